Background: an optimization exercise with open tools, aiming at small area and a short achievable clock period. Do not read the settings as production practice. Where RTL was checked, it was by simulation tests only, not by an equivalence proof against the original. Runs are listed by start time; runs that overlapped did not see each other's results, and the first one shown may already differ from the original design. The series may have gaps, and a smaller design here may also do less where the tests do not look. Function not checked in run 3: the RTL went through the layout flow alone.

==> flow/design.v <==
module chan_reload_streamer #(
  parameter int FIFO_AW = 6,
  parameter int DATA_W  = 32
) (
  input  logic              user_clk,
  input  logic              user_rstn,
  input  logic [DATA_W-1:0] cfg_reload_data,
  input  logic              cfg_reload_update,
  input  logic              cfg_reload_last,
  input  logic              cfg_chan_reset,
  output logic [DATA_W-1:0] m_axis_reload_tdata,
  output logic              m_axis_reload_tvalid,
  output logic              m_axis_reload_tlast,
  input  logic              m_axis_reload_tready,
  output logic [7:0]        m_axis_config_tdata,
  output logic              m_axis_config_tvalid,
  input  logic              m_axis_config_tready,
  output logic              status_reload_overflow,
  output logic              status_reload_busy,
  output logic [15:0]       status_frames_done
);
  localparam int DEPTH = 1 << FIFO_AW;
  localparam int W     = DATA_W + 1;
  logic [W-1:0]       r_mem [DEPTH];
  logic [FIFO_AW-1:0] r_wp;
  logic [FIFO_AW-1:0] r_rp;           
  logic [FIFO_AW:0]   r_cnt;          
  logic [FIFO_AW:0]   r_pend;         
  logic               r_upd_q;
  logic               r_ovf;
  logic               r_busy;
  logic [15:0]        r_fd;
  logic               r_tv;
  logic               r_tl;
  logic [DATA_W-1:0]  r_td;
  logic             w_full;
  logic             w_push_req;
  logic             w_push;
  logic             w_hs;
  logic             w_hs_last;
  logic             w_hold;
  logic             w_adv;
  logic             w_pend_nz;
  logic             w_pend_ge2;
  logic [W-1:0]     w_rd;
  assign w_full     = r_cnt[FIFO_AW];
  assign w_push_req = cfg_reload_update & ~r_upd_q & ~cfg_chan_reset;
  assign w_push     = w_push_req & ~w_full;
  assign w_hs       = r_tv & m_axis_reload_tready;
  assign w_hs_last  = w_hs & r_tl;
  assign w_pend_nz  = (r_pend != '0);
  assign w_pend_ge2 = (r_pend[FIFO_AW:1] != '0);
  assign w_hold     = r_tv & ~m_axis_reload_tready;
  assign w_adv      = r_tv ? (~r_tl | w_pend_ge2) : w_pend_nz;
  always_comb begin
    w_rd = '0;
    for (int i = 0; i < DEPTH; i++)
      w_rd = w_rd | (r_mem[i] & {W{r_rp == FIFO_AW'(i)}});
  end
  always_ff @(posedge user_clk) begin
    if (w_push) r_mem[r_wp] <= {cfg_reload_last, cfg_reload_data};
  end
  always_ff @(posedge user_clk or negedge user_rstn) begin
    if (!user_rstn) begin
      r_wp    <= '0;
      r_rp    <= '0;
      r_cnt   <= '0;
      r_pend  <= '0;
      r_upd_q <= 1'b0;
      r_ovf   <= 1'b0;
      r_busy  <= 1'b0;
      r_fd    <= '0;
      r_tv    <= 1'b0;
      r_tl    <= 1'b0;
      r_td    <= '0;
    end else begin
      r_upd_q <= cfg_reload_update;
      if (w_hs_last) r_fd <= r_fd + 16'd1;
      if (cfg_chan_reset) begin
        r_wp   <= '0;
        r_rp   <= '0;
        r_cnt  <= '0;
        r_pend <= '0;
        r_ovf  <= 1'b0;
        r_busy <= 1'b0;
        r_tv   <= 1'b0;
        r_tl   <= 1'b0;
        r_td   <= '0;
      end else begin
        if (w_push_req && w_full) r_ovf <= 1'b1;
        if (w_push) r_wp <= r_wp + 1'b1;
        r_cnt  <= r_cnt + {{FIFO_AW{1'b0}}, w_push} - {{FIFO_AW{1'b0}}, w_hs};
        r_pend <= r_pend + {{FIFO_AW{1'b0}}, w_push & cfg_reload_last} - {{FIFO_AW{1'b0}}, w_hs_last};
        r_busy <= w_push | (r_cnt[FIFO_AW:1] != '0) | (r_cnt[0] & ~w_hs);
        if (!w_hold) begin
          r_tv <= w_adv;
          if (w_adv) begin
            r_rp <= r_rp + 1'b1;
            {r_tl, r_td} <= w_rd;
          end else begin
            {r_tl, r_td} <= '0;
          end
        end
      end
    end
  end
  assign m_axis_reload_tdata    = r_td;
  assign m_axis_reload_tvalid   = r_tv;
  assign m_axis_reload_tlast    = r_tl;
  assign m_axis_config_tdata    = 8'h00;
  assign m_axis_config_tvalid   = 1'b0;
  assign status_reload_overflow = r_ovf;
  assign status_reload_busy     = r_busy;
  assign status_frames_done     = r_fd;
  logic w_unused_cfg_tready;
  assign w_unused_cfg_tready = m_axis_config_tready;
endmodule
==> flow/run.sh <==
#!/bin/bash
# synth_recipe.tcl (not shown) runs the flow's synth.tcl, then flattens the netlist and writes it again
# the make line also repeats each setting of config.mk as NAME=value (left out here)
make -C /OpenROAD-flow-scripts/flow DESIGN_CONFIG=/design/flow/config.mk WORK_HOME=/design/flow/orfs CLKGATE_MAP_FILE= SYNTH_SCRIPT=/design/flow/synth_recipe.tcl finish
==> flow/config.mk <==
export PLATFORM = sky130hd
export DESIGN_NAME = chan_reload_streamer
export DESIGN_NICKNAME = chan_reload_streamer
export VERILOG_FILES = /design/flow/design.v
export SDC_FILE = /design/flow/constraint.sdc
export NUM_CORES = 4
export LEC_CHECK = 0
export CAP_MARGIN = 20
export CORE_MARGIN = 2
export CORE_UTILIZATION = 45
export PLACE_DENSITY = 0.6
export SLEW_MARGIN = 20
==> flow/constraint.sdc <==
create_clock -name core_clock -period 5.8 [get_ports {user_clk}]
set_input_delay 1.1600 -clock core_clock [delete_from_list [all_inputs] [get_ports {user_clk}]]
set_output_delay 1.1600 -clock core_clock [all_outputs]
set_load 0.01 [all_outputs]
==> results.py, run 1 <==
metrics = {
    "outcome": {
        "outcome": "complete, no violations",
    },
    "logic_synthesis": {
        "seq_area_frac_synth": 0.7701,
        "yosys.area.top_type": "edfxtp_1",
        "synthTopCellsByCount": "2112 x edfxtp_1, 1035 x and3_1, 390 x nand3_1",
        "async_flop_share": 0.03606,
        "synth_most_common_cell": "edfxtp_1",
        "yosys_warnings": 1,
        "syn_inst": 5316,
        "synth_area_leaders": "edfxtp_1 75%, and3_1 7.6%, a2111oi_0 3.0%",
        "synth_edf_count": 2112,
        "synth.distinct_cells": 69,
        "synth.ff_latch_count": 2191,
        "synth_flop_cell": "edfxtp_1",
        "synth_top_area_share": 0.7468,
        "syn_area_mm2": 0.08492,
        "avgSynthCellArea_um2": 15.97,
    },
    "worst_setup_path": {
        "reg2reg_depth": 8,
        "crit_arrival_ns": 5.35,
        "start_kind": "register",
        "cp_top_family": "simple AND/OR/NAND/NOR gates",
        "crit_chain": "nand2b_1 -> nor2_2 -> buf_4 -> a2111oi_0 -> nand4_1 -> nor4_1 -> buf_4 -> o21ai_0",
        "crit_path_max_fanout": 52,
        "slowest_delay_ns": 0.99,
        "cpMostUsedCell": "buf_4",
        "endpoint_kind": "register",
        "crit_type": "reg -> reg",
        "timing.rr.start": "r_rp[3]$_DFFE_PN0P_",
        "required_ns": 6.54,
        "r2r_slack_ns": 1.18,
        "cpMaxStageDelayCell": "dfrtp_4",
        "r2r_end": "r_td[30]$_DFFE_PN0P_",
        "cp_num_buf_inv": 2,
    },
    "die": {
        "die_w_um": 438.4,
        "rows": 159,
        "core-area_mm2": 0.1876,
        "ios": 100,
        "dieArea_mm2": 0.1922,
        "die_y_um": 438.4,
        "start_util": 0.4527,
    },
    "finish": {
        "nNetsFinal": 5548,
        "syn2layout_area_growth_pct": 14.72,
        "drive_gt1_frac": 0.1319,
        "final_util": 0.5193,
        "fillers": 15140,
    },
    "sta": {
        "rsz0062_at_grt": "no",
        "fin_ws_ns": 1.184,
        "fmax_mhz": 216.6,
        "tightestPinTransition_ns": 1.315,
        "relSlewSlack": 0.1222,
        "min_period_over_period": 0.7959,
        "fin_crit_ns": 4.616,
        "tns_ns": 0,
        "setup_viol": 0,
        "whs_ns": 0.2690,
        "hold_violations": 0,
        "slew_violations": 0,
        "clock_skew_ns": 0.06051,
    },
    "cts": {
        "root_buffer": "clkbuf_16",
        "cts_tree": "done",
        "ctsResizeCount": 0,
        "ctsHtreeMaxLevel": 4,
        "clock_latency_ns": 0.90,
        "holdBufCountCts": 0,
        "cts_buffers": 217,
        "clock_sinks": 2191,
        "cts_max_path_buffers": 3,
        "clk_pin_slew_ns": 0.06,
        "cts_setup_buffers": 0,
    },
    "place": {
        "post-place-ws_ns": 0.8488,
        "io_buffer_count": 89,
        "dp_hpwl_um": 182400,
        "place.gp.congestion": 0.8966,
    },
    "drt": {
        "postRouteAntennaNets": 0,
        "drt_iter0_markers": 10850,
        "first_pass_iters": 7,
        "vias_per_cell": 6.961,
        "post_drt_wl_per_cell_um": 40.44,
        "num_vias": 56870,
        "drcViolationCount": 0,
        "wl_um": 330300,
    },
    "global_route": {
        "overflow": 0,
        "grt_pass1_vias": 52410,
        "antenna_found_initial": 43,
        "grt_first_pass_wirelength_um": 444700,
        "grt_max_degree": 104,
        "track_usage": 0.3376,
    },
    "min_path": {
        "hold_class": "in -> async",
    },
    "run": {
        "max_cap_viol_count": 0,
    },
}
[kinds of logic after synthesis]
| logic type | after synthesis | synth area share |
|---|---|---|
| flip-flops | 2191 | 0.7701 |
| AND/OR/NAND/NOR | 1949 | 0.1337 |
| AO/OA/AOI/OAI | 650 | 0.06511 |
| buffers and inverters | 459 | 0.02265 |
| adder cells (fa/ha/maj) | 30 | 0.004597 |
| XOR/XNOR | 30 | 0.003094 |
| multiplexers | 6 | 0.0007220 |
| other | 1 | 0.00004416 |
[cell type report]
| type | count | area [µm²] | area share |
|---|---|---|---|
| Tap cell | 2495 | 3122 | 0.03204 |
| Clock buffer | 281 | 5772 | 0.05925 |
| Timing Repair Buffer | 353 | 3433 | 0.03524 |
| Clock inverter | 121 | 1152 | 0.01183 |
| Inverter | 42 | 157.7 | 0.001618 |
| Antenna cell | 12 | 30.03 | 0.0003082 |
| Multi-Input combinational cell | 2674 | 18350 | 0.1884 |
| Sequential cell | 2191 | 65400 | 0.6713 |
[how the worst max path moves through the flow]
stage | startpoint | to | depth (start not counted)
6_report | r_rp[3]$_DFFE_PN0P_ | r_td[30]$_DFFE_PN0P_ | 8
5_1_grt | r_rp[0]$_DFFE_PN0P_ | r_td[7]$_DFFE_PN0P_ | 10
2_1_floorplan | cfg_reload_update | r_mem[40][0]$_DFFE_PP_ | 6
3_3_place_gp | cfg_reload_update | r_mem[39][9]$_DFFE_PP_ | 8
3_5_place_dp | cfg_reload_update | r_mem[39][9]$_DFFE_PP_ | 8
4_1_cts | r_rp[3]$_DFFE_PN0P_ | r_td[26]$_DFFE_PN0P_ | 7
[cell usage in the layout, fill, tap and decap left out, drive strengths merged, types with 79 or more instances in the layout]
master / netlist / final
edfxtp: 2112 / 2112
and3: 1036 / 1036
nand3: 391 / 391
buf: 98 / 298
a2111oi: 288 / 288
clkbuf: 319 / 281
nand4: 163 / 163
nor2: 142 / 142
clkinv: 0 / 93
a221oi: 84 / 84
dfrtp: 79 / 79
[registers in the layout, indices dropped and copies added (netlist names), 6 cells and up]
register,count
r_cnt,7
r_fd,16
r_mem,2112
r_pend,7
r_rp,6
r_td,32
r_wp,6
[per-layer routing]
layer	track usage	wire length (µm)	up-vias
met4	0.1822	21050	22
met2	0.5074	146200	4855
met1	0.4509	117500	29040
li1	-	-	22000
met5	0	211	-
met3	0.08766	45380	947
[through the flow]
step                      instances  cell area (µm²)
after floorplan                5324            84950
after global placement         7755            90410
after detailed placement       7755            90410
after CTS                      8157            97340
after global routing           8161            97400
final                          8169            97420
[worst register-to-register path, cell delays in order (launching register included)]
cell and delay [ns]:
dfrtp_4 0.99, nand2b_1 0.58, nor2_2 0.33, buf_4 0.38, a2111oi_0 0.79, nand4_1 0.37
nor4_1 0.71, buf_4 0.26, o21ai_0 0.07
Testbench counts, summed over its fixed seeds: drain cycles 8,517.
Power of run 1 is not shown: the default activity estimate is doubtful for this run.
==> run 2: changes to the inputs <==
--- a/flow/design.v
+++ b/flow/design.v
@@ -45,2 +45,8 @@
   logic [W-1:0]     w_rd;
+  logic [DEPTH-1:0] r_rsel;
+  always_ff @(posedge user_clk or negedge user_rstn) begin
+    if (!user_rstn) r_rsel <= DEPTH'(1);
+    else if (cfg_chan_reset) r_rsel <= DEPTH'(1);
+    else if (!w_hold && w_adv) r_rsel <= {r_rsel[DEPTH-2:0], r_rsel[DEPTH-1]};
+  end
   assign w_full     = r_cnt[FIFO_AW];
@@ -57,3 +63,3 @@
     for (int i = 0; i < DEPTH; i++)
-      w_rd = w_rd | (r_mem[i] & {W{r_rp == FIFO_AW'(i)}});
+      w_rd = w_rd | (r_mem[i] & {W{r_rsel[i]}});
   end
==> run 2 against run 1 <==
Critical path depth is 1 higher. Routed wire length is 0.12% lower. Flip-flop and latch count is 58 higher. Clock-buffer cell count is 8 higher. Synthesized area is 3.3% lower. Hold slack better by 0.085 ns. Clock skew is 0.029 ns lower. Sequential share of layout area is 4.7 points higher.
==> results.py, run 2 <==
metrics = {
    "outcome": {
        "outcome": "complete, no violations",
    },
    "min_path": {
        "hold_class": "in -> async",
    },
    "worst_setup_path": {
        "cp_top_family": "simple AND/OR/NAND/NOR gates",
        "start_kind": "input pin",
        "cpMaxStageDelayCell": "nand3_1",
        "cp-startpoint": "cfg_reload_update",
        "required_ns": 6.28,
        "cp_num_buf_inv": 4,
        "cpMostUsedCell": "buf_4",
        "cp.depth": 9,
        "crit_chain": "clkdlybuf4s50_1 -> nor3b_2 -> buf_4 -> and2_1 -> inv_1 -> nor2_1 -> nand3_1 -> nor2_4 -> buf_4",
        "crit_path_max_fanout": 25,
        "reg2reg_depth": 8,
        "timing.rr.start": "r_upd_q$_DFF_PN0_",
        "crit_type": "in -> reg",
        "slowest_delay_ns": 0.74,
        "endpoint_kind": "register",
        "crit_arrival_ns": 4.56,
    },
    "cts": {
        "clk_pin_slew_ns": 0.06,
        "clock_sinks": 2249,
        "clock_latency_ns": 0.88,
        "ctsResizeCount": 0,
        "cts_setup_buffers": 0,
        "root_buffer": "clkbuf_16",
        "ctsHtreeMaxLevel": 4,
        "cts_max_path_buffers": 3,
        "cts_buffers": 215,
        "holdBufCountCts": 0,
        "cts_tree": "done",
    },
    "drt": {
        "wl_um": 329900,
        "vias_per_cell": 7.309,
        "first_pass_iters": 8,
        "postRouteAntennaNets": 0,
        "num_vias": 51530,
        "route.top_layer_used": "met5",
        "drt_iter0_markers": 10400,
        "wl_met3_um": 52030,
        "drcViolationCount": 0,
        "met2_length_um": 142900,
        "post_drt_wl_per_cell_um": 46.80,
        "wirelength_met1_um": 113500,
    },
    "logic_synthesis": {
        "synthTopCellsByCount": "2112 x edfxtp_1, 561 x a22o_1, 515 x a221oi_1",
        "synth_top_area_share": 0.7722,
        "synth_edf_count": 2112,
        "synth_area_leaders": "edfxtp_1 77%, a22o_1 6.0%, a221oi_1 5.5%",
        "avgSynthCellArea_um2": 19.23,
        "syn_inst": 4271,
        "synth.distinct_cells": 49,
        "seq_area_frac_synth": 0.8139,
        "synth_most_common_cell": "edfxtp_1",
        "synth.ff_latch_count": 2249,
        "yosys.area.top_type": "edfxtp_1",
        "yosys_warnings": 1,
        "async_flop_share": 0.06092,
        "syn_area_mm2": 0.08213,
        "synth_flop_cell": "edfxtp_1",
    },
    "place": {
        "dp_hpwl_um": 172900,
        "place.gp.congestion": 0.8678,
        "dp_cells": 6630,
        "io_buffer_count": 89,
        "placed_cell_area_mm2": 0.08611,
    },
    "finish": {
        "final_util": 0.5147,
        "syn2layout_area_growth_pct": 13.50,
        "reg_top3": "r_mem: 2112 flops, r_rsel: 64 flops, r_td: 32 flops",
        "layout_common_cells": "2112 x edfxtp_1, 561 x a22o_1, 515 x a221oi_1, 218 x clkbuf_16, 186 x buf_4",
        "seq_area_mm2": 0.06693,
        "largest_register_ffs": 2112,
        "nNetsFinal": 4544,
        "stdcell_count": 7050,
        "drive_gt1_frac": 0.1478,
        "top_register": "r_mem",
        "multiInputGateArea_mm2": 0.01356,
        "final_common_cell": "edfxtp_1",
        "fillers": 14320,
        "design_area_mm2": 0.09323,
    },
    "sta": {
        "rsz0062_at_grt": "no",
        "tightestPinTransition_ns": 1.264,
        "hold_violations": 0,
        "setup_viol": 0,
        "relSlewSlack": 0.1573,
        "tns_ns": 0,
        "clock_skew_ns": 0.03118,
        "slew_violations": 0,
        "fin_crit_ns": 4.077,
        "fmax_mhz": 245.3,
        "min_period_over_period": 0.7030,
    },
    "global_route": {
        "overflow": 0,
        "track_usage": 0.3485,
        "grt_first_pass_wirelength_um": 430800,
        "grt_max_degree": 82,
        "grt_pass1_vias": 47090,
        "antenna_found_initial": 16,
    },
    "die": {
        "die_y_um": 431.2,
        "dieArea_mm2": 0.1860,
        "die_w_um": 431.2,
        "rows": 156,
        "core-area_mm2": 0.1811,
        "start_util": 0.4534,
        "ios": 100,
    },
    "run": {
        "max_cap_viol_count": 0,
    },
}
run 2: stage by stage:
stage	hold slack, ns	worst slack [ns]
finish	0.3544	1.723
global route	0.4105	1.693
CTS	0.3559	1.914
detailed placement	0.4729	1.029
global placement	0.4649	1.049
floorplan	0.5075	0.9258
run 2: cells by family (layout without fill, tap and decap cells):
| logic type | Yosys count | in the layout | share of synthesized area |
|---|---|---|---|
| XOR/XNOR | 23 | 23 | 0.002453 |
| flip-flops | 2249 | 2249 | 0.8139 |
| multiplexers | 3 | 3 | 0.0003808 |
| adder cells (fa/ha/maj) | 26 | 26 | 0.004144 |
| buffers and inverters | 329 | 717 | 0.02751 |
| other | 1 | 22 | 0.00004566 |
| AND/OR/NAND/NOR | 464 | 464 | 0.02870 |
| AO/OA/AOI/OAI | 1176 | 1176 | 0.1228 |
run 2: per-layer routing:
layer  global-route usage  vias to the layer above
met5             0.001301                        -
met4               0.1905                        8
met3               0.1095                     1022
met2               0.5112                     5189
met1               0.4641                    26750
li1                     -                    18560
run 2: final cells by class:
class	count	share of cell area
Timing Repair Buffer	287	0.02836
Tap cell	2370	0.03181
Inverter	25	0.001007
Sequential cell	2249	0.7180
Clock inverter	116	0.01262
Clock buffer	289	0.06245
Multi-Input combinational cell	1701	0.1455
Antenna cell	13	0.0003490
run 2: worst paths after layout:
kind,endpoint,slack [ns]
worst max-delay path,r_mem[6][28]$_DFFE_PP_,1.72
worst max register to register,r_mem[6][28]$_DFFE_PP_,2.09
worst min-delay path,r_fd[13]$_DFFE_PN0P_,0.35
max in group asynchronous,r_rsel[38]$_DFFE_PN0P_,4.24
worst min register to register,r_fd[15]$_DFFE_PN0P_,0.48
min in group core_clock,r_fd[15]$_DFFE_PN0P_,0.48
Testbench counts for the RTL of run 2, summed over its fixed seeds: drain cycles 8,517.
Power of run 2 is not shown: the default activity estimate is doubtful for this run.
==> run 3: changes to the inputs <==
--- a/flow/design.v
+++ b/flow/design.v
@@ -24,4 +24,6 @@
   logic [W-1:0]       r_mem [DEPTH];
+  logic [W-1:0]       r_sd;           
+  logic               r_sv;           
   logic [FIFO_AW-1:0] r_wp;
-  logic [FIFO_AW-1:0] r_rp;           
+  logic [DEPTH-1:0]   r_rsel;         
   logic [FIFO_AW:0]   r_cnt;          
@@ -45,8 +47,2 @@
   logic [W-1:0]     w_rd;
-  logic [DEPTH-1:0] r_rsel;
-  always_ff @(posedge user_clk or negedge user_rstn) begin
-    if (!user_rstn) r_rsel <= DEPTH'(1);
-    else if (cfg_chan_reset) r_rsel <= DEPTH'(1);
-    else if (!w_hold && w_adv) r_rsel <= {r_rsel[DEPTH-2:0], r_rsel[DEPTH-1]};
-  end
   assign w_full     = r_cnt[FIFO_AW];
@@ -66,3 +62,4 @@
   always_ff @(posedge user_clk) begin
-    if (w_push) r_mem[r_wp] <= {cfg_reload_last, cfg_reload_data};
+    r_sd <= {cfg_reload_last, cfg_reload_data};
+    if (r_sv) r_mem[r_wp - 1'b1] <= r_sd;
   end
@@ -70,4 +67,5 @@
     if (!user_rstn) begin
+      r_sv    <= 1'b0;
       r_wp    <= '0;
-      r_rp    <= '0;
+      r_rsel  <= DEPTH'(1);
       r_cnt   <= '0;
@@ -83,2 +81,3 @@
       r_upd_q <= cfg_reload_update;
+      r_sv    <= w_push;
       if (w_hs_last) r_fd <= r_fd + 16'd1;
@@ -86,3 +85,3 @@
         r_wp   <= '0;
-        r_rp   <= '0;
+        r_rsel <= DEPTH'(1);
         r_cnt  <= '0;
@@ -98,3 +97,3 @@
         r_cnt  <= r_cnt + {{FIFO_AW{1'b0}}, w_push} - {{FIFO_AW{1'b0}}, w_hs};
-        r_pend <= r_pend + {{FIFO_AW{1'b0}}, w_push & cfg_reload_last} - {{FIFO_AW{1'b0}}, w_hs_last};
+        r_pend <= r_pend + {{FIFO_AW{1'b0}}, r_sv & r_sd[DATA_W]} - {{FIFO_AW{1'b0}}, w_hs_last};
         r_busy <= w_push | (r_cnt[FIFO_AW:1] != '0) | (r_cnt[0] & ~w_hs);
@@ -103,3 +102,3 @@
           if (w_adv) begin
-            r_rp <= r_rp + 1'b1;
+            r_rsel <= {r_rsel[DEPTH-2:0], r_rsel[DEPTH-1]};
             {r_tl, r_td} <= w_rd;
--- a/flow/config.mk
+++ b/flow/config.mk
@@ -11,2 +11,3 @@
 export PLACE_DENSITY = 0.6
+export SETUP_SLACK_MARGIN = 3.2
 export SLEW_MARGIN = 20
==> run 3 against run 2 <==
Still clean on timing, DRC and antenna. First-iteration DRC count grew 38%. Clock-buffer cell count grew 18. Non-clock buffer count grew 542. Hold slack lost 0.024 ns. Synthesized area grew 0.97%. Die area grew 0.96%. Setup slack gained 1.0 ns. Routed wire length grew 18%. Largest cell class unchanged.
==> results.py, run 3 <==
metrics = {
    "outcome": {
        "outcome": "complete, no violations",
    },
    "cts": {
        "cts_buffers": 222,
        "root_buffer": "clkbuf_16",
        "ctsHtreeMaxLevel": 4,
        "clock_sinks": 2283,
        "cts_tree": "done",
        "holdBufCountCts": 0,
        "clock_latency_ns": 0.92,
        "cts_max_path_buffers": 3,
        "clk_pin_slew_ns": 0.08,
    },
    "sta": {
        "min_period_over_period": 0.5281,
        "tightestPinTransition_ns": 1.228,
        "fmax_mhz": 326.5,
        "tns_ns": 0,
        "relSlewSlack": 0.1812,
        "hold_violations": 0,
        "clock_skew_ns": 0.07766,
        "rsz0062_at_grt": "yes",
        "slew_violations": 0,
        "fin_crit_ns": 3.063,
        "setup_viol": 0,
    },
    "logic_synthesis": {
        "async_flop_share": 0.06045,
        "synth.ff_latch_count": 2283,
        "syn_inst": 4325,
        "synth_flop_cell": "edfxtp_1",
        "synth_area_leaders": "edfxtp_1 76%, a22o_1 5.9%, a221oi_1 5.5%",
        "synth_most_common_cell": "edfxtp_1",
        "synthTopCellsByCount": "2112 x edfxtp_1, 561 x a22o_1, 520 x a221oi_1",
        "synth_edf_count": 2112,
        "yosys.area.top_type": "edfxtp_1",
        "seq_area_frac_synth": 0.8144,
        "syn_area_mm2": 0.08293,
        "avgSynthCellArea_um2": 19.17,
        "synth.distinct_cells": 53,
        "yosys_warnings": 1,
        "synth_top_area_share": 0.7648,
    },
    "drt": {
        "wl_um": 388300,
        "drt_iter0_markers": 14350,
        "first_pass_iters": 14,
        "num_vias": 58020,
        "postRouteAntennaNets": 0,
        "post_drt_wl_per_cell_um": 49.92,
        "vias_per_cell": 7.459,
        "drcViolationCount": 0,
    },
    "worst_setup_path": {
        "timing.rr.start": "r_wp[1]$_DFFE_PN0P_",
        "endpoint_kind": "register",
        "crit_end": "r_mem[14][14]$_DFFE_PP_",
        "required_ns": 6.36,
        "r2r_end": "r_mem[14][14]$_DFFE_PP_",
        "crit_arrival_ns": 3.62,
        "crit_type": "reg -> reg",
        "crit_path_max_fanout": 8,
        "r2r_slack_ns": 2.74,
        "start_kind": "register",
        "cp-startpoint": "r_wp[1]$_DFFE_PN0P_",
        "reg2reg_depth": 9,
    },
    "global_route": {
        "grt_pass1_vias": 49580,
        "grt_max_degree": 74,
        "grt_first_pass_wirelength_um": 466100,
        "track_usage": 0.3791,
        "antenna_found_initial": 30,
        "overflow": 0,
    },
    "finish": {
        "syn2layout_area_growth_pct": 25.91,
        "fillers": 13270,
        "largest_register_ffs": 2112,
        "final_common_cell": "edfxtp_1",
        "layout_common_cells": "2112 x edfxtp_1, 561 x a22o_1, 461 x a221oi_1, 292 x buf_4, 289 x clkbuf_16",
        "top_register": "r_mem",
        "seq_area_mm2": 0.06782,
        "drive_gt1_frac": 0.2667,
        "reg_top3": "r_mem: 2112 flops, r_rsel: 64 flops, r_sd: 33 flops",
        "nNetsFinal": 5149,
        "multiInputGateArea_mm2": 0.01452,
    },
    "place": {
        "io_buffer_count": 89,
        "dp_hpwl_um": 176900,
        "place.gp.congestion": 0.8710,
    },
    "die": {
        "core-area_mm2": 0.1831,
        "rows": 157,
        "die_w_um": 433.3,
        "start_util": 0.4530,
        "dieArea_mm2": 0.1877,
        "die_y_um": 433.3,
        "ios": 100,
    },
    "run": {
        "max_cap_viol_count": 0,
    },
    "min_path": {
        "hold_class": "in -> async",
    },
}
-- run 3: layout make-up --
class,instances,area share
clock inverter,105,0.008484
timing repair buffer,829,0.1130
clock buffer,307,0.05810
antenna,44,0.001054
tap,2464,0.02953
inverter,31,0.001174
multi-input combinational,1716,0.1391
sequential,2283,0.6495
-- run 3: through the flow --
step | area (µm²) | util | hold WS, ns | instances | setup slack [ns]
final | 104400 | 0.5703 | 0.3302 | 7779 | 2.737
after floorplan | 83710 | - | 0.5044 | 4333 | 2.664
after global placement | 87410 | 0.4774 | 0.4620 | 6773 | 2.048
after global routing | 104300 | 0.5698 | 0.3761 | 7737 | 2.815
after detailed placement | 87580 | 0.4784 | 0.4655 | 6780 | 2.062
after CTS | 100200 | 0.5474 | 0.3558 | 7553 | 2.981
-- run 3: worst max-delay path, stage by stage, from the launching register on --
cell	delay [ns]
dfrtp_1	0.43
or3_4	0.41
or3_4	0.40
buf_4	0.16
mux2_4	0.27
o22a_4	0.33
nor2_4	0.20
buf_6	0.15
buf_16	0.16
buf_12	0.17
-- run 3: worst min-delay path by stage --
stage	from	endpoint	cells after the start
CTS	user_rstn	r_cnt[4]$_DFF_PN0_	1
detailed placement	r_fd[15]$_DFFE_PN0P_	r_fd[15]$_DFFE_PN0P_	1
finish	user_rstn	r_cnt[4]$_DFF_PN0_	1
global placement	r_fd[15]$_DFFE_PN0P_	r_fd[15]$_DFFE_PN0P_	1
floorplan	r_cnt[6]$_DFF_PN0_	r_ovf$_DFFE_PN0P_	2
global route	user_rstn	r_cnt[4]$_DFF_PN0_	1
-- run 3: kinds of logic after synthesis --
group,Yosys count,synth area share
flip-flops,2283,0.8144
AO/OA/AOI/OAI,1190,0.1225
AND/OR/NAND/NOR,461,0.02809
buffers and inverters,334,0.02758
adder cells (fa/ha/maj),27,0.004255
XOR/XNOR,25,0.002640
multiplexers,4,0.0005280
other,1,0.00004522
-- run 3: routing by layer --
| metal | routed length [µm] | track usage | share of wire |
|---|---|---|---|
| met3 | 72690 | 0.1537 | 0.19 |
| met1 | 120400 | 0.4806 | 0.31 |
| met4 | 37640 | 0.2451 | 0.097 |
| met2 | 156500 | 0.5378 | 0.40 |
| met5 | 1089 | 0.002342 | 0.0028 |
-- run 3: repair_timing --
| item | 4_1_cts | 5_1_grt |
|---|---|---|
| pin swaps | 84 | 75 |
| cloned | 44 | 72 |
| setup buffers | 317 | 110 |
| gates resized for setup | 642 | 289 |
| endpoints found under the setup margin | 2189 | 1943 |
| endpoints found under the hold margin | 0 | 0 |
Power of run 3 is not shown: the default activity estimate is doubtful for this run.
==> run 4: changes to the inputs <==
--- a/flow/design.v
+++ b/flow/design.v
@@ -24,6 +24,4 @@
   logic [W-1:0]       r_mem [DEPTH];
-  logic [W-1:0]       r_sd;           
-  logic               r_sv;           
   logic [FIFO_AW-1:0] r_wp;
-  logic [DEPTH-1:0]   r_rsel;         
+  logic [FIFO_AW-1:0] r_rp;           
   logic [FIFO_AW:0]   r_cnt;          
@@ -47,2 +45,8 @@
   logic [W-1:0]     w_rd;
+  logic [DEPTH-1:0] r_rsel;
+  always_ff @(posedge user_clk or negedge user_rstn) begin
+    if (!user_rstn) r_rsel <= DEPTH'(1);
+    else if (cfg_chan_reset) r_rsel <= DEPTH'(1);
+    else if (!w_hold && w_adv) r_rsel <= {r_rsel[DEPTH-2:0], r_rsel[DEPTH-1]};
+  end
   assign w_full     = r_cnt[FIFO_AW];
@@ -62,4 +66,3 @@
   always_ff @(posedge user_clk) begin
-    r_sd <= {cfg_reload_last, cfg_reload_data};
-    if (r_sv) r_mem[r_wp - 1'b1] <= r_sd;
+    if (w_push) r_mem[r_wp] <= {cfg_reload_last, cfg_reload_data};
   end
@@ -67,5 +70,4 @@
     if (!user_rstn) begin
-      r_sv    <= 1'b0;
       r_wp    <= '0;
-      r_rsel  <= DEPTH'(1);
+      r_rp    <= '0;
       r_cnt   <= '0;
@@ -81,3 +83,2 @@
       r_upd_q <= cfg_reload_update;
-      r_sv    <= w_push;
       if (w_hs_last) r_fd <= r_fd + 16'd1;
@@ -85,3 +86,3 @@
         r_wp   <= '0;
-        r_rsel <= DEPTH'(1);
+        r_rp   <= '0;
         r_cnt  <= '0;
@@ -97,3 +98,3 @@
         r_cnt  <= r_cnt + {{FIFO_AW{1'b0}}, w_push} - {{FIFO_AW{1'b0}}, w_hs};
-        r_pend <= r_pend + {{FIFO_AW{1'b0}}, r_sv & r_sd[DATA_W]} - {{FIFO_AW{1'b0}}, w_hs_last};
+        r_pend <= r_pend + {{FIFO_AW{1'b0}}, w_push & cfg_reload_last} - {{FIFO_AW{1'b0}}, w_hs_last};
         r_busy <= w_push | (r_cnt[FIFO_AW:1] != '0) | (r_cnt[0] & ~w_hs);
@@ -102,3 +103,3 @@
           if (w_adv) begin
-            r_rsel <= {r_rsel[DEPTH-2:0], r_rsel[DEPTH-1]};
+            r_rp <= r_rp + 1'b1;
             {r_tl, r_td} <= w_rd;
==> run 4 against run 3 <==
Still clean. Sequential share of layout area rose by 3.8 points. Synthesized cell count decreased by 1.2%. Clock-buffer cell count down 29. Cell count decreased by 5.6%.
==> results.py, run 4 <==
metrics = {
    "sta": {
        "fin_ws_ns": 3.102,
        "setup_viol": 0,
        "slew_violations": 0,
        "fmax_mhz": 370.7,
        "rsz0062_at_grt": "yes",
        "fin_crit_ns": 2.698,
        "hold_violations": 0,
        "clock_skew_ns": 0.05257,
        "tightestPinTransition_ns": 1.111,
        "tns_ns": 0,
        "min_period_over_period": 0.4652,
        "relSlewSlack": 0.2590,
    },
    "worst_setup_path": {
        "crit_arrival_ns": 3.52,
        "required_ns": 6.62,
        "cp_num_buf_inv": 3,
        "endpoint_kind": "register",
        "cp_top_family": "compound AO/OA/AOI/OAI gates",
        "cpMaxStageDelayCell": "a2111oi_2",
        "crit_chain": "buf_4 -> clkinvlp_4 -> and2_4 -> nand2_4 -> ha_4 -> inv_2 -> ha_4 -> fa_2 -> nor2b_4 -> o21a_1 -> o21bai_2 -> a2111oi_2 -> nand3b_1",
        "crit_path_max_fanout": 35,
        "slowest_delay_ns": 0.40,
        "crit_type": "in -> reg",
        "cpMostUsedCell": "ha_4",
        "start_kind": "input pin",
    },
    "logic_synthesis": {
        "synth_top_area_share": 0.7722,
        "synth_area_leaders": "edfxtp_1 77%, a22o_1 6.0%, a221oi_1 5.5%",
        "synth_edf_count": 2112,
        "syn_area_mm2": 0.08213,
        "synth.ff_latch_count": 2249,
        "synth_flop_cell": "edfxtp_1",
        "yosys.area.top_type": "edfxtp_1",
        "async_flop_share": 0.06092,
        "synth_most_common_cell": "edfxtp_1",
        "avgSynthCellArea_um2": 19.23,
        "synthTopCellsByCount": "2112 x edfxtp_1, 561 x a22o_1, 515 x a221oi_1",
        "syn_inst": 4271,
        "synth.distinct_cells": 49,
        "seq_area_frac_synth": 0.8139,
        "yosys_warnings": 1,
    },
    "global_route": {
        "grt_util_met1": 0.4844,
        "grt_use_met3": 0.1191,
        "grt_max_degree": 72,
        "top_usage_layer": "met2",
        "overflow": 0,
        "track_usage": 0.3624,
        "grt_pass1_vias": 48360,
        "antenna_found_initial": 29,
        "grt_first_pass_wirelength_um": 446400,
        "use_met2": 0.5256,
    },
    "die": {
        "die_y_um": 431.2,
        "rows": 156,
        "dieArea_mm2": 0.1860,
        "core-area_mm2": 0.1811,
        "ios": 100,
        "start_util": 0.4534,
        "die_w_um": 431.2,
    },
    "cts": {
        "ctsHtreeMaxLevel": 4,
        "clk_pin_slew_ns": 0.06,
        "clock_sinks": 2249,
        "holdBufCountCts": 0,
        "cts_max_path_buffers": 3,
        "cts_buffers": 218,
        "clock_latency_ns": 0.88,
        "root_buffer": "clkbuf_16",
        "cts_tree": "done",
    },
    "finish": {
        "largest_register_ffs": 2112,
        "final_util": 0.5384,
        "reg_top3": "r_mem: 2112 flops, r_rsel: 64 flops, r_td: 32 flops",
        "fillers": 13920,
        "nNetsFinal": 4828,
        "syn2layout_area_growth_pct": 18.73,
        "top_register": "r_mem",
        "final_common_cell": "edfxtp_1",
        "drive_gt1_frac": 0.2403,
        "layout_common_cells": "2112 x edfxtp_1, 560 x a22o_1, 428 x a221oi_1, 317 x buf_4, 226 x clkbuf_16",
    },
    "drt": {
        "drt_iter0_markers": 11850,
        "first_pass_iters": 7,
        "post_drt_wl_per_cell_um": 47.26,
        "wl_um": 346900,
        "vias_per_cell": 7.304,
        "postRouteAntennaNets": 0,
        "num_vias": 53610,
        "drcViolationCount": 0,
    },
    "outcome": {
        "outcome": "complete, no violations",
    },
    "place": {
        "io_buffer_count": 89,
        "place.gp.congestion": 0.8972,
        "dp_hpwl_um": 182600,
        "post-place-ws_ns": 1.068,
    },
    "run": {
        "max_cap_viol_count": 0,
    },
    "min_path": {
        "hold_class": "in -> async",
    },
}
run 4: cell families after synthesis:
group,count (synthesis),share of synthesized area
simple gates,464,0.02870
flops,2249,0.8139
fa+ha+maj,26,0.004144
other cells,1,0.00004566
buf+inv,329,0.02751
mux,3,0.0003808
xor+xnor,23,0.002453
compound gates,1176,0.1228
run 4: area by class of cell:
type,instances,area [µm²],share of cell area
flip-flops and latches,2249,67070,0.6878
well taps,2370,2965,0.03041
multi-input cells,1702,14530,0.1490
repair buffers,567,5804,0.05952
diodes,17,42.54,0.0004362
clock buffers,278,5801,0.05948
clock inverters,132,1204,0.01234
inverters,25,100.1,0.001026
run 4: per-stage QoR:
stage | area, µm² | instances | hold WS (ns)
5_1_grt | 97490 | 7330 | 0.4303
3_3_place_gp | 86300 | 6660 | 0.4672
4_1_cts | 96330 | 7288 | 0.3982
3_5_place_dp | 86310 | 6660 | 0.4693
2_1_floorplan | 82670 | 4279 | 0.5075
6_report | 97510 | 7340 | 0.4068
run 4: routing by layer:
metal / part of all wire / vias up
met1: 0.33 / 27490
met3: 0.17 / 1167
met2: 0.42 / 5768
met4: 0.070 / 14
met5: 0.00037 / -
li1: - / 19170
run 4: what timing repair did:
item                                    in CTS  in global routing
setup buffers                              217                 25
cloned                                       1                  8
pin swaps                                   47                 35
gates resized for setup                    501                139
endpoints found under the setup margin    2207                620
run 4: path summary, 6_finish.rpt:
check / startpoint / to / slack [ns] / cells past startpoint
worst min register to register: r_td[29]$_DFFE_PN0P_ / r_td[29]$_DFFE_PN0P_ / 0.51 / 1
worst max-delay path: cfg_chan_reset / r_pend[6]$_DFF_PN0_ / 3.10 / 13
max in group asynchronous: user_rstn / r_rsel[18]$_DFFE_PN0P_ / 4.19 / 2
worst min-delay path: user_rstn / r_rsel[39]$_DFFE_PN0P_ / 0.41 / 1
min in group core_clock: cfg_reload_update / r_upd_q$_DFF_PN0_ / 0.44 / 1
worst max register to register: r_upd_q$_DFF_PN0_ / r_pend[6]$_DFF_PN0_ / 3.11 / 12
Testbench counts for the RTL of run 4, summed over its fixed seeds: drain cycles 8,517.
Power of run 4 is not shown: the default activity estimate is doubtful for this run.
==> run 5: changes to the inputs <==
--- a/flow/design.v
+++ b/flow/design.v
@@ -24,4 +24,6 @@
   logic [W-1:0]       r_mem [DEPTH];
+  logic [W-1:0]       r_sd;           
+  logic               r_sv;           
   logic [FIFO_AW-1:0] r_wp;
-  logic [FIFO_AW-1:0] r_rp;           
+  logic [DEPTH-1:0]   r_rsel;         
   logic [FIFO_AW:0]   r_cnt;          
@@ -45,8 +47,4 @@
   logic [W-1:0]     w_rd;
-  logic [DEPTH-1:0] r_rsel;
-  always_ff @(posedge user_clk or negedge user_rstn) begin
-    if (!user_rstn) r_rsel <= DEPTH'(1);
-    else if (cfg_chan_reset) r_rsel <= DEPTH'(1);
-    else if (!w_hold && w_adv) r_rsel <= {r_rsel[DEPTH-2:0], r_rsel[DEPTH-1]};
-  end
+  logic [FIFO_AW:0] w_cnt_nxt;
+  logic [FIFO_AW:0] w_pend_nxt;
   assign w_full     = r_cnt[FIFO_AW];
@@ -61,2 +59,14 @@
   always_comb begin
+    case ({w_push, w_hs})
+      2'b10:   w_cnt_nxt = r_cnt + 1'b1;
+      2'b01:   w_cnt_nxt = r_cnt - 1'b1;
+      default: w_cnt_nxt = r_cnt;
+    endcase
+    case ({r_sv & r_sd[DATA_W], w_hs_last})
+      2'b10:   w_pend_nxt = r_pend + 1'b1;
+      2'b01:   w_pend_nxt = r_pend - 1'b1;
+      default: w_pend_nxt = r_pend;
+    endcase
+  end
+  always_comb begin
     w_rd = '0;
@@ -66,3 +76,5 @@
   always_ff @(posedge user_clk) begin
-    if (w_push) r_mem[r_wp] <= {cfg_reload_last, cfg_reload_data};
+    r_sd <= {cfg_reload_last, cfg_reload_data};
+    for (int i = 0; i < DEPTH; i++)
+      if (r_sv && r_wp == FIFO_AW'(i + 1)) r_mem[i] <= r_sd;
   end
@@ -70,4 +82,5 @@
     if (!user_rstn) begin
+      r_sv    <= 1'b0;
       r_wp    <= '0;
-      r_rp    <= '0;
+      r_rsel  <= DEPTH'(1);
       r_cnt   <= '0;
@@ -83,2 +96,3 @@
       r_upd_q <= cfg_reload_update;
+      r_sv    <= w_push;
       if (w_hs_last) r_fd <= r_fd + 16'd1;
@@ -86,3 +100,3 @@
         r_wp   <= '0;
-        r_rp   <= '0;
+        r_rsel <= DEPTH'(1);
         r_cnt  <= '0;
@@ -97,4 +111,4 @@
         if (w_push) r_wp <= r_wp + 1'b1;
-        r_cnt  <= r_cnt + {{FIFO_AW{1'b0}}, w_push} - {{FIFO_AW{1'b0}}, w_hs};
-        r_pend <= r_pend + {{FIFO_AW{1'b0}}, w_push & cfg_reload_last} - {{FIFO_AW{1'b0}}, w_hs_last};
+        r_cnt  <= w_cnt_nxt;
+        r_pend <= w_pend_nxt;
         r_busy <= w_push | (r_cnt[FIFO_AW:1] != '0) | (r_cnt[0] & ~w_hs);
@@ -103,3 +117,3 @@
           if (w_adv) begin
-            r_rp <= r_rp + 1'b1;
+            r_rsel <= {r_rsel[DEPTH-2:0], r_rsel[DEPTH-1]};
             {r_tl, r_td} <= w_rd;
--- a/flow/config.mk
+++ b/flow/config.mk
@@ -10,2 +10,4 @@
 export CORE_UTILIZATION = 45
+export CTS_CLUSTER_DIAMETER = 60
+export CTS_CLUSTER_SIZE = 30
 export PLACE_DENSITY = 0.6
==> run 5 against run 4 <==
Cell count is 0.67% lower. Fmax shrank 1.5%. Global-route usage down 0.22 points. Die area is 0.68% higher. Via count shrank 1.2%. Still clean. Sequential share of layout area up 2.1 points. Synthesized area increased by 0.69%. Critical path depth decreased by 9. Utilization fell by 1.5 points. Design area decreased by 1.9%.
==> results.py, run 5 <==
metrics = {
    "worst_setup_path": {
        "timing.rr.start": "r_wp[2]$_DFFE_PN0P_",
        "r2r_slack_ns": 3.06,
        "crit_path_max_fanout": 33,
        "start_kind": "register",
        "required_ns": 6.26,
        "crit_arrival_ns": 3.20,
        "endpoint_kind": "register",
        "reg2reg_depth": 4,
        "r2r_end": "r_mem[22][4]$_DFFE_PP_",
        "crit_type": "reg -> reg",
    },
    "global_route": {
        "overflow": 0,
        "antenna_found_initial": 17,
        "grt_pass1_vias": 47460,
        "track_usage": 0.3602,
        "grt_first_pass_wirelength_um": 443700,
        "grt_max_degree": 86,
    },
    "die": {
        "dieArea_mm2": 0.1872,
        "ios": 100,
        "core-area_mm2": 0.1829,
        "die_y_um": 432.7,
        "rows": 157,
        "die_w_um": 432.7,
        "start_util": 0.4522,
    },
    "logic_synthesis": {
        "synth_top_area_share": 0.7669,
        "synth_xor_area_frac": 0.002648,
        "yosys.area.top_type": "edfxtp_1",
        "seq_area_frac_synth": 0.8167,
        "synthAdderAreaFrac": 0.002754,
        "yosys_warnings": 2,
        "synth_compound_area_frac": 0.1232,
        "syn_inst": 4302,
        "synth_most_common_cell": "edfxtp_1",
        "yosys-mux-area-fraction": 0.0001210,
        "avgSynthCellArea_um2": 19.22,
        "synth.distinct_cells": 51,
        "synth.ff_latch_count": 2283,
        "async_flop_share": 0.06045,
        "synth_flop_cell": "edfxtp_1",
        "synth_edf_count": 2112,
        "synth_comb_area_leader": "compound AO/OA/AOI/OAI gates",
        "synth_area_leaders": "edfxtp_1 77%, a22o_1 5.9%, a221oi_1 5.5%",
        "synthTopCellsByCount": "2112 x edfxtp_1, 561 x a22o_1, 523 x a221oi_1",
        "synth-simple-area-share": 0.02837,
        "syn_area_mm2": 0.08270,
    },
    "place": {
        "dp_hpwl_um": 174600,
        "io_buffer_count": 89,
        "place.gp.congestion": 0.8463,
    },
    "sta": {
        "tns_ns": 0,
        "clock_skew_ns": 0.06605,
        "tightestPinTransition_ns": 1.189,
        "rsz0062_at_grt": "yes",
        "hold_violations": 0,
        "fmax_mhz": 365.0,
        "setup_viol": 0,
        "min_period_over_period": 0.4724,
        "slew_violations": 0,
        "relSlewSlack": 0.2074,
        "fin_crit_ns": 2.740,
    },
    "drt": {
        "first_pass_iters": 7,
        "postRouteAntennaNets": 0,
        "drt_iter0_markers": 12440,
        "post_drt_wl_per_cell_um": 46.87,
        "vias_per_cell": 7.267,
        "num_vias": 52980,
        "wl_um": 341800,
        "drcViolationCount": 0,
    },
    "cts": {
        "holdBufCountCts": 0,
        "cts_tree": "done",
        "clock_sinks": 2283,
        "ctsHtreeMaxLevel": 4,
        "cts_buffers": 140,
        "clk_pin_slew_ns": 0.09,
        "clock_latency_ns": 0.88,
        "cts_max_path_buffers": 3,
        "root_buffer": "clkbuf_16",
    },
    "finish": {
        "fillers": 14240,
        "largest_register_ffs": 2112,
        "top_register": "r_mem",
        "syn2layout_area_growth_pct": 15.73,
        "final_common_cell": "edfxtp_1",
        "layout_common_cells": "2112 x edfxtp_1, 561 x a22o_1, 479 x a221oi_1, 312 x buf_4, 158 x nand2_1",
        "drive_gt1_frac": 0.2135,
        "nNetsFinal": 4756,
        "seq_area_mm2": 0.06784,
        "multiInputGateArea_mm2": 0.01407,
        "reg_top3": "r_mem: 2112 flops, r_rsel: 64 flops, r_sd: 33 flops",
    },
    "outcome": {
        "outcome": "complete, no violations",
    },
    "run": {
        "max_cap_viol_count": 0,
    },
    "min_path": {
        "hold_class": "in -> async",
    },
}
## run 5: worst max-delay path by stage
stage                               start                      to  cells past startpoint
global placement     m_axis_reload_tready   r_pend[6]$_DFFE_PN0P_                      9
global route          r_wp[2]$_DFFE_PN0P_  r_mem[22][8]$_DFFE_PP_                      4
detailed placement   m_axis_reload_tready   r_pend[5]$_DFFE_PN0P_                      9
floorplan             r_wp[4]$_DFFE_PN0P_   r_mem[3][0]$_DFFE_PP_                      4
finish                r_wp[2]$_DFFE_PN0P_  r_mem[22][4]$_DFFE_PP_                      4
CTS                 r_rsel[6]$_DFFE_PN0P_    r_td[21]$_DFFE_PN0P_                      7
## run 5: layout make-up
cell class	count	area share
Inverter	3	0.0001177
Multi-Input combinational cell	1719	0.1471
Clock inverter	99	0.01480
Sequential cell	2283	0.7089
Clock buffer	159	0.03968
Antenna cell	11	0.0002876
Tap cell	2464	0.03221
Timing Repair Buffer	553	0.05698
## run 5: metrics by stage
stage	cell area, µm²	worst slack [ns]	hold WS [ns]	instances	util
3_3_place_gp	86630	1.954	0.4627	6735	0.4737
6_report	95700	3.060	0.3894	7291	0.5233
5_1_grt	95680	3.083	0.4290	7280	0.5231
2_1_floorplan	82910	2.710	0.4728	4310	-
3_5_place_dp	86830	1.954	0.4696	6744	0.4748
4_1_cts	94890	3.159	0.3971	7244	0.5189
## run 5: metal layers
| metal | routed length, µm | GRT usage |
|---|---|---|
| met1 | 114900 | 0.4810 |
| met2 | 145800 | 0.5235 |
| met3 | 54760 | 0.1057 |
| met4 | 26290 | 0.2159 |
| met5 | 24 | 0 |
## run 5: critical path: stages, from the launching register on
cell and delay, ns:
dfrtp_1 0.64, nor2b_1 0.33, nand2_1 0.31, nor2_4 0.17, buf_4 0.84
## run 5: kinds of logic (layout without fill, tap and decap cells)
logic type | count (synthesis) | after routing
other | 1 | 20
muxes | 1 | 1
and+or+nand+nor | 468 | 468
AOI/OAI and AO/OA | 1199 | 1199
adders and majority gates | 17 | 17
buffers and inverters | 308 | 814
DFF | 2283 | 2283
xor gates and xnor gates | 25 | 25
## run 5: repair_timing
| action | 4_1_cts | 5_1_grt |
|---|---|---|
| pin swaps | 43 | 34 |
| setup buffers | 242 | 31 |
| endpoints found under the setup margin | 1386 | 386 |
| gates resized for setup | 425 | 67 |
Testbench counts for the RTL of run 5, summed over its fixed seeds: drain cycles 8,517.
Power of run 5 is not shown: the default activity estimate is doubtful for this run.
==> run 6: changes to the inputs <==
--- a/flow/design.v
+++ b/flow/design.v
@@ -26,9 +26,13 @@
   logic               r_sv;           
-  logic [FIFO_AW-1:0] r_wp;
+  logic [FIFO_AW:0]   r_wc;           
+  logic [FIFO_AW:0]   r_rc;           
+  logic [FIFO_AW:0]   r_pin;          
+  logic [FIFO_AW:0]   r_pout;         
   logic [DEPTH-1:0]   r_rsel;         
-  logic [FIFO_AW:0]   r_cnt;          
-  logic [FIFO_AW:0]   r_pend;         
+  logic               r_full;         
+  logic               r_busy;         
+  logic               r_pnz;          
+  logic               r_pge2;         
   logic               r_upd_q;
   logic               r_ovf;
-  logic               r_busy;
   logic [15:0]        r_fd;
@@ -37,3 +41,2 @@
   logic [DATA_W-1:0]  r_td;
-  logic             w_full;
   logic             w_push_req;
@@ -44,28 +47,23 @@
   logic             w_adv;
-  logic             w_pend_nz;
-  logic             w_pend_ge2;
+  logic             w_pinc;
+  logic [FIFO_AW:0] w_cnt;
+  logic [FIFO_AW:0] w_pend;
+  logic             w_cnt_eq1;
+  logic             w_cnt_ge2;
+  logic             w_cnt_eq63;
+  logic             w_pend_ge3;
   logic [W-1:0]     w_rd;
-  logic [FIFO_AW:0] w_cnt_nxt;
-  logic [FIFO_AW:0] w_pend_nxt;
-  assign w_full     = r_cnt[FIFO_AW];
   assign w_push_req = cfg_reload_update & ~r_upd_q & ~cfg_chan_reset;
-  assign w_push     = w_push_req & ~w_full;
+  assign w_push     = w_push_req & ~r_full;
   assign w_hs       = r_tv & m_axis_reload_tready;
   assign w_hs_last  = w_hs & r_tl;
-  assign w_pend_nz  = (r_pend != '0);
-  assign w_pend_ge2 = (r_pend[FIFO_AW:1] != '0);
   assign w_hold     = r_tv & ~m_axis_reload_tready;
-  assign w_adv      = r_tv ? (~r_tl | w_pend_ge2) : w_pend_nz;
-  always_comb begin
-    case ({w_push, w_hs})
-      2'b10:   w_cnt_nxt = r_cnt + 1'b1;
-      2'b01:   w_cnt_nxt = r_cnt - 1'b1;
-      default: w_cnt_nxt = r_cnt;
-    endcase
-    case ({r_sv & r_sd[DATA_W], w_hs_last})
-      2'b10:   w_pend_nxt = r_pend + 1'b1;
-      2'b01:   w_pend_nxt = r_pend - 1'b1;
-      default: w_pend_nxt = r_pend;
-    endcase
-  end
+  assign w_pinc     = r_sv & r_sd[DATA_W];
+  assign w_adv      = r_tv ? (~r_tl | r_pge2) : r_pnz;
+  assign w_cnt      = r_wc - r_rc;
+  assign w_pend     = r_pin - r_pout;
+  assign w_cnt_eq1  = (w_cnt == FIFO_AW'(1));
+  assign w_cnt_ge2  = (w_cnt[FIFO_AW:1] != '0);
+  assign w_cnt_eq63 = (w_cnt == (FIFO_AW + 1)'(DEPTH - 1));
+  assign w_pend_ge3 = (w_pend > (FIFO_AW + 1)'(2));
   always_comb begin
@@ -78,3 +76,3 @@
     for (int i = 0; i < DEPTH; i++)
-      if (r_sv && r_wp == FIFO_AW'(i + 1)) r_mem[i] <= r_sd;
+      if (r_sv && r_wc[FIFO_AW-1:0] == FIFO_AW'(i + 1)) r_mem[i] <= r_sd;
   end
@@ -83,9 +81,13 @@
       r_sv    <= 1'b0;
-      r_wp    <= '0;
+      r_wc    <= '0;
+      r_rc    <= '0;
+      r_pin   <= '0;
+      r_pout  <= '0;
       r_rsel  <= DEPTH'(1);
-      r_cnt   <= '0;
-      r_pend  <= '0;
+      r_full  <= 1'b0;
+      r_busy  <= 1'b0;
+      r_pnz   <= 1'b0;
+      r_pge2  <= 1'b0;
       r_upd_q <= 1'b0;
       r_ovf   <= 1'b0;
-      r_busy  <= 1'b0;
       r_fd    <= '0;
@@ -99,8 +101,12 @@
       if (cfg_chan_reset) begin
-        r_wp   <= '0;
+        r_wc   <= '0;
+        r_rc   <= '0;
+        r_pin  <= '0;
+        r_pout <= '0;
         r_rsel <= DEPTH'(1);
-        r_cnt  <= '0;
-        r_pend <= '0;
+        r_full <= 1'b0;
+        r_busy <= 1'b0;
+        r_pnz  <= 1'b0;
+        r_pge2 <= 1'b0;
         r_ovf  <= 1'b0;
-        r_busy <= 1'b0;
         r_tv   <= 1'b0;
@@ -109,7 +115,11 @@
       end else begin
-        if (w_push_req && w_full) r_ovf <= 1'b1;
-        if (w_push) r_wp <= r_wp + 1'b1;
-        r_cnt  <= w_cnt_nxt;
-        r_pend <= w_pend_nxt;
-        r_busy <= w_push | (r_cnt[FIFO_AW:1] != '0) | (r_cnt[0] & ~w_hs);
+        if (w_push_req && r_full) r_ovf <= 1'b1;
+        if (w_push) r_wc <= r_wc + 1'b1;
+        if (w_hs) r_rc <= r_rc + 1'b1;
+        if (w_pinc) r_pin <= r_pin + 1'b1;
+        if (w_hs_last) r_pout <= r_pout + 1'b1;
+        r_full <= ~w_hs & (r_full | (w_push & w_cnt_eq63));
+        r_busy <= w_push | w_cnt_ge2 | (w_cnt_eq1 & ~w_hs);
+        r_pnz  <= w_pinc | (w_hs_last ? r_pge2 : r_pnz);
+        r_pge2 <= w_pinc ? (w_hs_last ? r_pge2 : r_pnz) : (w_hs_last ? w_pend_ge3 : r_pge2);
         if (!w_hold) begin
==> run 6 against run 5 <==
Highest routed layer unchanged. Clock skew is 0.019 ns lower. Flip-flop and latch count grew 11. Largest cell class unchanged. Routed wire length is 0.61% higher. Global-route usage is 0.54 points lower. Design area rose by 0.15%. Setup slack lost 0.011 ns. Sequential share of layout area is 0.18 points higher. Critical path depth grew 1. Synthesized cell count increased by 2.0%. Clock-buffer cell count fell by 11.
==> results.py, run 6 <==
metrics = {
    "outcome": {
        "outcome": "complete, no violations",
    },
    "worst_setup_path": {
        "r2r_slack_ns": 3.05,
        "cp_top_family": "simple AND/OR/NAND/NOR gates",
        "required_ns": 6.54,
        "crit_end": "r_td[23]$_DFFE_PN0P_",
        "crit_type": "reg -> reg",
        "cp-startpoint": "r_rsel[58]$_DFFE_PN0P_",
        "slowest_delay_ns": 0.72,
        "endpoint_kind": "register",
        "reg2reg_depth": 5,
        "start_kind": "register",
        "crit_arrival_ns": 3.49,
        "cp.depth": 5,
        "crit_path_max_fanout": 24,
        "r2r_end": "r_td[23]$_DFFE_PN0P_",
        "cp_num_buf_inv": 1,
        "timing.rr.start": "r_rsel[58]$_DFFE_PN0P_",
        "cpMaxStageDelayCell": "or4_4",
        "crit_chain": "buf_8 -> a221oi_2 -> nand4_1 -> or4_4 -> a22o_1",
    },
    "logic_synthesis": {
        "synth_top_area_share": 0.7596,
        "synth_xor_area_frac": 0.004720,
        "synth_edf_count": 2112,
        "synth_most_common_cell": "edfxtp_1",
        "synth_flop_cell": "edfxtp_1",
        "syn_inst": 4387,
        "yosys_warnings": 2,
        "avgSynthCellArea_um2": 19.03,
        "synthAdderAreaFrac": 0.003477,
        "yosys-mux-area-fraction": 0.0003746,
        "synth_compound_area_frac": 0.1224,
        "synth_area_leaders": "edfxtp_1 76%, a22o_1 5.8%, a221oi_1 5.2%",
        "async_flop_share": 0.06495,
        "synth.ff_latch_count": 2294,
        "synthTopCellsByCount": "2112 x edfxtp_1, 551 x a22o_1, 495 x a221oi_1",
        "syn_area_mm2": 0.08350,
        "yosys.area.top_type": "edfxtp_1",
        "synth_comb_area_leader": "compound AO/OA/AOI/OAI gates",
        "seq_area_frac_synth": 0.8122,
        "synth-simple-area-share": 0.02979,
        "synth.distinct_cells": 56,
    },
    "place": {
        "dp_cells": 6845,
        "post-place-ws_ns": 2.311,
        "placed_cell_area_mm2": 0.08764,
        "place.gp.congestion": 0.8478,
        "dp_hpwl_um": 174900,
        "io_buffer_count": 89,
    },
    "run": {
        "max_cap_viol_count": 0,
    },
    "drt": {
        "vias_per_cell": 7.236,
        "num_vias": 53070,
        "first_pass_iters": 9,
        "drt_iter0_markers": 12210,
        "drcViolationCount": 0,
        "postRouteAntennaNets": 0,
        "post_drt_wl_per_cell_um": 46.89,
        "wl_um": 343800,
    },
    "sta": {
        "hold_violations": 0,
        "slew_violations": 0,
        "tns_ns": 0,
        "min_period_over_period": 0.4743,
        "tightestPinTransition_ns": 1.176,
        "setup_viol": 0,
        "fmax_mhz": 363.5,
        "relSlewSlack": 0.2160,
        "rsz0062_at_grt": "yes",
        "fin_ws_ns": 3.049,
        "fin_crit_ns": 2.751,
        "clock_skew_ns": 0.04714,
    },
    "finish": {
        "reg_top3": "r_mem: 2112 flops, r_rsel: 64 flops, r_sd: 33 flops",
        "design_area_mm2": 0.09585,
        "drive_gt1_frac": 0.2035,
        "largest_register_ffs": 2112,
        "syn2layout_area_growth_pct": 14.79,
        "fillers": 14510,
        "final_common_cell": "edfxtp_1",
        "layout_common_cells": "2112 x edfxtp_1, 551 x a22o_1, 454 x a221oi_1, 274 x buf_4, 165 x nand2_1",
        "stdcell_count": 7333,
        "top_register": "r_mem",
        "seq_area_mm2": 0.06811,
        "multiInputGateArea_mm2": 0.01437,
        "nNetsFinal": 4799,
    },
    "cts": {
        "ctsHtreeMaxLevel": 4,
        "clock_sinks": 2294,
        "cts_buffers": 136,
        "cts_tree": "done",
        "clk_pin_slew_ns": 0.10,
        "holdBufCountCts": 0,
        "root_buffer": "clkbuf_16",
        "clock_latency_ns": 0.85,
        "cts_max_path_buffers": 3,
    },
    "global_route": {
        "grt_first_pass_wirelength_um": 446800,
        "track_usage": 0.3548,
        "grt_max_degree": 76,
        "antenna_found_initial": 23,
        "grt_pass1_vias": 48030,
        "overflow": 0,
    },
    "die": {
        "die_w_um": 434.8,
        "start_util": 0.4517,
        "core-area_mm2": 0.1848,
        "die_y_um": 434.8,
        "ios": 100,
        "rows": 158,
        "dieArea_mm2": 0.1890,
    },
    "min_path": {
        "hold_class": "in -> async",
    },
}
-- run 6: timing repair --
item                                     CTS  global route
setup buffers                            200            30
gates cloned                               1             2
endpoints found under the setup margin  1472           354
pin swaps                                 55            27
gates resized for setup                  434            82
-- run 6: worst register-to-register path: cells and delay by family (launching register included) --
family,cells,cell delay [ns]
simple gates,2,1.07
compound gates,2,0.69
flops,1,0.61
buf+inv,1,0.31
-- run 6: worst min-delay path by stage --
stage	start	endpoint
after floorplan	r_full$_DFF_PN0_	r_full$_DFF_PN0_
after global placement	r_fd[15]$_DFFE_PN0P_	r_fd[15]$_DFFE_PN0P_
after detailed placement	r_fd[10]$_DFFE_PN0P_	r_fd[10]$_DFFE_PN0P_
after CTS	user_rstn	r_td[9]$_DFFE_PN0P_
after global routing	user_rstn	r_td[9]$_DFFE_PN0P_
final	user_rstn	r_td[1]$_DFFE_PN0P_
-- run 6: kinds of logic after synthesis --
group                      after synthesis
and+or+nand+nor                        500
adders and majority gates               22
buffers and inverters                  331
other                                    1
DFF                                   2294
muxes                                    3
xor gates and xnor gates                45
AOI/OAI and AO/OA                     1191
-- run 6: stage by stage --
| stage | util | hold slack [ns] |
|---|---|---|
| 5_1_grt | 0.5185 | 0.4289 |
| 4_1_cts | 0.5143 | 0.3721 |
| 3_3_place_gp | 0.4729 | 0.4661 |
| 2_1_floorplan | - | 0.4830 |
| 6_report | 0.5185 | 0.3766 |
| 3_5_place_dp | 0.4741 | 0.4881 |
-- run 6: cell type report --
cell class | count | area share
diodes | 8 | 0.0002089
flip-flops and latches | 2294 | 0.7106
well taps | 2480 | 0.03237
clock buffers | 148 | 0.03709
multi-input cells | 1770 | 0.1499
inverters | 24 | 0.0009399
clock inverters | 97 | 0.01406
repair buffers | 512 | 0.05482
-- run 6: layer usage --
layer  up-vias  wire length, µm  global-route usage
met3      1239            57310              0.1204
met5         -              243            0.002772
li1      19160                -                   -
met2      5513           145900              0.5136
met4        18            25920              0.2123
met1     27140           114500              0.4640
Testbench counts for the RTL of run 6, summed over its fixed seeds: drain cycles 8,517.
Power of run 6 is not shown: the default activity estimate is doubtful for this run.
==> run 7: changes to the inputs <==
--- a/flow/design.v
+++ b/flow/design.v
@@ -26,2 +26,4 @@
   logic               r_sv;           
+  logic [7:0]         r_whi;          
+  logic [7:0]         r_wlo;          
   logic [FIFO_AW:0]   r_wc;           
@@ -74,5 +76,6 @@
   always_ff @(posedge user_clk) begin
-    r_sd <= {cfg_reload_last, cfg_reload_data};
+    r_sd  <= {cfg_reload_last, cfg_reload_data};
+    r_wlo <= 8'(1) << r_wc[2:0];
     for (int i = 0; i < DEPTH; i++)
-      if (r_sv && r_wc[FIFO_AW-1:0] == FIFO_AW'(i + 1)) r_mem[i] <= r_sd;
+      if (r_whi[i / 8] && r_wlo[i % 8]) r_mem[i] <= r_sd;
   end
@@ -81,2 +84,3 @@
       r_sv    <= 1'b0;
+      r_whi   <= '0;
       r_wc    <= '0;
@@ -99,2 +103,3 @@
       r_sv    <= w_push;
+      r_whi   <= w_push ? 8'(1) << r_wc[5:3] : 8'd0;
       if (w_hs_last) r_fd <= r_fd + 16'd1;
==> run 7 against run 6 <==
Synthesized area increased by 0.37%. Cell count shrank 1.2%. First-iteration DRC count grew 1.2%. Sequential share of layout area grew 1.4 points. Design area down 1.4%. Clock skew is 0.027 ns higher. Fmax rose by 3.1%. Global-route usage fell by 0.57 points. Setup slack improved by 0.084 ns. Hold slack worse by 0.010 ns. Flip-flop and latch count up 16. Synthesized cell count up 0.14%.
==> results.py, run 7 <==
metrics = {
    "logic_synthesis": {
        "synth_area_leaders": "edfxtp_1 76%, a22o_1 5.9%, a221oi_1 5.5%",
        "synth_flop_cell": "edfxtp_1",
        "seq_area_frac_synth": 0.8135,
        "yosys_warnings": 2,
        "syn_area_mm2": 0.08380,
        "async_flop_share": 0.06797,
        "synth_edf_count": 2112,
        "syn_inst": 4393,
        "avgSynthCellArea_um2": 19.08,
        "synth_most_common_cell": "edfxtp_1",
        "synth_top_area_share": 0.7568,
        "yosys.area.top_type": "edfxtp_1",
        "synthTopCellsByCount": "2112 x edfxtp_1, 561 x a22o_1, 524 x a221oi_1",
        "synth.ff_latch_count": 2310,
        "synth.distinct_cells": 53,
    },
    "cts": {
        "clock_latency_ns": 0.88,
        "cts_buffers": 143,
        "ctsHtreeMaxLevel": 4,
        "cts_tree": "done",
        "clk_pin_slew_ns": 0.09,
        "holdBufCountCts": 0,
        "root_buffer": "clkbuf_16",
        "clock_sinks": 2310,
        "cts_max_path_buffers": 3,
    },
    "sta": {
        "tightestPinTransition_ns": 1.275,
        "fmax_mhz": 374.9,
        "hold_violations": 0,
        "setup_viol": 0,
        "min_period_over_period": 0.4599,
        "fin_crit_ns": 2.667,
        "slew_violations": 0,
        "tns_ns": 0,
        "relSlewSlack": 0.1501,
        "rsz0062_at_grt": "yes",
        "clock_skew_ns": 0.07379,
    },
    "die": {
        "ios": 100,
        "core-area_mm2": 0.1852,
        "die_y_um": 435.5,
        "start_util": 0.4524,
        "rows": 158,
        "dieArea_mm2": 0.1897,
        "die_w_um": 435.5,
    },
    "worst_setup_path": {
        "slowest_delay_ns": 0.66,
        "cp_num_buf_inv": 2,
        "crit_chain": "buf_12 -> buf_16 -> a22o_1 -> a221oi_1 -> nand4_1 -> or4_4 -> a22o_1",
        "crit_type": "reg -> reg",
        "timing.rr.start": "r_rsel[56]$_DFFE_PN0P_",
        "crit_path_max_fanout": 15,
        "required_ns": 6.54,
        "cp-startpoint": "r_rsel[56]$_DFFE_PN0P_",
        "cpMostUsedCell": "a22o_1",
        "endpoint_kind": "register",
        "crit_arrival_ns": 3.41,
        "start_kind": "register",
        "cpMaxStageDelayCell": "or4_4",
        "cp_top_family": "simple AND/OR/NAND/NOR gates",
    },
    "run": {
        "max_cap_viol_count": 0,
    },
    "drt": {
        "post_drt_wl_per_cell_um": 46.76,
        "first_pass_iters": 8,
        "postRouteAntennaNets": 0,
        "wl_um": 338700,
        "drcViolationCount": 0,
        "vias_per_cell": 7.319,
        "num_vias": 53020,
        "drt_iter0_markers": 12360,
    },
    "finish": {
        "reg_top3": "r_mem: 2112 flops, r_rsel: 64 flops, r_sd: 33 flops",
        "largest_register_ffs": 2112,
        "syn2layout_area_growth_pct": 12.76,
        "nNetsFinal": 4688,
        "drive_gt1_frac": 0.1733,
        "top_register": "r_mem",
        "layout_common_cells": "2112 x edfxtp_1, 560 x a22o_1, 509 x a221oi_1, 216 x buf_4, 161 x nand2_1",
        "final_common_cell": "edfxtp_1",
    },
    "place": {
        "place.gp.congestion": 0.8356,
        "dp_hpwl_um": 161400,
        "io_buffer_count": 89,
    },
    "global_route": {
        "grt_first_pass_wirelength_um": 441400,
        "overflow": 0,
        "track_usage": 0.3491,
        "antenna_found_initial": 20,
        "grt_pass1_vias": 47390,
        "grt_max_degree": 82,
    },
    "outcome": {
        "outcome": "complete, no violations",
    },
    "min_path": {
        "hold_class": "in -> async",
    },
}
[run 7: cell types whose count changed after synthesis, moves of 8 or more]
cell | before | now
buf_6 | 116 | 104
a22oi_1 | 20 | 0
a221oi_2 | 23 | 4
nor2_1 | 104 | 39
dfrtp_1 | 148 | 156
dfxtp_1 | 33 | 41
a22o_1 | 551 | 561
and2_1 | 4 | 72
a221oi_1 | 495 | 524
[run 7: through the flow]
| step | instances | hold slack [ns] | util | cell area [µm²] | worst slack (ns) |
|---|---|---|---|---|---|
| finish | 7244 | 0.3665 | 0.5101 | 94500 | 3.133 |
| CTS | 7206 | 0.3723 | 0.5077 | 94050 | 3.147 |
| floorplan | 4401 | 0.5075 | - | 83830 | 3.302 |
| global placement | 6789 | 0.4620 | 0.4696 | 86980 | 2.432 |
| global route | 7229 | 0.4181 | 0.5099 | 94460 | 3.138 |
| detailed placement | 6789 | 0.4781 | 0.4696 | 86980 | 2.410 |
[run 7: final cells by class]
cell class                 count  area (µm²)
multi-input combinational   1766       13910
tap                         2480        3103
timing repair buffer         384        3558
clock inverter               115        1647
fill                       14780       90740
sequential                  2310       68440
clock buffer                 151        3715
inverter                      22       82.58
antenna                       16       40.04
[run 7: cell families (layout without fill, tap and decap cells)]
logic type                 count (synthesis)  after routing  synth area share
xor gates and xnor gates                  45             45          0.004703
muxes                                      2              2         0.0002538
DFF                                     2310           2310            0.8135
and+or+nand+nor                          498            498           0.03168
AOI/OAI and AO/OA                       1190           1190            0.1207
other                                      1             25        0.00004475
buffers and inverters                    325            672           0.02565
adders and majority gates                 22             22          0.003464
[run 7: final timing paths]
| kind | endpoint | slack, ns | cells after the start |
|---|---|---|---|
| worst max register to register | r_td[0]$_DFFE_PN0P_ | 3.13 | 7 |
| worst min-delay path | r_fd[5]$_DFFE_PN0P_ | 0.37 | 1 |
| worst min register to register | r_fd[15]$_DFFE_PN0P_ | 0.48 | 1 |
| worst max-delay path | r_td[0]$_DFFE_PN0P_ | 3.13 | 7 |
| min in group core_clock | r_fd[15]$_DFFE_PN0P_ | 0.48 | 1 |
| max in group asynchronous | r_rsel[12]$_DFFE_PN0P_ | 4.23 | 2 |
[run 7: per-layer routing]
layer,share of wire,wire length (µm),GRT usage
met5,0.00043,145,0
met4,0.071,23950,0.2018
met3,0.16,54650,0.1055
met2,0.42,143900,0.5053
met1,0.34,116100,0.4685
[run 7: repair_timing]
item,4_1_cts,5_1_grt
pin swaps,8,12
setup buffers,150,20
gates resized for setup,369,34
gates cloned,1,0
setup endpoints to repair,85,46
Testbench counts for the RTL of run 7, summed over its fixed seeds: drain cycles 8,517.
Power of run 7 is not shown: the default activity estimate is doubtful for this run.
==> run 8: changes to the inputs <==
==> flow/flow/run.sh (new file) <==
#!/bin/bash
# The standard layout, with the clock tree built without dummy balancing loads.
set -euo pipefail
export CTS_ARGS="-sink_clustering_enable -repair_clock_nets -sink_clustering_size 30 -sink_clustering_max_diameter 60 -dont_use_dummy_load"
bash standard.sh > standard_flow.log 2>&1
==> flow/standard.sh (new file) <==
#!/bin/bash
# synth_recipe.tcl (not shown) runs the flow's synth.tcl, then flattens the netlist and writes it again
# the make line also repeats each setting of config.mk as NAME=value (left out here)
make -C /OpenROAD-flow-scripts/flow DESIGN_CONFIG=/design/flow/config.mk WORK_HOME=/design/flow/orfs CLKGATE_MAP_FILE= SYNTH_SCRIPT=/design/flow/synth_recipe.tcl "${@:-finish}"
removed: flow/run.sh
==> run 8 against run 7 <==
Hold slack improved by 0.034 ns. First-iteration DRC count rose by 0.77%. Register-to-register slack barely moved. Critical path depth fell by 1. Largest cell class unchanged. Highest routed layer unchanged.
==> results.py, run 8 <==
metrics = {
    "outcome": {
        "outcome": "complete, no violations",
    },
    "drt": {
        "postRouteAntennaNets": 0,
        "post_drt_wl_per_cell_um": 47.49,
        "vias_per_cell": 7.391,
        "num_vias": 52510,
        "first_pass_iters": 8,
        "wl_um": 337400,
        "drcViolationCount": 0,
        "drt_iter0_markers": 12450,
    },
    "cts": {
        "clock_sinks": 2310,
        "cts_buffers": 143,
        "root_buffer": "clkbuf_16",
        "cts_tree": "done",
        "clk_pin_slew_ns": 0.08,
        "holdBufCountCts": 0,
        "ctsHtreeMaxLevel": 4,
        "cts_max_path_buffers": 3,
        "clock_latency_ns": 0.88,
    },
    "die": {
        "rows": 158,
        "core-area_mm2": 0.1852,
        "die_w_um": 435.5,
        "dieArea_mm2": 0.1897,
        "start_util": 0.4524,
        "ios": 100,
        "die_y_um": 435.5,
    },
    "logic_synthesis": {
        "synth.distinct_cells": 53,
        "yosys.area.top_type": "edfxtp_1",
        "synthTopCellsByCount": "2112 x edfxtp_1, 561 x a22o_1, 524 x a221oi_1",
        "async_flop_share": 0.06797,
        "yosys_warnings": 2,
        "seq_area_frac_synth": 0.8135,
        "syn_area_mm2": 0.08380,
        "avgSynthCellArea_um2": 19.08,
        "synth_edf_count": 2112,
        "synth_area_leaders": "edfxtp_1 76%, a22o_1 5.9%, a221oi_1 5.5%",
        "synth_flop_cell": "edfxtp_1",
        "syn_inst": 4393,
        "synth.ff_latch_count": 2310,
        "synth_top_area_share": 0.7568,
        "synth_most_common_cell": "edfxtp_1",
    },
    "finish": {
        "top_register": "r_mem",
        "largest_register_ffs": 2112,
        "syn2layout_area_growth_pct": 10.44,
        "final_common_cell": "edfxtp_1",
        "drive_gt1_frac": 0.1494,
        "reg_top3": "r_mem: 2112 flops, r_rsel: 64 flops, r_sd: 33 flops",
        "fillers": 14960,
        "stdcell_count": 7104,
        "nNetsFinal": 4674,
        "final_util": 0.4996,
        "layout_common_cells": "2112 x edfxtp_1, 560 x a22o_1, 510 x a221oi_1, 198 x buf_4, 161 x nand2_1",
    },
    "worst_setup_path": {
        "timing.rr.start": "r_rsel[30]$_DFFE_PN0P_",
        "endpoint_kind": "register",
        "crit_arrival_ns": 3.35,
        "start_kind": "register",
        "cp.depth": 6,
        "crit_chain": "buf_8 -> a22o_1 -> a221oi_1 -> nand4_1 -> or4_1 -> a22o_1",
        "cpMostUsedCell": "a22o_1",
        "crit_path_max_fanout": 26,
        "cp_num_buf_inv": 1,
        "cp-startpoint": "r_rsel[30]$_DFFE_PN0P_",
        "cpMaxStageDelayCell": "dfrtp_2",
        "required_ns": 6.48,
        "reg2reg_depth": 6,
        "slowest_delay_ns": 0.61,
        "cp_top_family": "simple AND/OR/NAND/NOR gates",
        "r2r_end": "r_td[14]$_DFFE_PN0P_",
        "crit_end": "r_td[14]$_DFFE_PN0P_",
        "r2r_slack_ns": 3.13,
        "crit_type": "reg -> reg",
    },
    "min_path": {
        "hold_class": "in -> async",
    },
    "global_route": {
        "overflow": 0,
        "grt_max_degree": 82,
        "track_usage": 0.3474,
        "antenna_found_initial": 23,
        "grt_pass1_vias": 47190,
        "grt_first_pass_wirelength_um": 439000,
    },
    "sta": {
        "fin_crit_ns": 2.672,
        "tightestPinTransition_ns": 1.272,
        "hold_violations": 0,
        "min_period_over_period": 0.4607,
        "setup_viol": 0,
        "fmax_mhz": 374.3,
        "rsz0062_at_grt": "yes",
        "slew_violations": 0,
        "clock_skew_ns": 0.1376,
        "relSlewSlack": 0.1522,
        "tns_ns": 0,
    },
    "place": {
        "io_buffer_count": 89,
        "dp_hpwl_um": 161400,
        "dp_cells": 6789,
        "place.gp.congestion": 0.8356,
    },
    "run": {
        "max_cap_viol_count": 0,
    },
}
run 8: cells by family after synthesis:
logic type	after synthesis	share of synthesized area
DFF	2310	0.8135
AOI/OAI and AO/OA	1190	0.1207
and+or+nand+nor	498	0.03168
buffers and inverters	325	0.02565
xor gates and xnor gates	45	0.004703
adders and majority gates	22	0.003464
muxes	2	0.0002538
other	1	0.00004475
run 8: layout make-up:
type | instances | area (µm²) | share of cell area
sequential | 2310 | 68440 | 0.7394
multi-input combinational | 1766 | 13890 | 0.1501
clock buffer | 143 | 3578 | 0.03866
timing repair buffer | 370 | 3430 | 0.03706
tap | 2480 | 3103 | 0.03353
inverter | 22 | 82.58 | 0.0008923
antenna | 13 | 32.53 | 0.0003515
run 8: repair_timing:
action | 4_1_cts | 5_1_grt
resized for setup | 369 | 24
cloned | 0 | 0
setup endpoints to repair | 85 | 29
setup buffers | 152 | 6
pin swaps | 9 | 11
run 8: metal layers:
layer / wire length [µm] / part of all wire / up-vias / GRT usage
li1: - / - / 18770 / -
met1: 116000 / 0.34 / 27240 / 0.4663
met2: 144500 / 0.43 / 5327 / 0.5055
met3: 54160 / 0.16 / 1162 / 0.1064
met4: 22690 / 0.067 / 8 / 0.1928
met5: 46 / 0.00014 / - / 0
run 8: worst min path at each step:
stage	to	startpoint	cells past startpoint	slack [ns]
floorplan	r_fd[15]$_DFFE_PN0P_	r_fd[15]$_DFFE_PN0P_	1	0.51
global route	r_td[6]$_DFFE_PN0P_	user_rstn	1	0.45
CTS	r_ovf$_DFFE_PN0P_	user_rstn	1	0.41
detailed placement	r_fd[15]$_DFFE_PN0P_	r_fd[15]$_DFFE_PN0P_	1	0.48
global placement	r_fd[15]$_DFFE_PN0P_	r_fd[15]$_DFFE_PN0P_	1	0.46
finish	r_fd[7]$_DFFE_PN0P_	user_rstn	1	0.40
run 8: stage by stage:
stage | hold slack (ns) | setup WS [ns] | instance area [µm²]
after floorplan | 0.5075 | 3.302 | 83830
after global placement | 0.4620 | 2.432 | 86980
after detailed placement | 0.4781 | 2.410 | 86980
after CTS | 0.4085 | 3.164 | 92330
after global routing | 0.4517 | 3.154 | 92520
final | 0.4009 | 3.128 | 92550
run 8: worst reg2reg max path, delay by kind of cell (launching register included):
| family | cells | cell delay (ns) |
|---|---|---|
| AOI/OAI and AO/OA | 3 | 0.77 |
| and+or+nand+nor | 2 | 0.79 |
| DFF | 1 | 0.61 |
| buffers and inverters | 1 | 0.36 |
Power of run 8 is not shown: the default activity estimate is doubtful for this run.
==> run 9: changes to the inputs <==
--- a/flow/design.v
+++ b/flow/design.v
@@ -33,2 +33,10 @@
   logic [DEPTH-1:0]   r_rsel;         
+  logic [FIFO_AW:0]   r_nw;           
+  logic [FIFO_AW:0]   r_nf;           
+  logic [W-1:0]       r_rd0;          
+  logic [W-1:0]       r_rd1;          
+  logic [W-1:0]       w_rdr;
+  logic               r_rdv;          
+  logic [W-1:0]       r_sk;           
+  logic               r_skv;
   logic               r_full;         
@@ -49,2 +57,5 @@
   logic             w_adv;
+  logic             w_take;
+  logic             w_fetch;
+  logic [W-1:0]     w_head;
   logic             w_pinc;
@@ -56,3 +67,4 @@
   logic             w_pend_ge3;
-  logic [W-1:0]     w_rd;
+  logic [W-1:0]     w_rd0;
+  logic [W-1:0]     w_rd1;
   assign w_push_req = cfg_reload_update & ~r_upd_q & ~cfg_chan_reset;
@@ -63,3 +75,6 @@
   assign w_pinc     = r_sv & r_sd[DATA_W];
-  assign w_adv      = r_tv ? (~r_tl | r_pge2) : r_pnz;
+  assign w_adv      = (r_tv ? (~r_tl | r_pge2) : r_pnz) & (r_skv | r_rdv);
+  assign w_take     = ~w_hold & w_adv;
+  assign w_head     = r_skv ? r_sk : w_rdr;
+  assign w_fetch    = (r_nw != r_nf) & ~(r_skv ? ~w_take : (r_rdv & ~w_take));
   assign w_cnt      = r_wc - r_rc;
@@ -71,6 +86,10 @@
   always_comb begin
-    w_rd = '0;
-    for (int i = 0; i < DEPTH; i++)
-      w_rd = w_rd | (r_mem[i] & {W{r_rsel[i]}});
+    w_rd0 = '0;
+    w_rd1 = '0;
+    for (int i = 0; i < DEPTH / 2; i++) begin
+      w_rd0 = w_rd0 | (r_mem[i] & {W{r_rsel[i]}});
+      w_rd1 = w_rd1 | (r_mem[i + DEPTH / 2] & {W{r_rsel[i + DEPTH / 2]}});
+    end
   end
+  assign w_rdr = r_rd0 | r_rd1;
   always_ff @(posedge user_clk) begin
@@ -78,2 +97,5 @@
     r_wlo <= 8'(1) << r_wc[2:0];
+    r_rd0 <= w_rd0;
+    r_rd1 <= w_rd1;
+    if (!r_skv && r_rdv && !w_take) r_sk <= w_rdr;
     for (int i = 0; i < DEPTH; i++)
@@ -90,2 +112,6 @@
       r_rsel  <= DEPTH'(1);
+      r_nw    <= '0;
+      r_nf    <= '0;
+      r_rdv   <= 1'b0;
+      r_skv   <= 1'b0;
       r_full  <= 1'b0;
@@ -111,2 +137,6 @@
         r_rsel <= DEPTH'(1);
+        r_nw   <= '0;
+        r_nf   <= '0;
+        r_rdv  <= 1'b0;
+        r_skv  <= 1'b0;
         r_full <= 1'b0;
@@ -124,2 +154,9 @@
         if (w_pinc) r_pin <= r_pin + 1'b1;
+        if (r_sv) r_nw <= r_nw + 1'b1;
+        if (w_fetch) begin
+          r_nf   <= r_nf + 1'b1;
+          r_rsel <= {r_rsel[DEPTH-2:0], r_rsel[DEPTH-1]};
+        end
+        r_rdv <= w_fetch;
+        r_skv <= r_skv ? ~w_take : (r_rdv & ~w_take);
         if (w_hs_last) r_pout <= r_pout + 1'b1;
@@ -132,4 +169,3 @@
           if (w_adv) begin
-            r_rsel <= {r_rsel[DEPTH-2:0], r_rsel[DEPTH-1]};
-            {r_tl, r_td} <= w_rd;
+            {r_tl, r_td} <= w_head;
           end else begin
==> flow/run.sh (new file) <==
#!/bin/bash
# synth_recipe.tcl (not shown) runs the flow's synth.tcl, then flattens the netlist and writes it again
# the make line also repeats each setting of config.mk as NAME=value (left out here)
make -C /OpenROAD-flow-scripts/flow DESIGN_CONFIG=/design/flow/config.mk WORK_HOME=/design/flow/orfs CLKGATE_MAP_FILE= SYNTH_SCRIPT=/design/flow/synth_recipe.tcl finish
removed: flow/flow/run.sh
removed: flow/standard.sh
==> run 9 against run 8 <==
Critical path depth decreased by 3. Sequential share of layout area increased by 0.34 points. Clock-buffer cell count increased by 19. Critical path type is now in -> reg. Critical endpoint is now r_sk[8]$_DFFE_PP_. Largest cell class unchanged.
==> results.py, run 9 <==
metrics = {
    "outcome": {
        "outcome": "complete, no violations",
    },
    "finish": {
        "nNetsFinal": 4955,
        "largest_register_ffs": 2112,
        "layout_common_cells": "2145 x edfxtp_1, 1056 x a22oi_1, 273 x nand4_1, 160 x buf_4, 159 x nand2_1",
        "stdcell_count": 7539,
        "reg_top3": "r_mem: 2112 flops, r_rsel: 64 flops",
        "top_register": "r_mem",
        "syn2layout_area_growth_pct": 10.86,
        "final_common_cell": "edfxtp_1",
        "drive_gt1_frac": 0.1416,
    },
    "worst_setup_path": {
        "timing.rr.start": "r_rsel[39]$_DFFE_PN0P_",
        "r2r_end": "r_rd1[1]$_DFF_P_",
        "reg2reg_depth": 4,
        "crit_type": "in -> reg",
        "crit_arrival_ns": 3.01,
        "required_ns": 6.22,
        "endpoint_kind": "register",
        "start_kind": "input pin",
        "r2r_slack_ns": 3.35,
        "crit_path_max_fanout": 33,
    },
    "drt": {
        "num_vias": 49980,
        "wirelength_met1_um": 104900,
        "route.top_layer_used": "met5",
        "met2_length_um": 134000,
        "wl_met3_um": 35820,
        "drt_iter0_markers": 8992,
        "vias_per_cell": 6.630,
        "post_drt_wl_per_cell_um": 37.94,
        "wl_um": 286000,
        "postRouteAntennaNets": 0,
        "first_pass_iters": 6,
        "drcViolationCount": 0,
    },
    "cts": {
        "clock_latency_ns": 0.83,
        "cts_max_path_buffers": 3,
        "clk_pin_slew_ns": 0.09,
        "cts_tree": "done",
        "cts_buffers": 143,
        "ctsHtreeMaxLevel": 4,
        "clock_sinks": 2425,
        "root_buffer": "clkbuf_16",
    },
    "logic_synthesis": {
        "syn_area_mm2": 0.08635,
        "synth_area_leaders": "edfxtp_1 75%, a22oi_1 9.2%, dfrtp_1 5.0%",
        "synth_edf_count": 2145,
        "avgSynthCellArea_um2": 18.01,
        "synth_most_common_cell": "edfxtp_1",
        "yosys_warnings": 2,
        "seq_area_frac_synth": 0.8209,
        "synthTopCellsByCount": "2145 x edfxtp_1, 1056 x a22oi_1, 275 x clkbuf_1",
        "synth_top_area_share": 0.7459,
        "synth.ff_latch_count": 2425,
        "yosys.area.top_type": "edfxtp_1",
        "synth_flop_cell": "edfxtp_1",
        "synth.distinct_cells": 52,
        "syn_inst": 4796,
        "async_flop_share": 0.07134,
    },
    "die": {
        "start_util": 0.4536,
        "dieArea_mm2": 0.1954,
        "rows": 160,
        "die_w_um": 442.1,
        "ios": 100,
        "core-area_mm2": 0.1904,
        "die_y_um": 442.1,
    },
    "sta": {
        "fin_ws_ns": 3.207,
        "rsz0062_at_grt": "yes",
        "fmax_mhz": 385.6,
        "hold_violations": 0,
        "clock_skew_ns": 0.03976,
        "min_period_over_period": 0.4471,
        "relSlewSlack": 0.3121,
        "fin_crit_ns": 2.593,
        "tns_ns": 0,
        "whs_ns": 0.3954,
        "setup_viol": 0,
        "slew_violations": 0,
        "tightestPinTransition_ns": 1.032,
    },
    "place": {
        "dp_cells": 7224,
        "io_buffer_count": 89,
        "dp_hpwl_um": 130700,
        "place.gp.congestion": 0.7976,
        "post-place-ws_ns": 1.769,
    },
    "global_route": {
        "grt_pass1_vias": 46800,
        "track_usage": 0.2852,
        "grt_first_pass_wirelength_um": 385000,
        "antenna_found_initial": 23,
        "grt_max_degree": 95,
        "overflow": 0,
    },
    "min_path": {
        "hold_class": "in -> async",
    },
    "run": {
        "max_cap_viol_count": 0,
    },
}
## run 9: worst max path at each step
stage,startpoint,endpoint,depth (start not counted),slack (ns)
after floorplan,cfg_reload_update,r_wc[5]$_DFFE_PN0P_,4,3.42
final,m_axis_reload_tready,r_sk[8]$_DFFE_PP_,3,3.21
after detailed placement,m_axis_reload_tready,r_rsel[26]$_DFFE_PN0P_,6,1.77
after CTS,r_busy$_DFF_PN0_,status_reload_busy,1,3.19
after global routing,m_axis_reload_tready,r_fd[13]$_DFFE_PN0P_,6,3.16
after global placement,m_axis_reload_tready,r_rsel[28]$_DFFE_PN0P_,6,1.83
## run 9: routing by layer
metal,vias to the layer above,global-route usage
met1,26100,0.3952
met4,2,0.1044
met2,3538,0.4499
met5,-,0
li1,19780,-
met3,569,0.05614
## run 9: cell type report
type | instances | area (µm²)
fillers | 15370 | 94650
flip-flops and latches | 2425 | 71120
multi-input cells | 2055 | 14360
clock buffers | 162 | 3841
well taps | 2511 | 3142
repair buffers | 249 | 1846
clock inverters | 104 | 1326
inverters | 18 | 67.56
diodes | 15 | 37.54
## run 9: cell families (layout without fill, tap and decap cells)
| family | after synthesis | in the layout | share of synthesized area |
|---|---|---|---|
| adder cells (fa/ha/maj) | 24 | 24 | 0.003651 |
| buffers and inverters | 325 | 533 | 0.01510 |
| flip-flops | 2425 | 2425 | 0.8209 |
| other | 1 | 24 | 0.00004343 |
| multiplexers | 35 | 35 | 0.004535 |
| AO/OA/AOI/OAI | 1199 | 1200 | 0.1022 |
| AND/OR/NAND/NOR | 724 | 724 | 0.04719 |
| XOR/XNOR | 63 | 63 | 0.006390 |
## run 9: per-stage QoR
step / util / instance area [µm²]
6_report: 0.5029 / 95740
5_1_grt: 0.5029 / 95740
4_1_cts: 0.5021 / 95580
3_5_place_dp: 0.4748 / 90390
3_3_place_gp: 0.4748 / 90390
2_1_floorplan: - / 86390
## run 9: repair_timing
item / CTS / global route
setup buffers: 33 / 0
hold endpoints to repair: 0 / 0
gates cloned: 0 / 1
hold buffers: 0 / 0
endpoints found under the setup margin: 125 / 36
gates resized for setup: 214 / 4
## run 9: critical path, stage by stage
cell and delay (ns):
clkdlybuf4s50_1 0.55, a31oi_1 0.36, and3b_2 0.88
Testbench counts for the RTL of run 9, summed over its fixed seeds: drain cycles 8,517.
Power of run 9 is not shown: the default activity estimate is doubtful for this run.
==> run 10: changes to the inputs <==
==> flow/flow/run.sh (new file) <==
#!/bin/bash
# The standard layout, with the clock tree built without dummy balancing loads.
set -euo pipefail
export CTS_ARGS="-sink_clustering_enable -repair_clock_nets -sink_clustering_size 30 -sink_clustering_max_diameter 60 -dont_use_dummy_load"
bash standard.sh > standard_flow.log 2>&1
==> flow/standard.sh (new file) <==
#!/bin/bash
# synth_recipe.tcl (not shown) runs the flow's synth.tcl, then flattens the netlist and writes it again
# the make line also repeats each setting of config.mk as NAME=value (left out here)
make -C /OpenROAD-flow-scripts/flow DESIGN_CONFIG=/design/flow/config.mk WORK_HOME=/design/flow/orfs CLKGATE_MAP_FILE= SYNTH_SCRIPT=/design/flow/synth_recipe.tcl "${@:-finish}"
removed: flow/run.sh
==> run 10 against run 9 <==
Design area decreased by 1.6%. Setup slack improved by 0.044 ns. Utilization decreased by 0.81 points. Cell count decreased by 1.8%. Non-clock buffer count decreased by 6. Sequential share of layout area increased by 1.2 points.
==> results.py, run 10 <==
metrics = {
    "logic_synthesis": {
        "synth_flop_cell": "edfxtp_1",
        "async_flop_share": 0.07134,
        "synth.ff_latch_count": 2425,
        "syn_area_mm2": 0.08635,
        "synth_top_area_share": 0.7459,
        "synth_area_leaders": "edfxtp_1 75%, a22oi_1 9.2%, dfrtp_1 5.0%",
        "yosys.area.top_type": "edfxtp_1",
        "synth_most_common_cell": "edfxtp_1",
        "seq_area_frac_synth": 0.8209,
        "syn_inst": 4796,
        "synthTopCellsByCount": "2145 x edfxtp_1, 1056 x a22oi_1, 275 x clkbuf_1",
        "yosys_warnings": 2,
        "synth.distinct_cells": 52,
        "synth_edf_count": 2145,
        "avgSynthCellArea_um2": 18.01,
    },
    "cts": {
        "clk_pin_slew_ns": 0.07,
        "cts_max_path_buffers": 3,
        "ctsHtreeMaxLevel": 4,
        "clock_latency_ns": 0.82,
        "cts_buffers": 143,
        "clock_sinks": 2425,
        "root_buffer": "clkbuf_16",
        "cts_tree": "done",
        "holdBufCountCts": 0,
    },
    "sta": {
        "tns_ns": 0,
        "fmax_mhz": 392.3,
        "fin_ws_ns": 3.251,
        "relSlewSlack": 0.3086,
        "tightestPinTransition_ns": 1.029,
        "min_period_over_period": 0.4395,
        "fin_crit_ns": 2.549,
        "hold_violations": 0,
        "clock_skew_ns": 0.07012,
        "setup_viol": 0,
        "rsz0062_at_grt": "yes",
        "slew_violations": 0,
    },
    "global_route": {
        "grt_max_degree": 95,
        "track_usage": 0.2843,
        "overflow": 0,
        "antenna_found_initial": 21,
        "grt_first_pass_wirelength_um": 383300,
        "grt_pass1_vias": 46500,
    },
    "drt": {
        "num_vias": 49870,
        "vias_per_cell": 6.737,
        "first_pass_iters": 6,
        "postRouteAntennaNets": 0,
        "post_drt_wl_per_cell_um": 38.55,
        "drt_iter0_markers": 8863,
        "drcViolationCount": 0,
        "wl_um": 285400,
    },
    "place": {
        "io_buffer_count": 89,
        "dp_hpwl_um": 130700,
        "post-place-ws_ns": 1.769,
        "placed_cell_area_mm2": 0.09039,
        "dp_cells": 7224,
        "place.gp.congestion": 0.7976,
    },
    "run": {
        "max_cap_viol_count": 0,
    },
    "finish": {
        "layout_common_cells": "2145 x edfxtp_1, 1056 x a22oi_1, 273 x nand4_1, 159 x nand2_1, 154 x buf_4",
        "top_register": "r_mem",
        "fillers": 15510,
        "drive_gt1_frac": 0.1198,
        "final_common_cell": "edfxtp_1",
        "syn2layout_area_growth_pct": 9.067,
        "stdcell_count": 7403,
        "reg_top3": "r_mem: 2112 flops, r_rsel: 64 flops",
        "design_area_mm2": 0.09418,
        "nNetsFinal": 4949,
        "largest_register_ffs": 2112,
    },
    "die": {
        "start_util": 0.4536,
        "core-area_mm2": 0.1904,
        "die_y_um": 442.1,
        "ios": 100,
        "rows": 160,
        "die_w_um": 442.1,
        "dieArea_mm2": 0.1954,
    },
    "worst_setup_path": {
        "crit_arrival_ns": 1.39,
        "required_ns": 4.64,
        "crit_chain": "clkdlybuf4s15_2",
        "slowest_delay_ns": 0.38,
        "crit_type": "reg -> out",
        "cp_num_buf_inv": 1,
        "cp_top_family": "flip-flops",
        "endpoint_kind": "output port",
        "cpMaxStageDelayCell": "dfrtp_1",
        "start_kind": "register",
        "crit_path_max_fanout": 2,
    },
    "min_path": {
        "hold_class": "in -> async",
    },
    "outcome": {
        "outcome": "complete, no violations",
    },
}
[run 10: changes by cell type in the layout (fill, tap and decap cells not counted), moves of 10 or more]
cell and delta:
buf_2 -20, inv_8 -20, clkinv_8 -19, inv_6 -18
clkbuf_1 -10, clkdlybuf4s15_1 +10
[run 10: logic make-up (layout without fill, tap and decap cells)]
family,after synthesis,after routing,share of synthesized area
fa+ha+maj,24,24,0.003651
buf+inv,325,404,0.01510
simple gates,724,724,0.04719
flops,2425,2425,0.8209
other cells,1,17,0.00004343
compound gates,1199,1200,0.1022
xor+xnor,63,63,0.006390
mux,35,35,0.004535
[run 10: routing by layer]
layer	wire, µm	up-vias	part of all wire	GRT usage
met5	12	-	0.000042	0
met4	11640	2	0.041	0.1018
met3	34390	593	0.12	0.05830
met2	133400	3503	0.47	0.4509
met1	106000	26170	0.37	0.3911
li1	-	19600	-	-
[run 10: worst paths after layout]
check                                     start                       to  slack (ns)  depth (start not counted)
hold / removal                        user_rstn      r_fd[3]$_DFFE_PN0P_        0.45                          1
setup reg to reg            r_nw[4]$_DFFE_PN0P_   r_rsel[26]$_DFFE_PN0P_        3.27                          6
max in group asynchronous             user_rstn      r_td[6]$_DFFE_PN0P_        4.13                          2
hold reg to reg                r_sd[29]$_DFF_P_  r_mem[29][29]$_DFFE_PP_        0.46                          0
min in group core_clock        r_sd[29]$_DFF_P_  r_mem[29][29]$_DFFE_PP_        0.46                          0
setup / recovery           r_td[17]$_DFFE_PN0P_  m_axis_reload_tdata[17]        3.25                          1
[run 10: through the flow]
step           hold slack, ns    util
6_report               0.4466  0.4947
5_1_grt                0.4713  0.4947
4_1_cts                0.4329  0.4940
3_5_place_dp           0.4851  0.4748
3_3_place_gp           0.4772  0.4748
2_1_floorplan          0.4709       -
[run 10: final cells by class]
cell class	instances	area, µm²	area share
antenna	8	20.02	0.0002126
clock buffer	143	3578	0.03799
inverter	18	67.56	0.0007174
multi-input combinational	2055	14350	0.1524
sequential	2425	71120	0.7551
tap	2511	3142	0.03336
timing repair buffer	243	1907	0.02025
[run 10: repair_timing]
item                                   CTS  global route
gates cloned                             0             1
resized for setup                      183             5
setup buffers                           25             2
setup endpoints to repair              128            47
endpoints found under the hold margin    0             0
Power of run 10 is not shown: the default activity estimate is doubtful for this run.
==> run 11: changes to the inputs <==
--- a/flow/design.v
+++ b/flow/design.v
@@ -99,3 +99,3 @@
     r_rd1 <= w_rd1;
-    if (!r_skv && r_rdv && !w_take) r_sk <= w_rdr;
+    if (!r_skv) r_sk <= w_rdr;
     for (int i = 0; i < DEPTH; i++)
==> run 11 against run 10 <==
Routed wire length shrank 0.44%. Critical path depth is the same. Setup slack lost 0.015 ns. Still clean.
==> results.py, run 11 <==
metrics = {
    "outcome": {
        "outcome": "complete, no violations",
    },
    "worst_setup_path": {
        "timing.rr.start": "r_rsel[26]$_DFFE_PN0P_",
        "crit_path_max_fanout": 2,
        "cp_top_family": "flip-flops",
        "crit_chain": "buf_2",
        "crit_arrival_ns": 1.40,
        "r2r_slack_ns": 3.37,
        "crit_type": "reg -> out",
        "cpMaxStageDelayCell": "dfrtp_1",
        "endpoint_kind": "output port",
        "reg2reg_depth": 4,
        "slowest_delay_ns": 0.43,
        "required_ns": 4.64,
        "start_kind": "register",
        "cp_num_buf_inv": 1,
        "r2r_end": "r_rd0[16]$_DFF_P_",
    },
    "logic_synthesis": {
        "yosys.area.top_type": "edfxtp_1",
        "seq_area_frac_synth": 0.8216,
        "syn_inst": 4832,
        "synth_flop_cell": "edfxtp_1",
        "synth_area_leaders": "edfxtp_1 74%, a22oi_1 9.2%, dfrtp_1 5.0%",
        "synth.ff_latch_count": 2425,
        "async_flop_share": 0.07134,
        "synthTopCellsByCount": "2112 x edfxtp_1, 1056 x a22oi_1, 289 x clkbuf_1",
        "synth_most_common_cell": "edfxtp_1",
        "avgSynthCellArea_um2": 17.77,
        "syn_area_mm2": 0.08587,
        "synth.distinct_cells": 51,
        "synth_top_area_share": 0.7386,
        "synth_edf_count": 2112,
        "yosys_warnings": 2,
    },
    "drt": {
        "route.top_layer_used": "met4",
        "drt_iter0_markers": 7831,
        "drcViolationCount": 0,
        "wirelength_met1_um": 103900,
        "vias_per_cell": 6.699,
        "postRouteAntennaNets": 0,
        "num_vias": 49810,
        "post_drt_wl_per_cell_um": 38.21,
        "met2_length_um": 134200,
        "wl_um": 284100,
        "first_pass_iters": 6,
        "wl_met3_um": 33180,
    },
    "global_route": {
        "overflow": 0,
        "antenna_found_initial": 16,
        "grt_max_degree": 98,
        "grt_first_pass_wirelength_um": 383400,
        "grt_pass1_vias": 47000,
        "track_usage": 0.2883,
    },
    "finish": {
        "syn2layout_area_growth_pct": 8.862,
        "nNetsFinal": 4979,
        "reg_top3": "r_mem: 2112 flops, r_rsel: 64 flops",
        "layout_common_cells": "2112 x edfxtp_1, 1056 x a22oi_1, 273 x nand4_1, 191 x nand2_1, 156 x buf_4",
        "top_register": "r_mem",
        "largest_register_ffs": 2112,
        "final_util": 0.4926,
        "final_common_cell": "edfxtp_1",
        "fillers": 15560,
        "drive_gt1_frac": 0.1066,
        "design_area_mm2": 0.09348,
    },
    "min_path": {
        "hold_class": "in -> async",
    },
    "sta": {
        "setup_viol": 0,
        "hold_violations": 0,
        "fin_crit_ns": 2.565,
        "fmax_mhz": 389.9,
        "whs_ns": 0.3956,
        "slew_violations": 0,
        "min_period_over_period": 0.4422,
        "rsz0062_at_grt": "no",
        "relSlewSlack": 0.3008,
        "tightestPinTransition_ns": 1.049,
        "tns_ns": 0,
        "clock_skew_ns": 0.08095,
    },
    "cts": {
        "clk_pin_slew_ns": 0.07,
        "ctsHtreeMaxLevel": 4,
        "root_buffer": "clkbuf_16",
        "cts_tree": "done",
        "cts_max_path_buffers": 3,
        "clock_sinks": 2425,
        "clock_latency_ns": 0.80,
        "cts_buffers": 137,
    },
    "place": {
        "placed_cell_area_mm2": 0.08991,
        "place.gp.congestion": 0.8015,
        "io_buffer_count": 89,
        "dp_hpwl_um": 127400,
    },
    "run": {
        "max_cap_viol_count": 0,
    },
    "die": {
        "ios": 100,
        "start_util": 0.4525,
        "dieArea_mm2": 0.1943,
        "die_w_um": 440.8,
        "rows": 160,
        "die_y_um": 440.8,
        "core-area_mm2": 0.1898,
    },
}
## run 11: cell types whose count changed after synthesis, moves of 3 or more
cell      before   now
and3_1         4     7
buf_2         19     8
clkbuf_1     275   289
dfxtp_1      107   140
edfxtp_1    2145  2112
mux2_2        33     0
nand2_1      159   191
nor2_1        55    87
o21ai_0        8    41
or2_2         34     1
## run 11: stage by stage
step	setup WS (ns)	cells
after floorplan	3.426	4840
after global placement	1.731	7256
after detailed placement	1.707	7256
after CTS	3.198	7421
after global routing	3.200	7435
final	3.235	7436
## run 11: logic make-up after synthesis
logic type | Yosys count | synth area share
flops | 2425 | 0.8216
compound gates | 1233 | 0.1048
simple gates | 757 | 0.04806
buf+inv | 328 | 0.01520
xor+xnor | 62 | 0.006324
fa+ha+maj | 24 | 0.003672
mux | 2 | 0.0002331
other cells | 1 | 0.00004367
## run 11: routing by layer
| metal | up-vias | GRT usage |
|---|---|---|
| li1 | 19680 | - |
| met1 | 26120 | 0.3830 |
| met2 | 3388 | 0.4637 |
| met3 | 629 | 0.06128 |
| met4 | 0 | 0.1174 |
| met5 | - | 0 |
## run 11: what timing repair did
action                                  in CTS  in global routing
setup buffers                               27                  4
resized for setup                          210                  6
hold buffers                                 0                  0
gates cloned                                 1                  0
pin swaps                                    0                  1
endpoints found under the setup margin     122                 28
## run 11: final cells by class
cell class,instances,area (µm²),share of cell area
antenna,11,27.53,0.0002945
clock buffer,137,3428,0.03667
inverter,18,67.56,0.0007228
multi-input combinational,2088,14190,0.1518
sequential,2425,70790,0.7573
tap,2511,3142,0.03361
timing repair buffer,246,1833,0.01961
## run 11: worst max-delay path by stage
stage	from	end	slack [ns]	cells after the start
5_1_grt	r_td[11]$_DFFE_PN0P_	m_axis_reload_tdata[11]	3.20	1
4_1_cts	r_td[11]$_DFFE_PN0P_	m_axis_reload_tdata[11]	3.20	1
6_report	r_td[17]$_DFFE_PN0P_	m_axis_reload_tdata[17]	3.24	1
2_1_floorplan	cfg_chan_reset	r_td[10]$_DFFE_PN0P_	3.43	4
3_3_place_gp	m_axis_reload_tready	r_rsel[10]$_DFFE_PN0P_	1.73	6
3_5_place_dp	m_axis_reload_tready	r_rsel[15]$_DFFE_PN0P_	1.71	6
## run 11: worst register-to-register path, stage by stage (launching register included)
cell and delay, ns:
dfrtp_2 0.73, buf_4 0.43, a22oi_1 0.24, nand4_1 0.16
or4_1 0.68
Testbench counts for the RTL of run 11, summed over its fixed seeds: drain cycles 8,517.
Power of run 11 is not shown: the default activity estimate is doubtful for this run.
==> run 12: changes to the inputs <==
--- a/flow/config.mk
+++ b/flow/config.mk
@@ -13,3 +13,3 @@
 export PLACE_DENSITY = 0.6
-export SETUP_SLACK_MARGIN = 3.2
+export SETUP_SLACK_MARGIN = 3.3
 export SLEW_MARGIN = 20
==> run 12 against run 11 <==
Hold slack worse by 0.011 ns. Via count up 0.24%. Setup slack worse by 0.0019 ns. Register-to-register slack better by 0.04 ns. Die area unchanged. First-iteration DRC count up 4.7%. Clock-buffer cell count unchanged. Fmax about the same. Synthesized cell count unchanged. Flip-flop and latch count unchanged. Sequential share of layout area down 0.22 points. Critical path type unchanged. Largest cell class unchanged. Highest routed layer unchanged.
==> results.py, run 12 <==
metrics = {
    "finish": {
        "layout_common_cells": "2112 x edfxtp_1, 1056 x a22oi_1, 273 x nand4_1, 191 x nand2_1, 178 x buf_4",
        "final_common_cell": "edfxtp_1",
        "syn2layout_area_growth_pct": 9.178,
        "final_util": 0.4940,
        "top_register": "r_mem",
        "nNetsFinal": 5003,
        "reg_top3": "r_mem: 2112 flops, r_rsel: 64 flops",
        "drive_gt1_frac": 0.1118,
        "largest_register_ffs": 2112,
    },
    "worst_setup_path": {
        "r2r_slack_ns": 3.41,
        "crit_chain": "buf_2",
        "endpoint_kind": "output port",
        "crit_arrival_ns": 1.41,
        "start_kind": "register",
        "cp_num_buf_inv": 1,
        "timing.rr.start": "r_rsel[26]$_DFFE_PN0P_",
        "reg2reg_depth": 4,
        "slowest_delay_ns": 0.43,
        "r2r_end": "r_rd0[16]$_DFF_P_",
        "cpMaxStageDelayCell": "dfrtp_1",
        "crit_path_max_fanout": 2,
        "required_ns": 4.64,
        "cp_top_family": "flip-flops",
        "crit_type": "reg -> out",
    },
    "logic_synthesis": {
        "synth.distinct_cells": 51,
        "syn_area_mm2": 0.08587,
        "synth.ff_latch_count": 2425,
        "avgSynthCellArea_um2": 17.77,
        "synth_area_leaders": "edfxtp_1 74%, a22oi_1 9.2%, dfrtp_1 5.0%",
        "synth_edf_count": 2112,
        "yosys_warnings": 2,
        "synth_top_area_share": 0.7386,
        "syn_inst": 4832,
        "synth_most_common_cell": "edfxtp_1",
        "yosys.area.top_type": "edfxtp_1",
        "seq_area_frac_synth": 0.8216,
        "async_flop_share": 0.07134,
        "synth_flop_cell": "edfxtp_1",
        "synthTopCellsByCount": "2112 x edfxtp_1, 1056 x a22oi_1, 289 x clkbuf_1",
    },
    "global_route": {
        "track_usage": 0.2883,
        "antenna_found_initial": 16,
        "grt_max_degree": 98,
        "grt_pass1_vias": 47080,
        "overflow": 0,
        "grt_first_pass_wirelength_um": 383600,
    },
    "cts": {
        "clock_sinks": 2425,
        "root_buffer": "clkbuf_16",
        "cts_max_path_buffers": 3,
        "ctsHtreeMaxLevel": 4,
        "clk_pin_slew_ns": 0.07,
        "cts_buffers": 137,
        "cts_tree": "done",
        "clock_latency_ns": 0.83,
    },
    "sta": {
        "slew_violations": 0,
        "tns_ns": 0,
        "relSlewSlack": 0.3100,
        "fin_crit_ns": 2.566,
        "tightestPinTransition_ns": 1.035,
        "clock_skew_ns": 0.08520,
        "whs_ns": 0.3846,
        "rsz0062_at_grt": "yes",
        "fmax_mhz": 389.6,
        "setup_viol": 0,
        "min_period_over_period": 0.4425,
        "hold_violations": 0,
    },
    "outcome": {
        "outcome": "complete, no violations",
    },
    "die": {
        "dieArea_mm2": 0.1943,
        "die_w_um": 440.8,
        "core-area_mm2": 0.1898,
        "ios": 100,
        "start_util": 0.4525,
        "rows": 160,
        "die_y_um": 440.8,
    },
    "drt": {
        "drt_iter0_markers": 8202,
        "drcViolationCount": 0,
        "first_pass_iters": 6,
        "wl_um": 284600,
        "num_vias": 49930,
        "vias_per_cell": 6.692,
        "post_drt_wl_per_cell_um": 38.15,
        "postRouteAntennaNets": 0,
    },
    "place": {
        "place.gp.congestion": 0.8015,
        "dp_hpwl_um": 127400,
        "io_buffer_count": 89,
    },
    "run": {
        "max_cap_viol_count": 0,
    },
    "min_path": {
        "hold_class": "in -> async",
    },
}
==> run 12: what timing repair did <==
action                                  4_1_cts  5_1_grt
hold endpoints to repair                      0        0
setup buffers                                38       17
gates cloned                                  1        0
hold buffers                                  0        0
pin swaps                                     1        1
endpoints found under the setup margin      122       87
resized for setup                           222       14
==> run 12: worst max path at each step <==
stage                     cells after the start                       to                  from  slack, ns
after CTS                                     1  m_axis_reload_tdata[11]  r_td[11]$_DFFE_PN0P_       3.20
after global routing                          1  m_axis_reload_tdata[23]  r_td[23]$_DFFE_PN0P_       3.20
after detailed placement                      6   r_rsel[15]$_DFFE_PN0P_  m_axis_reload_tready       1.71
after global placement                        6   r_rsel[10]$_DFFE_PN0P_  m_axis_reload_tready       1.73
after floorplan                               4     r_td[10]$_DFFE_PN0P_        cfg_chan_reset       3.43
final                                         1  m_axis_reload_tdata[17]  r_td[17]$_DFFE_PN0P_       3.23
==> run 12: cell families (layout without fill, tap and decap cells) <==
kind of cell               Yosys count  after routing  synth area share
and+or+nand+nor                    757            757           0.04806
xor gates and xnor gates            62             62          0.006324
adders and majority gates           24             24          0.003672
other                                1             21        0.00004367
AOI/OAI and AO/OA                 1233           1234            0.1048
buffers and inverters              328            425           0.01520
muxes                                2              2         0.0002331
DFF                               2425           2425            0.8216
==> run 12: area by class of cell <==
type                       instances  area (µm²)
antenna                           12       30.03
clock buffer                     137        3428
fill                           15550       96030
inverter                          18       67.56
multi-input combinational       2088       14210
sequential                      2425       70790
tap                             2511        3142
timing repair buffer             270        2087
==> run 12: stage by stage <==
stage	std cells	setup slack [ns]	cell area, µm²
2_1_floorplan	4840	3.426	85900
3_3_place_gp	7256	1.731	89910
3_5_place_dp	7256	1.707	89910
4_1_cts	7432	3.198	93450
5_1_grt	7460	3.203	93750
6_report	7461	3.234	93750
==> run 12: worst register-to-register path: stages (launching register included) <==
cell     delay [ns]
dfrtp_2        0.73
buf_4          0.42
a22oi_1        0.23
nand4_1        0.15
or4_1          0.66
==> run 12: layer usage <==
metal	routed length (µm)	share of wire	vias to the layer above	GRT usage
met5	0	0	-	0
met3	33960	0.12	616	0.06128
met2	134800	0.47	3453	0.4641
met4	12620	0.044	0	0.1174
met1	103300	0.36	26140	0.3828
li1	-	-	19720	-
Power of run 12 is not shown: the default activity estimate is doubtful for this run.
==> run 13: changes to the inputs <==
--- a/flow/config.mk
+++ b/flow/config.mk
@@ -9,7 +9,7 @@
 export CORE_MARGIN = 2
-export CORE_UTILIZATION = 45
+export CORE_UTILIZATION = 52
 export CTS_CLUSTER_DIAMETER = 60
 export CTS_CLUSTER_SIZE = 30
-export PLACE_DENSITY = 0.6
-export SETUP_SLACK_MARGIN = 3.3
+export PLACE_DENSITY = 0.65
+export SETUP_SLACK_MARGIN = 3.2
 export SLEW_MARGIN = 20
==> run 13 against run 12 <==
Still clean on timing, DRC and antenna. Hold slack worse by 0.040 ns. Die area is 13% lower. Global-route usage is 3.7 points higher. Clock skew is 0.013 ns lower. Critical path depth is 5 higher. Non-clock buffer count is 18 lower. Flip-flop and latch count stayed put. Register-to-register slack worse by 0.09 ns. Synthesized cell count stayed put. Fmax is 0.16% higher. Routed wire length is 2.6% lower. Setup slack better by 0.0042 ns. Critical endpoint is now r_rsel[18]$_DFFE_PN0P_. Largest cell class unchanged.
==> results.py, run 13 <==
metrics = {
    "die": {
        "ios": 100,
        "die_y_um": 410.4,
        "start_util": 0.5222,
        "rows": 149,
        "dieArea_mm2": 0.1684,
        "die_w_um": 410.4,
        "core-area_mm2": 0.1644,
    },
    "logic_synthesis": {
        "synthTopCellsByCount": "2112 x edfxtp_1, 1056 x a22oi_1, 289 x clkbuf_1",
        "synth.ff_latch_count": 2425,
        "seq_area_frac_synth": 0.8216,
        "synth_edf_count": 2112,
        "yosys_warnings": 2,
        "synth_flop_cell": "edfxtp_1",
        "synth_most_common_cell": "edfxtp_1",
        "synth_top_area_share": 0.7386,
        "syn_inst": 4832,
        "synth_area_leaders": "edfxtp_1 74%, a22oi_1 9.2%, dfrtp_1 5.0%",
        "async_flop_share": 0.07134,
        "synth.distinct_cells": 51,
        "avgSynthCellArea_um2": 17.77,
        "yosys.area.top_type": "edfxtp_1",
        "syn_area_mm2": 0.08587,
    },
    "worst_setup_path": {
        "crit_path_max_fanout": 28,
        "cpMaxStageDelayCell": "clkdlybuf4s50_1",
        "crit_arrival_ns": 3.25,
        "slowest_delay_ns": 0.60,
        "r2r_end": "r_rd1[26]$_DFF_P_",
        "timing.rr.start": "r_rsel[42]$_DFFE_PN0P_",
        "crit_type": "in -> reg",
        "r2r_slack_ns": 3.32,
        "required_ns": 6.49,
        "cp-startpoint": "m_axis_reload_tready",
        "cp.depth": 6,
        "reg2reg_depth": 4,
        "crit_chain": "clkdlybuf4s50_1 -> a311oi_4 -> a21o_4 -> buf_4 -> nand2_1 -> a21oi_1",
        "endpoint_kind": "register",
        "crit_end": "r_rsel[18]$_DFFE_PN0P_",
        "start_kind": "input pin",
        "cp_num_buf_inv": 2,
        "cp_top_family": "compound AO/OA/AOI/OAI gates",
    },
    "place": {
        "post-place-ws_ns": 1.569,
        "io_buffer_count": 89,
        "place.gp.congestion": 0.7952,
        "dp_hpwl_um": 128500,
    },
    "cts": {
        "clock_sinks": 2425,
        "cts_tree": "done",
        "cts_buffers": 139,
        "clk_pin_slew_ns": 0.08,
        "ctsHtreeMaxLevel": 4,
        "root_buffer": "clkbuf_16",
        "cts_max_path_buffers": 3,
        "clock_latency_ns": 0.82,
    },
    "finish": {
        "syn2layout_area_growth_pct": 8.563,
        "final_common_cell": "edfxtp_1",
        "top_register": "r_mem",
        "largest_register_ffs": 2112,
        "drive_gt1_frac": 0.1071,
        "reg_top3": "r_mem: 2112 flops, r_rsel: 64 flops",
        "nNetsFinal": 4987,
        "layout_common_cells": "2112 x edfxtp_1, 1056 x a22oi_1, 273 x nand4_1, 191 x nand2_1, 162 x buf_4",
    },
    "global_route": {
        "antenna_found_initial": 14,
        "grt_max_degree": 123,
        "overflow": 0,
        "grt_first_pass_wirelength_um": 376200,
        "grt_pass1_vias": 46890,
        "track_usage": 0.3256,
    },
    "sta": {
        "tns_ns": 0,
        "fmax_mhz": 390.3,
        "tightestPinTransition_ns": 1.034,
        "min_period_over_period": 0.4418,
        "relSlewSlack": 0.3105,
        "fin_ws_ns": 3.238,
        "fin_crit_ns": 2.562,
        "hold_violations": 0,
        "rsz0062_at_grt": "yes",
        "setup_viol": 0,
        "clock_skew_ns": 0.07190,
        "slew_violations": 0,
    },
    "drt": {
        "num_vias": 50100,
        "first_pass_iters": 6,
        "postRouteAntennaNets": 0,
        "drcViolationCount": 0,
        "vias_per_cell": 7.033,
        "wl_um": 277300,
        "drt_iter0_markers": 9340,
        "post_drt_wl_per_cell_um": 38.92,
    },
    "run": {
        "max_cap_viol_count": 0,
    },
    "outcome": {
        "outcome": "complete, no violations",
    },
    "min_path": {
        "hold_class": "in -> async",
    },
}
run 13: routing by layer:
layer  GRT usage  part of all wire
met4      0.1215             0.042
met5           0          0.000047
met1      0.4431              0.35
met2      0.5226              0.47
met3     0.06613              0.13
run 13: logic make-up after synthesis:
kind of cell               count (synthesis)  share of synthesized area
xor gates and xnor gates                  62                   0.006324
other                                      1                 0.00004367
muxes                                      2                  0.0002331
DFF                                     2425                     0.8216
buffers and inverters                    328                    0.01520
adders and majority gates                 24                   0.003672
AOI/OAI and AO/OA                       1233                     0.1048
and+or+nand+nor                          757                    0.04806
run 13: through the flow:
| stage | hold slack, ns | std cells | util | instance area, µm² |
|---|---|---|---|---|
| after floorplan | 0.4345 | 4840 | - | 85900 |
| after global placement | 0.4519 | 6943 | 0.5446 | 89550 |
| after detailed placement | 0.4599 | 6943 | 0.5446 | 89550 |
| after CTS | 0.3174 | 7108 | 0.5662 | 93110 |
| after global routing | 0.3523 | 7122 | 0.5669 | 93220 |
| final | 0.3447 | 7124 | 0.5669 | 93220 |
run 13: area by class of cell:
| type | instances | area, µm² |
|---|---|---|
| inverter | 18 | 67.56 |
| sequential | 2425 | 70770 |
| clock buffer | 139 | 3478 |
| fill | 12430 | 71210 |
| multi-input combinational | 2088 | 14190 |
| antenna | 13 | 32.53 |
| timing repair buffer | 252 | 1946 |
| tap | 2189 | 2739 |
run 13: what timing repair did:
item                                    4_1_cts  5_1_grt
pin swaps                                     0        1
setup buffers                                25        3
endpoints found under the setup margin      120       43
gates resized for setup                     186       11
gates cloned                                  1        0
hold buffers                                  0        0
run 13: worst min-delay path by stage:
| stage | slack (ns) | to | from |
|---|---|---|---|
| after detailed placement | 0.46 | r_sk[19]$_DFF_P_ | r_sk[19]$_DFF_P_ |
| after CTS | 0.32 | r_rsel[20]$_DFFE_PN0P_ | user_rstn |
| after floorplan | 0.43 | r_sk[31]$_DFF_P_ | r_sk[31]$_DFF_P_ |
| after global placement | 0.45 | r_sk[28]$_DFF_P_ | r_sk[28]$_DFF_P_ |
| final | 0.34 | r_rsel[20]$_DFFE_PN0P_ | user_rstn |
| after global routing | 0.35 | r_rsel[20]$_DFFE_PN0P_ | user_rstn |
Power of run 13 is not shown: the default activity estimate is doubtful for this run.

-- separate check: timing with driven ports --
No port has a modelled driver above. Below, the same layouts with a new extraction and two added sets of constraints. Step 1: set_driving_cell puts a clkbuf_16 on user_clk and a buf_2 on each other input, an assumption about the parent block. Step 2 also shifts input and output timing later by t, the mid clock arrival at the registers, as if the neighbouring blocks saw the same clock. Three values: ideal ports, drivers, drivers and shift; two values: the first two.
| run | shift t [ns] | setup WS [ns] | hold slack, ns | worst setup path after step 2 | worst register clock-pin slew, ns |
|---|---|---|---|---|---|
| run 1 | 0.961 | 1.184 / 1.184 / 0.701 | 0.269 / 0.201 / 0.481 | input to register | 0.07 / 0.07 |
| run 2 | 0.956 | 1.723 / 1.785 / 0.828 | 0.354 / 0.305 / 0.475 | input to register | 0.07 / 0.07 |
| run 3 | 0.984 | 2.737 / 2.737 / 2.334 | 0.330 / 0.272 / 0.501 | input to register | 0.08 / 0.08 |
| run 4 | 0.953 | 3.102 / 3.087 / 2.219 | 0.407 / 0.353 / 0.506 | input to register | 0.07 / 0.07 |
| run 5 | 0.941 | 3.060 / 3.060 / 2.636 | 0.389 / 0.331 / 0.502 | input to register | 0.11 / 0.11 |
| run 6 | 0.919 | 3.049 / 3.049 / 2.449 | 0.377 / 0.329 / 0.513 | input to register | 0.12 / 0.12 |
| run 7 | 0.935 | 3.133 / 3.080 / 2.502 | 0.367 / 0.308 / 0.481 | input to register | 0.11 / 0.11 |
| run 8 | 0.909 | 3.128 / 3.107 / 2.387 | 0.401 / 0.340 / 0.478 | input to register | 0.11 / 0.11 |
| run 9 | 0.895 | 3.207 / 3.162 / 2.378 | 0.395 / 0.341 / 0.488 | input to register | 0.11 / 0.11 |
| run 10 | 0.871 | 3.251 / 3.163 / 2.506 | 0.447 / 0.392 / 0.465 | input to register | 0.11 / 0.11 |
| run 11 | 0.863 | 3.235 / 3.153 / 2.565 | 0.396 / 0.346 / 0.461 | input to register | 0.11 / 0.11 |
| run 12 | 0.862 | 3.234 / 3.154 / 2.616 | 0.385 / 0.338 / 0.483 | input to register | 0.11 / 0.11 |
| run 13 | 0.879 | 3.238 / 3.152 / 2.428 | 0.345 / 0.289 / 0.468 | input to register | 0.11 / 0.11 |
After both steps every run listed still meets setup and hold. For run 2, which loses most, drivers alone change the setup slack by +0.062 ns; drivers and shift together by -0.895 ns.
